This is an optimization exercise on Yosys and OpenROAD, whose aim is small area, a short achievable clock period and few clock cycles per item, not a production implementation. At most, simulation tests tie the RTL to the original design; equivalence was not proved. Runs are listed by start time; runs that overlapped did not see each other's results, and the first one shown may already differ from the original design. Some runs may be left out. An edit can pass the tests and still lose a function that they never use. The RTL of runs 1 and 2 was laid out without a check of its function. Power is estimated from default activity; no workload was simulated.

--- flow/design.v ---
package slpq_pkg;
    localparam int CAPACITY_DEF  = 16;
    localparam int KEY_WIDTH_DEF = 32;
    localparam int KEY_FIELD_W   = 32;
    localparam int COUNT_FIELD_W = 5;
    localparam int STATUS_W      = 2;
    localparam int OUT_TDATA_W   = KEY_FIELD_W + 1 + COUNT_FIELD_W + STATUS_W;
    typedef enum logic {
        REQ_INSERT = 1'b0,
        REQ_REMOVE = 1'b1
    } t_req;
    typedef enum logic [STATUS_W-1:0] {
        ST_OK    = 2'd0,
        ST_FULL  = 2'd1,
        ST_EMPTY = 2'd2
    } t_status;
    typedef struct packed {
        logic ins_en;
        logic rem_en;
        logic min_first;
    } t_slpq_ctrl;
endpackage
module slpq_cell #(
    parameter int KEY_WIDTH = slpq_pkg::KEY_WIDTH_DEF
) (
    input  logic                  i_clk,
    input  logic                  i_rst_n,
    input  slpq_pkg::t_slpq_ctrl  i_ctrl,
    input  logic [KEY_WIDTH-1:0]  i_new_key,
    input  logic                  i_prev_take,
    input  logic [KEY_WIDTH-1:0]  i_prev_key,
    input  logic                  i_prev_valid,
    input  logic [KEY_WIDTH-1:0]  i_next_key,
    input  logic                  i_next_valid,
    output logic [KEY_WIDTH-1:0]  o_key,
    output logic                  o_valid,
    output logic                  o_take
);
    logic [KEY_WIDTH-1:0] r_key;
    logic [KEY_WIDTH-1:0] n_key;
    logic                 r_valid;
    logic                 n_valid;
    logic                 w_hit;
    logic                 w_take;
    assign w_hit  = r_valid && (i_ctrl.min_first ? (i_new_key < r_key)
                                                 : (i_new_key > r_key));
    assign w_take = w_hit || !r_valid;
    always_comb begin
        n_key   = r_key;
        n_valid = r_valid;
        if (i_ctrl.ins_en) begin
            if (i_prev_take) begin
                n_key   = i_prev_key;
                n_valid = i_prev_valid;
            end else if (w_take) begin
                n_key   = i_new_key;
                n_valid = 1'b1;
            end
        end else if (i_ctrl.rem_en) begin
            n_key   = i_next_key;
            n_valid = i_next_valid;
        end
    end
    always_ff @(posedge i_clk) begin
        if (!i_rst_n) begin
            r_valid <= 1'b0;
        end else begin
            r_valid <= n_valid;
        end
    end
    always_ff @(posedge i_clk) begin
        r_key <= n_key;
    end
    assign o_key   = r_key;
    assign o_valid = r_valid;
    assign o_take  = i_prev_take || w_take;
endmodule
module sorted_list_priority_queue_core #(
    parameter int CAPACITY  = slpq_pkg::CAPACITY_DEF,
    parameter int KEY_WIDTH = slpq_pkg::KEY_WIDTH_DEF
) (
    input  logic                              i_clk,
    input  logic                              i_rst_n,
    input  logic                              i_s_axis_tvalid,
    output logic                              o_s_axis_tready,
    input  logic [slpq_pkg::KEY_FIELD_W-1:0]  i_s_axis_tdata,   
    input  logic                              i_s_axis_tuser,   
    output logic                              o_m_axis_tvalid,
    input  logic                              i_m_axis_tready,
    output logic [slpq_pkg::OUT_TDATA_W-1:0]  o_m_axis_tdata,
    input  logic                              i_cfg_valid,
    output logic                              o_cfg_ready,
    input  logic                              i_cfg_data        
);
    localparam int CNT_W = $clog2(CAPACITY + 1);
    logic [KEY_WIDTH-1:0]  w_key  [CAPACITY];
    logic [CAPACITY-1:0]   w_valid;
    logic [CAPACITY-1:0]   w_take;
    logic [KEY_WIDTH-1:0]  w_new_key;
    logic                  r_min_first;
    logic [CNT_W-1:0]      r_count;
    logic [CNT_W-1:0]      n_count;
    logic [CNT_W-1:0]      w_count_dec;
    slpq_pkg::t_status     r_status;
    slpq_pkg::t_status     n_status;
    logic                  r_out_valid;
    logic                  w_accept;
    logic                  w_is_remove;
    logic                  w_full;
    logic                  w_empty;
    logic                  w_ins_drop;
    logic [CAPACITY-1:0]   w_valid_inc;
    slpq_pkg::t_slpq_ctrl  w_ctrl;
    logic [slpq_pkg::KEY_FIELD_W-1:0] w_top_key;
    assign o_s_axis_tready = !r_out_valid || i_m_axis_tready;
    assign w_accept        = i_s_axis_tvalid && o_s_axis_tready;
    assign w_is_remove     = (slpq_pkg::t_req'(i_s_axis_tuser) == slpq_pkg::REQ_REMOVE);
    assign w_new_key       = KEY_WIDTH'(i_s_axis_tdata);
    assign w_full  = w_valid[CAPACITY-1];
    assign w_empty = !w_valid[0];
    assign w_ctrl.ins_en    = w_accept && !w_is_remove && !w_full;
    assign w_ctrl.rem_en    = w_accept && w_is_remove && !w_empty;
    assign w_ctrl.min_first = r_min_first;
    assign w_ins_drop  = w_accept && !w_is_remove && w_full;
    assign w_count_dec = r_count - 1'b1;
    assign w_valid_inc = w_valid + 1'b1;
    for (genvar g = 0; g < CAPACITY; g++) begin : g_cell
        logic                 w_prev_take;
        logic [KEY_WIDTH-1:0] w_prev_key;
        logic                 w_prev_valid;
        logic [KEY_WIDTH-1:0] w_next_key;
        logic                 w_next_valid;
        if (g == 0) begin : g_head
            assign w_prev_take  = 1'b0;
            assign w_prev_key   = '0;
            assign w_prev_valid = 1'b0;
        end else begin : g_body
            assign w_prev_take  = w_take[g-1];
            assign w_prev_key   = w_key[g-1];
            assign w_prev_valid = w_valid[g-1];
        end
        if (g == CAPACITY - 1) begin : g_tail
            assign w_next_key   = '0;
            assign w_next_valid = 1'b0;
        end else begin : g_inner
            assign w_next_key   = w_key[g+1];
            assign w_next_valid = w_valid[g+1];
        end
        slpq_cell #(
            .KEY_WIDTH (KEY_WIDTH)
        ) u_cell (
            .i_clk        (i_clk),
            .i_rst_n      (i_rst_n),
            .i_ctrl       (w_ctrl),
            .i_new_key    (w_new_key),
            .i_prev_take  (w_prev_take),
            .i_prev_key   (w_prev_key),
            .i_prev_valid (w_prev_valid),
            .i_next_key   (w_next_key),
            .i_next_valid (w_next_valid),
            .o_key        (w_key[g]),
            .o_valid      (w_valid[g]),
            .o_take       (w_take[g])
        );
    end
    always_comb begin
        n_count  = r_count;
        n_status = r_status;
        if (w_accept) begin
            if (w_is_remove) begin
                if (w_empty) begin
                    n_status = slpq_pkg::ST_EMPTY;
                end else begin
                    n_status = slpq_pkg::ST_OK;
                    n_count  = w_count_dec;
                end
            end else begin
                if (w_full) begin
                    n_status = slpq_pkg::ST_FULL;
                end else begin
                    n_status = slpq_pkg::ST_OK;
                    n_count  = r_count + 1'b1;
                end
            end
        end
    end
    always_ff @(posedge i_clk) begin
        if (!i_rst_n) begin
            r_count     <= '0;
            r_status    <= slpq_pkg::ST_OK;
            r_out_valid <= 1'b0;
            r_min_first <= 1'b0;
        end else begin
            r_count  <= n_count;
            r_status <= n_status;
            if (w_accept) begin
                r_out_valid <= 1'b1;
            end else if (i_m_axis_tready) begin
                r_out_valid <= 1'b0;
            end
            if (i_cfg_valid) begin
                r_min_first <= i_cfg_data;
            end
        end
    end
    assign o_cfg_ready = 1'b1;
    assign w_top_key       = w_valid[0] ? slpq_pkg::KEY_FIELD_W'(w_key[0]) : '0;
    assign o_m_axis_tvalid = r_out_valid;
    assign o_m_axis_tdata  = {r_status,
                              slpq_pkg::COUNT_FIELD_W'(r_count),
                              w_valid[0],
                              w_top_key};
endmodule
--- flow/run.sh ---
#!/bin/bash
# synth_recipe.tcl (not shown) runs the flow's synth.tcl, then flattens the netlist and writes it again
# the make line also repeats each setting of config.mk as NAME=value (left out here)
make -C /OpenROAD-flow-scripts/flow DESIGN_CONFIG=/design/flow/config.mk WORK_HOME=/design/flow/orfs CLKGATE_MAP_FILE= SYNTH_SCRIPT=/design/flow/synth_recipe.tcl finish
--- flow/config.mk ---
export PLATFORM = sky130hd
export DESIGN_NAME = sorted_list_priority_queue_core
export DESIGN_NICKNAME = sorted_list_priority_queue_core
export VERILOG_FILES = /design/flow/design.v
export SDC_FILE = /design/flow/constraint.sdc
export NUM_CORES = 4
export LEC_CHECK = 0
export CAP_MARGIN = 20
export CORE_MARGIN = 2
export CORE_UTILIZATION = 40
export PLACE_DENSITY = 0.6
export SLEW_MARGIN = 20
--- flow/constraint.sdc ---
create_clock -name core_clock -period 6.0 [get_ports {i_clk}]
set_input_delay 1.2000 -clock core_clock [delete_from_list [all_inputs] [get_ports {i_clk}]]
set_output_delay 1.2000 -clock core_clock [all_outputs]
set_load 0.01 [all_outputs]
==> metrics.md, run 1 <==
| Metric | Value |
|---|---|
| TritonCTS Buffers | `60` |
| Core area | `97000 sq um` |
| Setup TNS Final | `0 ns` |
| Total track usage | `23.8%` |
| Skew-Pair Late Insertion Delay | `0.67 ns` |
| Status | `complete, no violations` |
| First-pass GRT wire length | `189000 um` |
| FF+latch count, synth | `537` |
| Max Cap Violations | `0` |
| Mapped Area | `39300 sq um` |
| Reg area | `15900 sq um` |
| Ports | `82` |
| FF-to-FF Start | `g_cell[2].u_cell.r_key[11]` |
| Fin crit share | `between 90 and 100%` |
| Lkg Pwr | `a little under 20 nW` |
| Tightest slew margin relative to the limit | `39.6%` |
| Critical path class | `input pin to register` |
| WHS Endpoint | `r_status[1]` |
| R2R depth | `14` |
| CTS HTree Levels | `2` |
| WP data arrival | `about 5.8 ns` |
| Fmax | `around 180 MHz` |
| Initial DRC Count | `3035` |
| Critical-path maximum fanout | `64` |
| Nets | `4720` |
| Root Driver | `clkbuf_16` |
| Number of global-route vias before repair | `31.4k` |
| Avg Cell Area, Syn | `9.45 sq um` |
| DR DRC count | `0` |
| Row cnt | `114` |
| RSZ-0062 raised after global routing | `false` |
| Drt first pass iters | `5` |
| Commonest non-fill, non-tap cell in the layout | `inv_1` |
| Final setup fails | `0` |
| CP max stage delay | `approximately 0.77 ns` |
| Most common flop cell mapped by yosys | `edfxtp_1` |
| Commonest non-fill, non-tap cells in the layout | `inv_1, edfxtp_1, nand2_1` |
| # fillers | `9232` |
| CP required | `6.37 ns` |
| EDFF count, synth | `512` |
| Global placer's final weighted congestion | `0.909` |
| CP startpoint kind | `input pin` |
| Max stage delay cell, worst path | `or4_2` |
| Worst Setup End Kind | `register` |
| Clock sink total | `537` |
| Post-CTS Setup Inserts | `0` |
| Final min period | `5.42 ns` |
| Final core occ | `45.8%` |
| DP HPWL | `about 92000 um` |
| Via count | `32.1k` |
| Clock-pin transition on the worst setup and hold timing paths | `0.06 ns` |
| CTS Buffer Depth | `3` |
| Post-route ant nets | `0` |
| Cts hold-fix bufs | `0` |
| Die H | `317 um` |
| Post-CTS Resized | `0` |
| Reg-to-reg setup timing slack | `1.46 ns` |
| Vias/cell | `around 5.8` |
| Power per cell area | `232 nW/um^2` |
| Fraction of layout cells with a size suffix above 1 | `6.41%` |
| Grt ovf | `0` |
| Worst Hold Depth | `2` |
| Post-synth cell types | `79` |
| Final hold violation count | `0` |
| Drt wl/cell | `22.3 um` |
| R2r endpoint | `g_cell[9].u_cell.r_key[30]` |
| Die width | `317 um` |
| Layout Area Growth over Synthesis | `13.1%` |
| Slew @ Worst Pin | `0.904 ns` |
| Async S/R FF share, synth | `0%` |
| Largest net degree at the start of global routing | `160` |
| Ys Warns | `3` |
| Starting Density | `40.5%` |
| Die area | `101000 sq um` |
| Worst vdd ir | `around 0.2 mV` |
| CTS tree | `done` |
| Syn Inst Count | `approximately 4.2k` |
| Total power | `0.0103 W` |
| Multi-input logic area | `20500 sq um` |
| Worst hold start | `r_status[1]` |
| Final wirelength | `123000 um` |
| Slew Limit Fails | `0` |
| Worst-path cell chain | `clkdlybuf4s50_1 -> buf_4 -> ha_1 -> nand4_1 -> nor4_1 -> buf_4 -> nand2_1 -> a31oi_1 -> mux2_2 -> nand2_1 -> nand3b_1 -> or4_2 -> buf_12 -> o21ai_0 -> a31oi_1` |
| IO Port Bufs | `80` |
| Hold crit path type | `register to register` |
| Antenna violations before repair | `0` |
| Clk_skew | `0.0256 ns` |
| Seq/Total Area, Yosys | `40.4%` |
==> through the flow <==
step | worst slack, ns | std cells | area, sq um | hold WS [ns]
finish | 0.581 | 5522 | 44400 | 0.459
global route | 0.446 | 5521 | 44400 | 0.494
CTS | 0.698 | 5520 | 44400 | 0.461
detailed placement | 0.0381 | 5410 | 42500 | 0.452
global placement | 0.135 | 5410 | 42500 | 0.448
floorplan | 0.263 | 4160 | 39300 | 0.463
==> power breakdown <==
| group | leakage (nW) | switching [W] | internal [W] |
|---|---|---|---|
| clock network | 0.928 | 0.00167 | 0.00209 |
| registers | 5.04 | 0.000209 | 0.00444 |
| logic | 13.6 | 0.00117 | 0.000737 |
| total | 19.6 | 0.00304 | 0.00727 |
==> worst max path at each step <==
stage                                   from                          to  slack (ns)  cells after the start
after floorplan            i_s_axis_tdata[0]  g_cell[13].u_cell.r_key[0]        0.26                     14
after global placement    i_s_axis_tdata[24]  g_cell[9].u_cell.r_key[28]        0.13                     15
after detailed placement  i_s_axis_tdata[24]  g_cell[9].u_cell.r_key[26]        0.04                     15
after CTS                 i_s_axis_tdata[24]  g_cell[9].u_cell.r_key[30]        0.70                     15
after global routing      i_s_axis_tdata[24]  g_cell[9].u_cell.r_key[19]        0.45                     15
final                     i_s_axis_tdata[24]  g_cell[9].u_cell.r_key[30]        0.58                     15
==> area by class of cell <==
type | count | share of cell area [%]
diodes | 1 | 0.00563
clock buffers | 74 | 3.50
clock inverters | 36 | 0.777
inverters | 528 | 4.46
multi-input cells | 2850 | 46.1
flip-flops and latches | 537 | 35.7
well taps | 1276 | 3.59
repair buffers | 220 | 5.82
==> routing by layer <==
metal / vias up / global-route usage (%) / wire, um
met3: 186 / 2.21 / 5940
met5: - / 0 / 0
met1: 15700 / 32.0 / 54100
met4: 0 / 7.71 / 3960
met2: 897 / 40.2 / 59000
li1: 15300 / - / -
==> cell usage after synthesis (25+ instances only) <==
cell      count  area share, %
inv_1       528            5.0
edfxtp_1    512             39
nand2_1     495            4.7
ha_1        483             15
o21ai_0     363            4.6
mux2i_1     264            6.7
a21oi_1     161            2.1
clkbuf_1    158            1.5
nor2_1      149            1.4
nor3_1      149            1.9
a221o_1     134            3.4
nand3_1     119            1.5
nand4_1      79            1.3
a31oi_1      76            1.2
buf_2        41           0.52
o221ai_1     39           0.87
and2_1       35           0.56
a21o_1       33           0.63
a211oi_1     26           0.50
dfxtp_1      25            1.3
==> flip-flops by register name, summed over array words and instances, names as in the netlist <==
register and cells:
g_cell.u_cell.r_key 512, g_cell.u_cell.r_valid 16, r_count 5, r_min_first 1, r_out_valid 1, r_status 2
==> logic make-up (layout without fill, tap and decap cells) <==
group                    after synthesis  in the layout  share of synthesized area, %
buffers and inverters                773            858                          7.93
multiplexers                         266            266                          6.79
adder cells (fa/ha/maj)              484            484                          15.4
flip-flops                           537            537                          40.4
XOR/XNOR                               4              4                        0.0891
AO/OA/AOI/OAI                        957            957                          15.9
AND/OR/NAND/NOR                     1138           1138                          13.5
other                                  1              2                       0.00954
==> worst max-delay path, delay by kind of cell <==
family,cells,cell delay (ns)
and+or+nand+nor,6,1.98
AOI/OAI and AO/OA,3,0.61
adders and majority gates,1,0.28
muxes,1,0.37
buffers and inverters,4,1.32
==> run 2: changes to the inputs <==
--- a/flow/design.v
+++ b/flow/design.v
@@ -21,4 +21,29 @@
     } t_slpq_ctrl;
 endpackage
+module slpq_cmp #(
+    parameter int W = slpq_pkg::KEY_WIDTH_DEF
+) (
+    input  logic [W-1:0] i_a,
+    input  logic [W-1:0] i_b,
+    input  logic         i_min_first,
+    output logic         o_hit
+);
+    localparam int LV = $clog2(W);
+    logic [W-1:0] g [LV+1];
+    logic [W-1:0] p [LV+1];
+    assign g[0] = i_a & ~i_b;
+    assign p[0] = i_a | ~i_b;
+    for (genvar l = 0; l < LV; l++) begin : g_lvl
+        for (genvar i = 0; i < (W >> (l + 1)); i++) begin : g_node
+            assign g[l+1][i] = g[l][2*i+1] | (p[l][2*i+1] & g[l][2*i]);
+            assign p[l+1][i] = p[l][2*i+1] & p[l][2*i];
+        end
+        for (genvar i = (W >> (l + 1)); i < W; i++) begin : g_pad
+            assign g[l+1][i] = 1'b0;
+            assign p[l+1][i] = 1'b0;
+        end
+    end
+    assign o_hit = (g[LV][0] | (p[LV][0] & i_min_first)) ^ i_min_first;
+endmodule
 module slpq_cell #(
     parameter int KEY_WIDTH = slpq_pkg::KEY_WIDTH_DEF
@@ -41,9 +66,13 @@
     logic                 r_valid;
     logic                 n_valid;
-    logic                 w_hit;
+    logic                 w_cmp;
     logic                 w_take;
-    assign w_hit  = r_valid && (i_ctrl.min_first ? (i_new_key < r_key)
-                                                 : (i_new_key > r_key));
-    assign w_take = w_hit || !r_valid;
+    slpq_cmp #(.W(KEY_WIDTH)) u_cmp (
+        .i_a         (i_new_key),
+        .i_b         (r_key),
+        .i_min_first (i_ctrl.min_first),
+        .o_hit       (w_cmp)
+    );
+    assign w_take = w_cmp || !r_valid;
     always_comb begin
         n_key   = r_key;
@@ -97,31 +126,44 @@
     logic [CAPACITY-1:0]   w_valid;
     logic [CAPACITY-1:0]   w_take;
-    logic [KEY_WIDTH-1:0]  w_new_key;
+    logic                  r_req_valid;
+    logic                  r_req_remove;
+    logic                  r_req_min_first;
+    logic [KEY_WIDTH-1:0]  r_req_key;
     logic                  r_min_first;
-    logic [CNT_W-1:0]      r_count;
-    logic [CNT_W-1:0]      n_count;
-    logic [CNT_W-1:0]      w_count_dec;
     slpq_pkg::t_status     r_status;
     slpq_pkg::t_status     n_status;
     logic                  r_out_valid;
     logic                  w_accept;
-    logic                  w_is_remove;
+    logic                  w_advance;
+    logic                  w_apply;
     logic                  w_full;
     logic                  w_empty;
-    logic                  w_ins_drop;
+    logic [CNT_W-1:0]      w_count;
     logic [CAPACITY-1:0]   w_valid_inc;
     slpq_pkg::t_slpq_ctrl  w_ctrl;
     logic [slpq_pkg::KEY_FIELD_W-1:0] w_top_key;
-    assign o_s_axis_tready = !r_out_valid || i_m_axis_tready;
+    assign w_advance       = !r_out_valid || i_m_axis_tready;
+    assign w_apply         = r_req_valid && w_advance;
+    assign o_s_axis_tready = !r_req_valid || w_advance;
     assign w_accept        = i_s_axis_tvalid && o_s_axis_tready;
-    assign w_is_remove     = (slpq_pkg::t_req'(i_s_axis_tuser) == slpq_pkg::REQ_REMOVE);
-    assign w_new_key       = KEY_WIDTH'(i_s_axis_tdata);
+    always_ff @(posedge i_clk) begin
+        if (!i_rst_n) begin
+            r_req_valid <= 1'b0;
+        end else if (o_s_axis_tready) begin
+            r_req_valid <= i_s_axis_tvalid;
+        end
+    end
+    always_ff @(posedge i_clk) begin
+        if (w_accept) begin
+            r_req_remove    <= (slpq_pkg::t_req'(i_s_axis_tuser) == slpq_pkg::REQ_REMOVE);
+            r_req_key       <= KEY_WIDTH'(i_s_axis_tdata);
+            r_req_min_first <= r_min_first;
+        end
+    end
     assign w_full  = w_valid[CAPACITY-1];
     assign w_empty = !w_valid[0];
-    assign w_ctrl.ins_en    = w_accept && !w_is_remove && !w_full;
-    assign w_ctrl.rem_en    = w_accept && w_is_remove && !w_empty;
-    assign w_ctrl.min_first = r_min_first;
-    assign w_ins_drop  = w_accept && !w_is_remove && w_full;
-    assign w_count_dec = r_count - 1'b1;
+    assign w_ctrl.ins_en    = w_apply && !r_req_remove && !w_full;
+    assign w_ctrl.rem_en    = w_apply && r_req_remove && !w_empty;
+    assign w_ctrl.min_first = r_req_min_first;
     assign w_valid_inc = w_valid + 1'b1;
     for (genvar g = 0; g < CAPACITY; g++) begin : g_cell
@@ -153,5 +195,5 @@
             .i_rst_n      (i_rst_n),
             .i_ctrl       (w_ctrl),
-            .i_new_key    (w_new_key),
+            .i_new_key    (r_req_key),
             .i_prev_take  (w_prev_take),
             .i_prev_key   (w_prev_key),
@@ -165,34 +207,27 @@
     end
     always_comb begin
-        n_count  = r_count;
         n_status = r_status;
-        if (w_accept) begin
-            if (w_is_remove) begin
-                if (w_empty) begin
-                    n_status = slpq_pkg::ST_EMPTY;
-                end else begin
-                    n_status = slpq_pkg::ST_OK;
-                    n_count  = w_count_dec;
-                end
+        if (w_apply) begin
+            if (r_req_remove) begin
+                n_status = w_empty ? slpq_pkg::ST_EMPTY : slpq_pkg::ST_OK;
             end else begin
-                if (w_full) begin
-                    n_status = slpq_pkg::ST_FULL;
-                end else begin
-                    n_status = slpq_pkg::ST_OK;
-                    n_count  = r_count + 1'b1;
-                end
-            end
+                n_status = w_full ? slpq_pkg::ST_FULL : slpq_pkg::ST_OK;
+            end
+        end
+    end
+    always_comb begin
+        w_count = '0;
+        for (int i = 0; i < CAPACITY; i++) begin
+            if (w_valid[i]) w_count = CNT_W'(i + 1);
         end
     end
     always_ff @(posedge i_clk) begin
         if (!i_rst_n) begin
-            r_count     <= '0;
             r_status    <= slpq_pkg::ST_OK;
             r_out_valid <= 1'b0;
             r_min_first <= 1'b0;
         end else begin
-            r_count  <= n_count;
             r_status <= n_status;
-            if (w_accept) begin
+            if (w_apply) begin
                 r_out_valid <= 1'b1;
             end else if (i_m_axis_tready) begin
@@ -208,5 +243,5 @@
     assign o_m_axis_tvalid = r_out_valid;
     assign o_m_axis_tdata  = {r_status,
-                              slpq_pkg::COUNT_FIELD_W'(r_count),
+                              slpq_pkg::COUNT_FIELD_W'(w_count),
                               w_valid[0],
                               w_top_key};
==> metrics.md, run 2 <==
| Metric | Value |
|---|---|
| Worst hold start | `r_min_first` |
| Hold crit path type | `register to register` |
| Fin crit share | `88.8% (-1.5 points)` |
| Ys Warns | `6 (+3)` |
| Clock power share | `40.1% (+3.7 points)` |
| Core area | `90100 sq um (-7.1%)` |
| Internal | `0.00729 W (+0.37%)` |
| Combinational share of power | `13.4% (-5.1 points)` |
| Post-CTS Setup Inserts | `0 (unchanged)` |
| Max stage delay cell, worst path | `a222oi_1` |
| Worst Hold Depth | `0 (-2)` |
| Switch Pwr | `0.00285 W (-6.1%)` |
| Final wirelength | `147000 um (+19%)` |
| CTS HTree Levels | `3 (+1)` |
| Flop pwr share | `46.5% (+1.4 points)` |
| Number of global-route vias before repair | `31.5k (+0.076%)` |
| IO Port Bufs | `80 (unchanged)` |
| Top post-synthesis cells by area | `edfxtp_1, nand2_1, mux2i_1` |
| Power per cell area | `244 nW/um^2 (+5.2%)` |
| Fraction of layout cells with a size suffix above 1 | `8.57% (+2.2 points)` |
| Die width | `306 um (-3.7%)` |
| Die H | `306 um (-3.7%)` |
| Clock sink total | `567 (+5.6%)` |
| CP top delay family | `simple AND/OR/NAND/NOR gates` |
| Top post-synthesis cells by count | `nand2_1, edfxtp_1, o21ai_0, a21oi_1, clkbuf_1` |
| CP max stage delay | `0.65 ns (-0.12 ns)` |
| DR DRC count | `0 (unchanged)` |
| Worst Setup End Kind | `register` |
| R2R depth | `12 (-2)` |
| Worst vdd ir | `0.180 mV (-9.1%)` |
| Layout Area Growth over Synthesis | `14.1%` |
| Most flops, register | `g_cell.u_cell.r_key` |
| Synth top area share | `45.0% (+5.9 points)` |
| Most common cell in the synthesized netlist | `nand2_1` |
| Drt wl/cell | `27.7 um (+24%)` |
| Commonest non-fill, non-tap cell in the layout | `nand2_1` |
| WHS Endpoint | `r_req_min_first` |
| CP Buf/Inv Count | `3 (-1)` |
| Clock-pin transition on the worst setup and hold timing paths | `0.06 ns (about the same)` |
| Avg Cell Area, Syn | `8.96 sq um (-5.2%)` |
| TritonCTS Buffers | `70 (+17%)` |
| Worst-path cell chain | `clkinv_1 -> a222oi_1 -> nor3b_1 -> and3_1 -> o41ai_1 -> a31oi_1 -> nand4_1 -> or2_1 -> buf_12 -> buf_4 -> a21oi_1 -> o21ai_1` |
| Antenna violations before repair | `2 (+2)` |
| Clk_skew | `0.0353 ns (+0.00970 ns)` |
| Critical-path maximum fanout | `15 (-77%)` |
| Ports | `82 (unchanged)` |
| RSZ-0062 raised after global routing | `false` |
| Post-route ant nets | `0 (unchanged)` |
| Final hold slack | `0.440 ns (-0.0190 ns)` |
| Cts hold-fix bufs | `0 (unchanged)` |
| Skew-Pair Late Insertion Delay | `0.63 ns (-0.04 ns)` |
| Slew @ Worst Pin | `1.12 ns (+0.219 ns)` |
| Final min period | `5.33 ns (-0.0923 ns)` |
| WP data arrival | `5.68 ns (-0.11 ns)` |
| Slew Limit Fails | `0 (unchanged)` |
| Drt first pass iters | `9 (+4)` |
| Largest net degree at the start of global routing | `126 (-21%)` |
| Vias/cell | `6.44 (+11%)` |
| Max FFs per register | `512 (unchanged)` |
| Lkg Pwr | `15.0 nW (-23%)` |
| Post-CTS Resized | `0 (unchanged)` |
| FF-to-FF Start | `r_req_key[27]` |
| Max Cap Violations | `0 (unchanged)` |
| Status | `complete, no violations` |
| # fillers | `8586 (-7.0%)` |
| CP startpoint kind | `register` |
| Nets | `4107 (-13%)` |
| Die area | `93500 sq um (-7.2%)` |
| Starting Density | `40.4% (-0.11 points)` |
| Setup TNS Final | `0 ns (unchanged)` |
| EDFF count, synth | `546 (+6.6%)` |
| Global placer's final weighted congestion | `0.953 (+4.9%)` |
| CTS Buffer Depth | `3 (unchanged)` |
| R2r endpoint | `g_cell[7].u_cell.r_key[9]` |
| FF+latch count, synth | `567 (+5.6%)` |
| Tightest slew margin relative to the limit | `24.4% (-15 points)` |
| Via count | `34.1k (+6.3%)` |
| Commonest non-fill, non-tap cells in the layout | `nand2_1, edfxtp_1, o21ai_0` |
| Post-synth cell types | `89 (+13%)` |
| Fmax | `188 MHz (+1.7%)` |
| Sw Ratio | `28.1% (-1.4 points)` |
| Initial DRC Count | `5662 (+87%)` |
| Final setup fails | `0 (unchanged)` |
| Reg-to-reg setup timing slack | `0.67 ns (-0.79 ns)` |
| Total track usage | `30.6% (+6.8 points)` |
| Leading area contributor after synthesis | `edfxtp_1` |
| First-pass GRT wire length | `215000 um (+14%)` |
| Critical path class | `register to register` |
| Async S/R FF share, synth | `0% (unchanged)` |
| Mapped Area | `36400 sq um (-7.3%)` |
| Biggest regs | `g_cell.u_cell.r_key x512, r_req_key x32, g_cell.u_cell.r_valid x16` |
| Most common flop cell mapped by yosys | `edfxtp_1` |
| DP HPWL | `103000 um (+13%)` |
| Final hold violation count | `0 (unchanged)` |
| CP required | `6.35 ns (-0.02 ns)` |
| Final core occ | `46.1% (+0.31 points)` |
| Grt ovf | `0 (unchanged)` |
| Syn Inst Count | `4066 (-2.3%)` |
| Row cnt | `110 (-3.5%)` |
| CTS tree | `done` |
| Root Driver | `clkbuf_16` |
| Seq/Total Area, Yosys | `46.2% (+5.8 points)` |
run 2: changes by cell type after synthesis, moves of 65 or more:
cell      before  now
maj3_1         0   71
o21ai_1       11   99
nor2b_1       20  124
a21oi_1      161  276
ha_1         483    0
o22ai_1        2   92
nand2_1      495  703
nand3_1      119   54
nor2_1       149  242
a221o_1      134   21
nand2b_1      13  119
nand4_1       79   11
inv_1        528  107
clkbuf_1     158  248
run 2: how the worst max path moves through the flow:
stage / startpoint / endpoint / cells after the start
CTS: r_req_key[27] / g_cell[7].u_cell.r_key[9] / 12
floorplan: r_req_key[24] / g_cell[13].u_cell.r_key[0] / 13
global route: r_req_key[27] / g_cell[7].u_cell.r_key[31] / 11
global placement: r_req_key[2] / g_cell[12].u_cell.r_key[3] / 13
detailed placement: r_req_key[27] / g_cell[7].u_cell.r_key[31] / 11
finish: r_req_key[27] / g_cell[7].u_cell.r_key[9] / 12
run 2: metal layers:
| metal | track usage [%] | vias up | wire length, um |
|---|---|---|---|
| met5 | 0 | - | 0 |
| met1 | 44.4 | 16600 | 61300 |
| li1 | - | 15100 | - |
| met3 | 5.93 | 286 | 16900 |
| met2 | 44.5 | 2176 | 62400 |
| met4 | 12.7 | 0 | 6270 |
run 2: power groups by stage:
stage | registers, W | logic, W | clock network (W)
after floorplan | 0.00470 | 0.000804 | 0
after global placement | 0.00479 | 0.00130 | 0
after detailed placement | 0.00478 | 0.00132 | 0
after CTS | 0.00470 | 0.00133 | 0.00411
after global routing | 0.00473 | 0.00145 | 0.00426
final | 0.00471 | 0.00136 | 0.00407
run 2: kinds of logic (layout without fill, tap and decap cells):
family          count (synthesis)  in the layout  synth area share [%]
compound gates               1269           1269                  22.2
fa+ha+maj                      71             71                  1.95
buf+inv                       480            531                  5.40
flops                         567            567                  46.2
mux                           217            217                  5.97
other cells                     1              2                0.0103
simple gates                 1461           1461                  18.4
run 2: layout make-up:
class | instances | area, sq um | area share [%]
inverter | 126 | 473 | 1.14
clock buffer | 90 | 1890 | 4.55
clock inverter | 31 | 208 | 0.500
timing repair buffer | 284 | 2870 | 6.90
tap | 1176 | 1470 | 3.54
multi-input combinational | 3019 | 17800 | 42.9
antenna | 1 | 2.50 | 0.00602
sequential | 567 | 16800 | 40.4
run 2: stage by stage:
step	setup WS (ns)	cells	total power, W	cell area (sq um)
final	0.674	5294	0.0101	41600
after global routing	0.528	5293	0.0104	41600
after CTS	0.838	5292	0.0101	41600
after detailed placement	0.902	5171	0.00610	39500
after global placement	0.739	5171	0.00609	39500
after floorplan	0.857	4066	0.00550	36400
run 2: worst reg2reg max path: cells and delay by family (launching register included):
family,cells,cell delay (ns)
compound gates,5,1.76
buf+inv,3,0.93
flops,1,0.57
simple gates,4,1.78
==> run 3: changes to the inputs <==
--- a/flow/design.v
+++ b/flow/design.v
@@ -53,4 +53,5 @@
     input  slpq_pkg::t_slpq_ctrl  i_ctrl,
     input  logic [KEY_WIDTH-1:0]  i_new_key,
+    input  logic                  i_take,
     input  logic                  i_prev_take,
     input  logic [KEY_WIDTH-1:0]  i_prev_key,
@@ -59,6 +60,5 @@
     input  logic                  i_next_valid,
     output logic [KEY_WIDTH-1:0]  o_key,
-    output logic                  o_valid,
-    output logic                  o_take
+    output logic                  o_valid
 );
     logic [KEY_WIDTH-1:0] r_key;
@@ -66,13 +66,4 @@
     logic                 r_valid;
     logic                 n_valid;
-    logic                 w_cmp;
-    logic                 w_take;
-    slpq_cmp #(.W(KEY_WIDTH)) u_cmp (
-        .i_a         (i_new_key),
-        .i_b         (r_key),
-        .i_min_first (i_ctrl.min_first),
-        .o_hit       (w_cmp)
-    );
-    assign w_take = w_cmp || !r_valid;
     always_comb begin
         n_key   = r_key;
@@ -82,5 +73,5 @@
                 n_key   = i_prev_key;
                 n_valid = i_prev_valid;
-            end else if (w_take) begin
+            end else if (i_take) begin
                 n_key   = i_new_key;
                 n_valid = 1'b1;
@@ -103,5 +94,4 @@
     assign o_key   = r_key;
     assign o_valid = r_valid;
-    assign o_take  = i_prev_take || w_take;
 endmodule
 module sorted_list_priority_queue_core #(
@@ -128,6 +118,12 @@
     logic                  r_req_valid;
     logic                  r_req_remove;
-    logic                  r_req_min_first;
     logic [KEY_WIDTH-1:0]  r_req_key;
+    logic [CAPACITY-1:0]   r_req_take;
+    logic [CAPACITY-1:0]   w_cmp;
+    logic                  w_cmp_new;
+    logic [CAPACITY-1:0]   w_go;         
+    logic [CAPACITY-1:0]   w_pre_all;    
+    logic [CAPACITY-1:0]   w_pre_tail;   
+    logic [CAPACITY-1:0]   w_take_next;  
     logic                  r_min_first;
     slpq_pkg::t_status     r_status;
@@ -147,4 +143,45 @@
     assign o_s_axis_tready = !r_req_valid || w_advance;
     assign w_accept        = i_s_axis_tvalid && o_s_axis_tready;
+    for (genvar g = 0; g < CAPACITY; g++) begin : g_cmp
+        slpq_cmp #(.W(KEY_WIDTH)) u_cmp (
+            .i_a         (KEY_WIDTH'(i_s_axis_tdata)),
+            .i_b         (w_key[g]),
+            .i_min_first (r_min_first),
+            .o_hit       (w_cmp[g])
+        );
+    end
+    slpq_cmp #(.W(KEY_WIDTH)) u_cmp_new (
+        .i_a         (KEY_WIDTH'(i_s_axis_tdata)),
+        .i_b         (r_req_key),
+        .i_min_first (r_min_first),
+        .o_hit       (w_cmp_new)
+    );
+    assign w_go = w_cmp | ~w_valid;
+    always_comb begin
+        w_pre_all[0]  = w_go[0];
+        w_pre_tail[0] = 1'b0;
+        for (int i = 1; i < CAPACITY; i++) begin
+            w_pre_all[i]  = w_pre_all[i-1] | w_go[i];
+            w_pre_tail[i] = w_pre_tail[i-1] | w_go[i];
+        end
+    end
+    for (genvar g = 0; g < CAPACITY; g++) begin : g_take
+        logic w_after_ins;
+        logic w_after_rem;
+        if (g == 0) begin : g_head
+            assign w_after_ins = w_cmp_new;
+        end else begin : g_body
+            assign w_after_ins = w_pre_all[g-1] | w_cmp_new;
+        end
+        if (g == CAPACITY - 1) begin : g_tail
+            assign w_after_rem = 1'b1;
+        end else begin : g_inner
+            assign w_after_rem = w_pre_tail[g+1];
+        end
+        assign w_take_next[g] = (w_ctrl.ins_en && r_req_take[g]) ? w_after_ins
+                              : w_ctrl.rem_en                    ? w_after_rem
+                              :                                    w_pre_all[g];
+    end
+    assign w_take = r_req_take;
     always_ff @(posedge i_clk) begin
         if (!i_rst_n) begin
@@ -156,7 +193,7 @@
     always_ff @(posedge i_clk) begin
         if (w_accept) begin
-            r_req_remove    <= (slpq_pkg::t_req'(i_s_axis_tuser) == slpq_pkg::REQ_REMOVE);
-            r_req_key       <= KEY_WIDTH'(i_s_axis_tdata);
-            r_req_min_first <= r_min_first;
+            r_req_remove <= (slpq_pkg::t_req'(i_s_axis_tuser) == slpq_pkg::REQ_REMOVE);
+            r_req_key    <= KEY_WIDTH'(i_s_axis_tdata);
+            r_req_take   <= w_take_next;
         end
     end
@@ -165,5 +202,5 @@
     assign w_ctrl.ins_en    = w_apply && !r_req_remove && !w_full;
     assign w_ctrl.rem_en    = w_apply && r_req_remove && !w_empty;
-    assign w_ctrl.min_first = r_req_min_first;
+    assign w_ctrl.min_first = r_min_first;
     assign w_valid_inc = w_valid + 1'b1;
     for (genvar g = 0; g < CAPACITY; g++) begin : g_cell
@@ -196,4 +233,5 @@
             .i_ctrl       (w_ctrl),
             .i_new_key    (r_req_key),
+            .i_take       (w_take[g]),
             .i_prev_take  (w_prev_take),
             .i_prev_key   (w_prev_key),
@@ -202,6 +240,5 @@
             .i_next_valid (w_next_valid),
             .o_key        (w_key[g]),
-            .o_valid      (w_valid[g]),
-            .o_take       (w_take[g])
+            .o_valid      (w_valid[g])
         );
     end
--- a/flow/config.mk
+++ b/flow/config.mk
@@ -10,3 +10,4 @@
 export CORE_UTILIZATION = 40
 export PLACE_DENSITY = 0.6
+export SETUP_SLACK_MARGIN = 3.0
 export SLEW_MARGIN = 20
==> metrics.md, run 3 <==
| Metric | Value |
|---|---|
| Final core occ | `48.9% (+2.8 points)` |
| CP startpoint kind | `input pin` |
| Slew Limit Fails | `0 (unchanged)` |
| Reg area | `17300 sq um (+2.8%)` |
| Fmax | `258 MHz (+37%)` |
| Clock sink total | `582 (+2.6%)` |
| Worst Setup End Kind | `register` |
| DP HPWL | `112000 um (+8.4%)` |
| Seq/Total Area, Yosys | `45.0% (-1.2 points)` |
| Combinational share of power | `16.4% (+3.0 points)` |
| Slew @ Worst Pin | `1.14 ns (+0.0180 ns)` |
| Final Non-Filler Cells | `5544 (+4.7%)` |
| Clock power share | `39.2% (-0.9 points)` |
| Status | `complete, no violations` |
| RSZ-0062 raised after global routing | `true` |
| CTS HTree Levels | `3 (unchanged)` |
| Critical path class | `input pin to register` |
| Synth top area share | `43.9% (-1.1 points)` |
| Clk_skew | `0.0368 ns (+0.00148 ns)` |
| Die H | `314 um (+2.6%)` |
| Antenna violations before repair | `2 (unchanged)` |
| Commonest non-fill, non-tap cell in the layout | `nand2_1` |
| Switch Pwr | `0.00330 W (+16%)` |
| Post-synthesis compound-gate area fraction | `21.1% (-1.0 points)` |
| Internal | `0.00780 W (+7.0%)` |
| Ys Warns | `6 (unchanged)` |
| Fraction of layout cells with a size suffix above 1 | `17.6% (+9.0 points)` |
| Most common flop cell mapped by yosys | `edfxtp_1` |
| Tightest slew margin relative to the limit | `21.9% (-2.5 points)` |
| Ports | `82 (unchanged)` |
| WP data arrival | `4.28 ns (-1.40 ns)` |
| Nets | `4263 (+3.8%)` |
| Vias/cell | `6.54 (+1.5%)` |
| Final setup fails | `0 (unchanged)` |
| Row cnt | `113 (+2.7%)` |
| IO Port Bufs | `80 (unchanged)` |
| Max Cap Violations | `0 (unchanged)` |
| Proportion of synthesized area in mux cells | `12.9% (+6.9 points)` |
| Layout Area Growth over Synthesis | `20.9%` |
| Final wirelength | `170000 um (+16%)` |
| Largest family of logic cells by synthesized area | `compound AO/OA/AOI/OAI gates` |
| Flop pwr share | `44.4% (-2.1 points)` |
| # fillers | `8881 (+3.4%)` |
| Xor/xnor share of the synthesized area | `0% (unchanged)` |
| Final min period | `3.88 ns (-1.44 ns)` |
| Post-synthesis adder-cell area fraction | `1.38% (-0.57 points)` |
| FF+latch count, synth | `582 (+2.6%)` |
| Drt wl/cell | `30.7 um (+11%)` |
| Fin crit share | `64.7% (-24 points)` |
| Global placer's final weighted congestion | `1.00 (+5.3%)` |
| Core area | `95000 sq um (+5.4%)` |
| Biggest regs | `g_cell.u_cell.r_key x512, r_req_key x32` |
| EDFF count, synth | `561 (+2.7%)` |
| DR DRC count | `0 (unchanged)` |
| Drt first pass iters | `10 (+1)` |
| Post-synth cell types | `86 (-3.4%)` |
| Lkg Pwr | `19.9 nW (+32%)` |
| CP required | `6.40 ns (+0.05 ns)` |
| Syn Inst Count | `4083 (+0.42%)` |
| Total track usage | `33.5% (+2.9 points)` |
| Avg Cell Area, Syn | `9.41 sq um (+5.0%)` |
| Sw Ratio | `29.7% (+1.6 points)` |
| Critical-path maximum fanout | `10 (-5)` |
| Fraction of the mapped netlist area in simple logic gates | `14.7% (-3.7 points)` |
| Mapped Area | `38400 sq um (+5.4%)` |
| Grt ovf | `0 (unchanged)` |
| Multi-input logic area | `20600 sq um (+16%)` |
| Worst vdd ir | `0.190 mV (+5.3%)` |
| Top post-synthesis cells by count | `nand2_1, o21ai_0, edfxtp_1, mux2i_1, clkbuf_1` |
| Largest net degree at the start of global routing | `249 (+98%)` |
| Placed insts | `5230 (+1.1%)` |
| Post-route ant nets | `0 (unchanged)` |
| Leading area contributor after synthesis | `edfxtp_1` |
| First-pass GRT wire length | `243000 um (+13%)` |
| Top post-synthesis cells by area | `edfxtp_1, mux2i_1, o21ai_0` |
| Final hold violation count | `0 (unchanged)` |
| Power per cell area | `239 nW/um^2 (-2.1%)` |
| Async S/R FF share, synth | `0% (unchanged)` |
| Starting Density | `40.4% (about the same)` |
| TritonCTS Buffers | `73 (+4.3%)` |
| Skew-Pair Late Insertion Delay | `0.67 ns (+0.04 ns)` |
| Hold crit path type | `register to register` |
| Initial DRC Count | `5676 (+0.25%)` |
| Max FFs per register | `512 (unchanged)` |
| Clock-pin transition on the worst setup and hold timing paths | `0.07 ns (about the same)` |
| Commonest non-fill, non-tap cells in the layout | `nand2_1, o21ai_0, edfxtp_1` |
| Die width | `314 um (+2.6%)` |
| Most flops, register | `g_cell.u_cell.r_key` |
| Cts hold-fix bufs | `0 (unchanged)` |
| Root Driver | `clkbuf_16` |
| Die area | `98500 sq um (+5.4%)` |
| CTS Buffer Depth | `3 (unchanged)` |
| Via count | `36.2k (+6.3%)` |
| Setup TNS Final | `0 ns (unchanged)` |
| CTS tree | `done` |
| Number of global-route vias before repair | `33.6k (+6.7%)` |
| Most common cell in the synthesized netlist | `nand2_1` |
## run 3: cell types whose count changed in the layout (fill, tap and decap cells not counted), sizes merged, moves of 71 or more
cell           change
a21oi            -190
buf              +172
clkdlybuf4s50     -71
mux2i            +280
nand2             -75
nor2             -118
o21ai            +175
## run 3: logic make-up after synthesis
group                    count (synthesis)
buffers and inverters                  490
flip-flops                             582
AO/OA/AOI/OAI                         1260
AND/OR/NAND/NOR                       1202
multiplexers                           495
other                                    1
adder cells (fa/ha/maj)                 53
## run 3: worst max-delay path: stages
cell       delay (ns)
buf_2            0.28
nand2b_1         0.09
a2111oi_0        1.01
o31a_1           0.27
a221o_1          0.18
a41oi_4          0.08
a311oi_2         0.44
o2111ai_2        0.25
nor4_4           0.35
nand4_1          0.13
## run 3: final timing paths
check / start / end / slack (ns) / depth (start not counted)
hold / removal: r_status[1] / r_status[1] / 0.52 / 2
hold reg to reg: r_status[1] / r_status[1] / 0.52 / 2
setup / recovery: i_s_axis_tdata[25] / r_req_take[14] / 2.12 / 10
setup reg to reg: g_cell[7].u_cell.r_key[31] / r_req_take[9] / 2.23 / 11
## run 3: layer usage
layer | routed length [um] | GRT usage [%] | vias up
met4 | 8160 | 14.6 | 0
met1 | 71600 | 48.8 | 17800
met2 | 70900 | 48.1 | 2449
li1 | - | - | 15600
met3 | 19500 | 6.39 | 354
met5 | 0 | 0 | -
## run 3: cell type report
class | count | area share [%]
tap | 1265 | 3.41
clock inverter | 40 | 0.701
multi-input combinational | 3018 | 44.5
antenna | 1 | 0.00539
timing repair buffer | 418 | 8.71
clock buffer | 89 | 4.13
sequential | 582 | 37.2
inverter | 129 | 1.32
timing repair inverter | 2 | 0.0242
## run 3: through the flow
stage          total power, W  worst slack, ns  hold slack, ns  cell area [sq um]
3_3_place_gp          0.00649            0.407           0.494              41100
3_5_place_dp          0.00650            0.394           0.509              41100
5_1_grt                0.0114             2.11           0.575              46400
2_1_floorplan         0.00582             2.11           0.506              38900
6_report               0.0111             2.12           0.520              46400
4_1_cts                0.0110             2.27           0.523              46000
## run 3: power groups by stage
stage	logic, W	clock network, W	registers (W)
6_report	0.00182	0.00435	0.00493
3_3_place_gp	0.00148	0	0.00500
4_1_cts	0.00173	0.00438	0.00492
2_1_floorplan	0.000961	0	0.00486
5_1_grt	0.00191	0.00452	0.00494
3_5_place_dp	0.00150	0	0.00500
## run 3: timing repair
action / CTS / global route
resized for setup: 559 / 77
pin swaps: 112 / 24
endpoints found under the setup margin: 1027 / 529
setup buffers: 149 / 18
gates cloned: 14 / 1
Testbench counts for the RTL of run 3, summed over its fixed seeds: cycles 32,016, items 32,000.
==> run 4: changes to the inputs <==
==> flow/design.v (replaced) <==
package slpq_pkg;
    localparam int CAPACITY_DEF  = 16;
    localparam int KEY_WIDTH_DEF = 32;
    localparam int KEY_FIELD_W   = 32;
    localparam int COUNT_FIELD_W = 5;
    localparam int STATUS_W      = 2;
    localparam int OUT_TDATA_W   = KEY_FIELD_W + 1 + COUNT_FIELD_W + STATUS_W;
    typedef enum logic {
        REQ_INSERT = 1'b0,
        REQ_REMOVE = 1'b1
    } t_req;
    typedef enum logic [STATUS_W-1:0] {
        ST_OK    = 2'd0,
        ST_FULL  = 2'd1,
        ST_EMPTY = 2'd2
    } t_status;
    typedef struct packed {
        logic ins_en;
        logic rem_en;
        logic min_first;
    } t_slpq_ctrl;
endpackage
module slpq_gp_leaf (
    input  logic i_a,
    input  logic i_nb,
    output logic o_gn,
    output logic o_pn
);
    assign o_gn = ~(i_a & i_nb);
    assign o_pn = ~(i_a | i_nb);
endmodule
module slpq_gp_leaf_t (
    input  logic i_na,
    input  logic i_b,
    output logic o_g,
    output logic o_p
);
    assign o_g = ~(i_na | i_b);
    assign o_p = ~(i_na & i_b);
endmodule
module slpq_gp_from_n (
    input  logic i_gn_hi,
    input  logic i_pn_hi,
    input  logic i_gn_lo,
    input  logic i_pn_lo,
    output logic o_g,
    output logic o_p
);
    assign o_g = ~(i_gn_hi & (i_pn_hi | i_gn_lo));
    assign o_p = ~(i_pn_hi | i_pn_lo);
endmodule
module slpq_gp_to_n (
    input  logic i_g_hi,
    input  logic i_p_hi,
    input  logic i_g_lo,
    input  logic i_p_lo,
    output logic o_gn,
    output logic o_pn
);
    assign o_gn = ~(i_g_hi | (i_p_hi & i_g_lo));
    assign o_pn = ~(i_p_hi & i_p_lo);
endmodule
module slpq_cmp #(
    parameter int W     = slpq_pkg::KEY_WIDTH_DEF,    
    parameter bit INV_B = 1'b1
) (
    input  logic [W-1:0] i_x,
    input  logic [W-1:0] i_y,
    input  logic         i_min_first,
    output logic         o_hit
);
    localparam int LV = $clog2(W);
    logic [W-1:0] g [LV+1];
    logic [W-1:0] p [LV+1];
    for (genvar i = 0; i < W; i++) begin : g_leaf
        if (INV_B) begin : g_n
            slpq_gp_leaf u_leaf (
                .i_a  (i_x[i]),
                .i_nb (i_y[i]),
                .o_gn (g[0][i]),
                .o_pn (p[0][i])
            );
        end else begin : g_t
            slpq_gp_leaf_t u_leaf (
                .i_na (i_x[i]),
                .i_b  (i_y[i]),
                .o_g  (g[0][i]),
                .o_p  (p[0][i])
            );
        end
    end
    for (genvar l = 0; l < LV; l++) begin : g_lvl
        localparam bit L_INV = ((l % 2) == 0) == INV_B;
        for (genvar i = 0; i < (W >> (l + 1)); i++) begin : g_node
            if (L_INV) begin : g_from_n
                slpq_gp_from_n u_node (
                    .i_gn_hi (g[l][2*i+1]),
                    .i_pn_hi (p[l][2*i+1]),
                    .i_gn_lo (g[l][2*i]),
                    .i_pn_lo (p[l][2*i]),
                    .o_g     (g[l+1][i]),
                    .o_p     (p[l+1][i])
                );
            end else begin : g_to_n
                slpq_gp_to_n u_node (
                    .i_g_hi  (g[l][2*i+1]),
                    .i_p_hi  (p[l][2*i+1]),
                    .i_g_lo  (g[l][2*i]),
                    .i_p_lo  (p[l][2*i]),
                    .o_gn    (g[l+1][i]),
                    .o_pn    (p[l+1][i])
                );
            end
        end
        for (genvar i = (W >> (l + 1)); i < W; i++) begin : g_pad
            assign g[l+1][i] = 1'b0;
            assign p[l+1][i] = 1'b0;
        end
    end
    localparam bit TOP_INV = ((LV % 2) == 0) == INV_B;
    logic w_gt;
    logic w_ge;
    if (!TOP_INV) begin : g_true
        assign w_gt = g[LV][0];
        assign w_ge = g[LV][0] | p[LV][0];
    end else begin : g_inv
        assign w_gt = ~g[LV][0];
        assign w_ge = ~(g[LV][0] & p[LV][0]);
    end
    assign o_hit = i_min_first ? ~w_ge : w_gt;
endmodule
module slpq_aoi222 (
    input  logic i_a1,
    input  logic i_b1,
    input  logic i_a2,
    input  logic i_b2,
    input  logic i_a3,
    input  logic i_b3,
    output logic o_y
);
    assign o_y = ~((i_a1 & i_b1) | (i_a2 & i_b2) | (i_a3 & i_b3));
endmodule
module slpq_aoi22 (
    input  logic i_a1,
    input  logic i_b1,
    input  logic i_a2,
    input  logic i_b2,
    output logic o_y
);
    assign o_y = ~((i_a1 & i_b1) | (i_a2 & i_b2));
endmodule
module slpq_nor2 (input logic i_a, input logic i_b, output logic o_y);
    assign o_y = ~(i_a | i_b);
endmodule
module slpq_nor3 (input logic i_a, input logic i_b, input logic i_c, output logic o_y);
    assign o_y = ~(i_a | i_b | i_c);
endmodule
module slpq_nor4 (input logic i_a, input logic i_b, input logic i_c, input logic i_d, output logic o_y);
    assign o_y = ~(i_a | i_b | i_c | i_d);
endmodule
module slpq_nand2 (input logic i_a, input logic i_b, output logic o_y);
    assign o_y = ~(i_a & i_b);
endmodule
module slpq_nand3 (input logic i_a, input logic i_b, input logic i_c, output logic o_y);
    assign o_y = ~(i_a & i_b & i_c);
endmodule
module slpq_nand4 (input logic i_a, input logic i_b, input logic i_c, input logic i_d, output logic o_y);
    assign o_y = ~(i_a & i_b & i_c & i_d);
endmodule
module slpq_inv (input logic i_a, output logic o_y);
    assign o_y = ~i_a;
endmodule
module slpq_norn #(
    parameter int N = 4
) (
    input  logic [N-1:0] i_x,
    output logic         o_y
);
    if (N == 1) begin : g_1
        slpq_inv  u_g (.i_a(i_x[0]), .o_y(o_y));
    end else if (N == 2) begin : g_2
        slpq_nor2 u_g (.i_a(i_x[0]), .i_b(i_x[1]), .o_y(o_y));
    end else if (N == 3) begin : g_3
        slpq_nor3 u_g (.i_a(i_x[0]), .i_b(i_x[1]), .i_c(i_x[2]), .o_y(o_y));
    end else begin : g_4
        slpq_nor4 u_g (.i_a(i_x[0]), .i_b(i_x[1]), .i_c(i_x[2]), .i_d(i_x[3]), .o_y(o_y));
    end
endmodule
module slpq_nandn #(
    parameter int N = 4
) (
    input  logic [N-1:0] i_x,
    output logic         o_y
);
    if (N == 1) begin : g_1
        slpq_inv   u_g (.i_a(i_x[0]), .o_y(o_y));
    end else if (N == 2) begin : g_2
        slpq_nand2 u_g (.i_a(i_x[0]), .i_b(i_x[1]), .o_y(o_y));
    end else if (N == 3) begin : g_3
        slpq_nand3 u_g (.i_a(i_x[0]), .i_b(i_x[1]), .i_c(i_x[2]), .o_y(o_y));
    end else begin : g_4
        slpq_nand4 u_g (.i_a(i_x[0]), .i_b(i_x[1]), .i_c(i_x[2]), .i_d(i_x[3]), .o_y(o_y));
    end
endmodule
module slpq_prefix16 (
    input  logic [15:0] i_x,
    output logic [15:0] o_all,
    output logic [15:0] o_tail
);
    logic [15:0] w_win_all;
    logic [15:0] w_win_tail;
    for (genvar j = 0; j < 16; j++) begin : g_win
        localparam int LO_A = (j >= 3) ? j - 3 : 0;
        slpq_norn #(.N(j - LO_A + 1)) u_all (.i_x(i_x[j:LO_A]), .o_y(w_win_all[j]));
        if (j == 0) begin : g_t0
            assign w_win_tail[j] = 1'b1;
        end else if (j <= 3) begin : g_tlo
            slpq_norn #(.N(j)) u_tail (.i_x(i_x[j:1]), .o_y(w_win_tail[j]));
        end else begin : g_tsame
            assign w_win_tail[j] = w_win_all[j];
        end
    end
    for (genvar j = 0; j < 16; j++) begin : g_out
        localparam int NW = j / 4 + 1;
        logic [NW-1:0] w_all_in;
        logic [NW-1:0] w_tail_in;
        for (genvar k = 0; k < NW; k++) begin : g_k
            assign w_all_in[k]  = w_win_all[j - 4 * k];
            assign w_tail_in[k] = (j - 4 * k <= 3) ? w_win_tail[j - 4 * k] : w_win_all[j - 4 * k];
        end
        slpq_nandn #(.N(NW)) u_all (.i_x(w_all_in), .o_y(o_all[j]));
        if (j == 0) begin : g_t0
            assign o_tail[j] = 1'b0;
        end else begin : g_t
            slpq_nandn #(.N(NW)) u_tail (.i_x(w_tail_in), .o_y(o_tail[j]));
        end
    end
endmodule
module sorted_list_priority_queue_core #(
    parameter int CAPACITY  = slpq_pkg::CAPACITY_DEF,
    parameter int KEY_WIDTH = slpq_pkg::KEY_WIDTH_DEF
) (
    input  logic                              i_clk,
    input  logic                              i_rst_n,
    input  logic                              i_s_axis_tvalid,
    output logic                              o_s_axis_tready,
    input  logic [slpq_pkg::KEY_FIELD_W-1:0]  i_s_axis_tdata,   
    input  logic                              i_s_axis_tuser,   
    output logic                              o_m_axis_tvalid,
    input  logic                              i_m_axis_tready,
    output logic [slpq_pkg::OUT_TDATA_W-1:0]  o_m_axis_tdata,
    input  logic                              i_cfg_valid,
    output logic                              o_cfg_ready,
    input  logic                              i_cfg_data        
);
    localparam int CNT_W = $clog2(CAPACITY + 1);
    logic [KEY_WIDTH-1:0]  r_key  [CAPACITY];
    logic [CAPACITY-1:0]   r_valid;
    logic                  r_req_valid;
    logic                  r_req_remove;
    logic [KEY_WIDTH-1:0]  r_req_nkey;
    logic [CAPACITY-1:0]   r_req_take;
    logic                  r_min_first;
    logic [CNT_W-1:0]      r_count;
    slpq_pkg::t_status     r_status;
    logic                  r_out_valid;
    logic                  w_accept;
    logic                  w_advance;
    logic                  w_apply;
    logic                  w_full;
    logic                  w_empty;
    logic                  w_do_ins;
    logic                  w_do_rem;
    logic [CAPACITY-1:0]   w_cmp;
    logic                  w_cmp_new;
    logic [CAPACITY-1:0]   w_go;
    logic [CAPACITY-1:0]   w_pre_all;
    logic [CAPACITY-1:0]   w_pre_tail;
    logic [CAPACITY-1:0]   w_take_next;
    assign w_advance       = !r_out_valid || i_m_axis_tready;
    assign w_apply         = r_req_valid && w_advance;
    assign o_s_axis_tready = !r_req_valid || w_advance;
    assign w_accept        = i_s_axis_tvalid && o_s_axis_tready;
    assign w_full   = r_valid[CAPACITY-1];
    assign w_empty  = !r_valid[0];
    assign w_do_ins = r_req_valid && !r_req_remove && !w_full;
    assign w_do_rem = r_req_valid && r_req_remove && !w_empty;
    logic [KEY_WIDTH-1:0]  w_in_key;
    logic [KEY_WIDTH-1:0]  w_in_nkey;
    assign w_in_key  = KEY_WIDTH'(i_s_axis_tdata);
    assign w_in_nkey = ~w_in_key;
    for (genvar g = 0; g < CAPACITY; g++) begin : g_cmp
        slpq_cmp #(.W(KEY_WIDTH), .INV_B(g % 2 == 0)) u_cmp (
            .i_x         ((g % 2 == 0) ? w_in_key : w_in_nkey),
            .i_y         (r_key[g]),
            .i_min_first (r_min_first),
            .o_hit       (w_cmp[g])
        );
    end
    slpq_cmp #(.W(KEY_WIDTH), .INV_B(1'b1)) u_cmp_new (
        .i_x         (w_in_key),
        .i_y         (r_req_nkey),
        .i_min_first (r_min_first),
        .o_hit       (w_cmp_new)
    );
    assign w_go = w_cmp | ~r_valid;
    slpq_prefix16 u_prefix (
        .i_x    (w_go),
        .o_all  (w_pre_all),
        .o_tail (w_pre_tail)
    );
    for (genvar g = 0; g < CAPACITY; g++) begin : g_take
        logic w_after_ins;
        logic w_after_rem;
        if (g == 0) begin : g_head
            assign w_after_ins = w_cmp_new;
        end else begin : g_body
            assign w_after_ins = w_pre_all[g-1] | w_cmp_new;
        end
        if (g == CAPACITY - 1) begin : g_tail
            assign w_after_rem = 1'b1;
        end else begin : g_inner
            assign w_after_rem = w_pre_tail[g+1];
        end
        assign w_take_next[g] = (w_do_ins && r_req_take[g]) ? w_after_ins
                              : w_do_rem                    ? w_after_rem
                              :                               w_pre_all[g];
    end
    always_ff @(posedge i_clk) begin
        if (!i_rst_n) begin
            r_req_valid <= 1'b0;
        end else if (o_s_axis_tready) begin
            r_req_valid <= i_s_axis_tvalid;
        end
    end
    always_ff @(posedge i_clk) begin
        if (w_accept) begin
            r_req_remove <= (slpq_pkg::t_req'(i_s_axis_tuser) == slpq_pkg::REQ_REMOVE);
            r_req_nkey   <= ~(KEY_WIDTH'(i_s_axis_tdata));
            r_req_take   <= w_take_next;
        end
    end
    logic [KEY_WIDTH-1:0]  w_new_true;
    assign w_new_true = ~r_req_nkey;
    for (genvar g = 0; g < CAPACITY; g++) begin : g_cell
        logic                 w_sel_prev;
        logic                 w_sel_new;
        logic                 w_sel_ins;
        logic                 w_en;
        logic [KEY_WIDTH-1:0] w_new;
        logic [KEY_WIDTH-1:0] w_key_d;
        logic                 w_valid_d;
        assign w_new     = (g % 2 == 0) ? w_new_true : r_req_nkey;
        assign w_sel_ins = w_do_ins && r_req_take[g];
        assign w_en      = w_advance && (w_sel_ins || w_do_rem);
        if (g == 0) begin : g_head
            assign w_sel_prev = 1'b0;
            assign w_sel_new  = w_sel_ins;
            for (genvar i = 0; i < KEY_WIDTH; i++) begin : g_bit
                slpq_aoi22 u_d (
                    .i_a1 (w_sel_new), .i_b1 (w_new[i]),
                    .i_a2 (w_do_rem),  .i_b2 (r_key[g+1][i]),
                    .o_y  (w_key_d[i])
                );
            end
            assign w_valid_d = w_sel_ins || r_valid[g+1];
        end else if (g == CAPACITY - 1) begin : g_tail
            assign w_sel_prev = w_do_ins && r_req_take[g-1];
            assign w_sel_new  = w_sel_ins && !r_req_take[g-1];
            for (genvar i = 0; i < KEY_WIDTH; i++) begin : g_bit
                slpq_aoi22 u_d (
                    .i_a1 (w_sel_prev), .i_b1 (r_key[g-1][i]),
                    .i_a2 (w_sel_new),  .i_b2 (w_new[i]),
                    .o_y  (w_key_d[i])
                );
            end
            assign w_valid_d = w_sel_new || (w_sel_prev && r_valid[g-1]);
        end else begin : g_body
            assign w_sel_prev = w_do_ins && r_req_take[g-1];
            assign w_sel_new  = w_sel_ins && !r_req_take[g-1];
            for (genvar i = 0; i < KEY_WIDTH; i++) begin : g_bit
                slpq_aoi222 u_d (
                    .i_a1 (w_sel_prev), .i_b1 (r_key[g-1][i]),
                    .i_a2 (w_sel_new),  .i_b2 (w_new[i]),
                    .i_a3 (w_do_rem),   .i_b3 (r_key[g+1][i]),
                    .o_y  (w_key_d[i])
                );
            end
            assign w_valid_d = w_sel_new || (w_sel_prev && r_valid[g-1])
                            || (w_do_rem && r_valid[g+1]);
        end
        always_ff @(posedge i_clk) begin
            if (!i_rst_n) begin
                r_valid[g] <= 1'b0;
            end else if (w_en) begin
                r_valid[g] <= w_valid_d;
            end
        end
        always_ff @(posedge i_clk) begin
            if (w_en) begin
                r_key[g] <= w_key_d;
            end
        end
    end
    always_ff @(posedge i_clk) begin
        if (!i_rst_n) begin
            r_count     <= '0;
            r_status    <= slpq_pkg::ST_OK;
            r_out_valid <= 1'b0;
            r_min_first <= 1'b0;
        end else begin
            if (w_apply) begin
                if (r_req_remove) begin
                    r_status <= w_empty ? slpq_pkg::ST_EMPTY : slpq_pkg::ST_OK;
                    if (!w_empty) r_count <= r_count - 1'b1;
                end else begin
                    r_status <= w_full ? slpq_pkg::ST_FULL : slpq_pkg::ST_OK;
                    if (!w_full) r_count <= r_count + 1'b1;
                end
            end
            if (w_apply) begin
                r_out_valid <= 1'b1;
            end else if (i_m_axis_tready) begin
                r_out_valid <= 1'b0;
            end
            if (i_cfg_valid) begin
                r_min_first <= i_cfg_data;
            end
        end
    end
    assign o_cfg_ready = 1'b1;
    assign o_m_axis_tvalid = r_out_valid;
    assign o_m_axis_tdata  = {r_status,
                              slpq_pkg::COUNT_FIELD_W'(r_count),
                              r_valid[0],
                              r_valid[0] ? ~(slpq_pkg::KEY_FIELD_W'(r_key[0])) : '0};
endmodule
--- a/flow/config.mk
+++ b/flow/config.mk
@@ -12,2 +12,4 @@
 export SETUP_SLACK_MARGIN = 3.0
 export SLEW_MARGIN = 20
+export SYNTH_HIERARCHICAL = 1
+export SYNTH_MINIMUM_KEEP_SIZE = 0
==> metrics.md, run 4 <==
| Metric | Value |
|---|---|
| Antenna violations before repair | `3 (+1)` |
| Critical path origin | `i_s_axis_tdata[17]` |
| RSZ-0062 raised after global routing | `true` |
| Nets | `4308 (+1.1%)` |
| Final min period | `3.41 ns (-0.474 ns)` |
| Cell mode on critical path | `nor2_1` |
| Vias/cell | `6.77 (+3.6%)` |
| Max Cap Violations | `0 (unchanged)` |
| DR DRC count | `0 (unchanged)` |
| IO Port Bufs | `80 (unchanged)` |
| CP max stage delay | `0.39 ns (-0.62 ns)` |
| Critical-path maximum fanout | `6 (-4)` |
| Most flops, register | `r_key` |
| Die H | `305 um (-2.9%)` |
| Worst vdd ir | `0.204 mV (+7.4%)` |
| Met2 routed WL | `74200 um (+4.7%)` |
| Power per cell area | `227 nW/um^2 (-5.1%)` |
| Slew @ Worst Pin | `1.15 ns (+0.00581 ns)` |
| Lkg Pwr | `16.2 nW (-18%)` |
| R2r endpoint | `r_req_take[14]` |
| Worst-path cell chain | `buf_8 -> buf_8 -> nor2_1 -> nor2_1 -> nand2_1 -> nor2_4 -> nand2_2 -> o21ai_2 -> nor2_1 -> mux2_4 -> nand2b_4 -> nor4_4 -> buf_4 -> nand4_1 -> nand2_1 -> a31oi_1` |
| Ys Warns | `19 (+13)` |
| Fmax | `293 MHz (+14%)` |
| Number of global-route vias before repair | `34.9k (+3.8%)` |
| Fraction of layout cells with a size suffix above 1 | `37.4% (+20 points)` |
| Total track usage | `35.0% (+1.6 points)` |
| Via count | `37.2k (+2.7%)` |
| Top Layer Used | `met5` |
| Clock-pin transition on the worst setup and hold timing paths | `0.06 ns (about the same)` |
| Mapped Area | `36100 sq um (-5.9%)` |
| Grt ovf | `0 (unchanged)` |
| Drt wl/cell | `30.8 um (+0.42%)` |
| CTS tree | `done` |
| CP startpoint kind | `input pin` |
| Post-route ant nets | `0 (unchanged)` |
| Reg-to-reg setup timing slack | `2.92 ns (+0.69 ns)` |
| Drt first pass iters | `12 (+2)` |
| Biggest regs | `r_key x512, r_req_nkey x32` |
| Final hold slack | `0.469 ns (-0.0511 ns)` |
| Starting Density | `40.3% (-0.14 points)` |
| FF-to-FF Start | `r_key[2][3]` |
| Clock sink total | `587 (+0.86%)` |
| Commonest non-fill, non-tap cell in the layout | `nand2_1` |
| Slew Limit Fails | `0 (unchanged)` |
| Crit path to | `r_req_take[13]` |
| Die width | `305 um (-2.9%)` |
| Avg Cell Area, Syn | `9.67 sq um (+2.8%)` |
| Core area | `89700 sq um (-5.6%)` |
| WP data arrival | `3.76 ns (-0.52 ns)` |
| DP HPWL | `108000 um (-3.4%)` |
| Skew-Pair Late Insertion Delay | `0.63 ns (-0.04 ns)` |
| Row cnt | `110 (-2.7%)` |
| WL met1 | `60700 um (-15%)` |
| # fillers | `7878 (-11%)` |
| Critical path class | `input pin to register` |
| Syn Inst Count | `3739 (-8.4%)` |
| Layout Area Growth over Synthesis | `32.6%` |
| R2R depth | `13 (+2)` |
| Initial DRC Count | `7929 (+40%)` |
| First-pass GRT wire length | `240000 um (-1.3%)` |
| Cts hold-fix bufs | `0 (unchanged)` |
| Clk_skew | `0.0191 ns (-0.0177 ns)` |
| WL met3 | `21500 um (+11%)` |
| Setup TNS Final | `0 ns (unchanged)` |
| CTS HTree Levels | `3 (unchanged)` |
| Root Driver | `clkbuf_16` |
| Final hold violation count | `0 (unchanged)` |
| Ports | `82 (unchanged)` |
| Largest net degree at the start of global routing | `130 (-48%)` |
| Global placer's final weighted congestion | `1.00 (-0.29%)` |
| Max stage delay cell, worst path | `nor4_4` |
| Status | `complete, no violations` |
| Final setup fails | `0 (unchanged)` |
| Max FFs per register | `512 (unchanged)` |
| Final wirelength | `169000 um (-0.49%)` |
| CTS Buffer Depth | `3 (unchanged)` |
| Commonest non-fill, non-tap cells in the layout | `nand2_1, nor2_1, edfxtp_1` |
| Tightest slew margin relative to the limit | `23.4% (+1.5 points)` |
| Hold crit path type | `register to register` |
| Fin crit share | `56.8% (-7.9 points)` |
| Die area | `92800 sq um (-5.8%)` |
| CP required | `6.35 ns (-0.05 ns)` |
| TritonCTS Buffers | `71 (-2.7%)` |
| Worst Setup End Kind | `register` |
-- run 4: per-stage QoR --
step           area [sq um]  util [%]  instances  setup slack [ns]  power, W
5_1_grt               47900      53.4       5493              2.53    0.0111
2_1_floorplan         36500         -       3741              2.54   0.00560
3_3_place_gp          39600      44.2       5068             0.820   0.00616
6_report              47900      53.4       5494              2.59    0.0109
3_5_place_dp          39700      44.2       5069             0.866   0.00617
4_1_cts               47100      52.5       5464              2.67    0.0108
-- run 4: timing repair --
item | 4_1_cts | 5_1_grt
endpoints found under the hold margin | 0 | 0
pin swaps | 240 | 82
resized for setup | 828 | 138
setup buffers | 228 | 26
cloned | 42 | 3
endpoints found under the setup margin | 1072 | 332
-- run 4: how the worst min path moves through the flow --
stage	start	end	cells after the start	slack [ns]
2_1_floorplan	r_valid[10]	r_valid[10]	2	0.48
3_3_place_gp	r_status[1]	r_status[1]	2	0.46
3_5_place_dp	r_status[1]	r_status[1]	2	0.46
4_1_cts	r_status[1]	r_status[1]	2	0.47
5_1_grt	r_status[1]	r_status[1]	2	0.49
6_report	r_status[1]	r_status[1]	2	0.47
-- run 4: power breakdown --
group / internal (W) / switching, W
sequential: 0.00460 / 0.000153
combinational: 0.000698 / 0.00113
clock: 0.00248 / 0.00181
-- run 4: critical path, delay by kind of cell --
family,cells,cell delay [ns]
mux,1,0.25
buf+inv,3,0.38
simple gates,10,1.65
compound gates,2,0.29
-- run 4: cell type report --
| type | count | area (sq um) | area share [%] |
|---|---|---|---|
| repair inverters | 7 | 53.8 | 0.112 |
| inverters | 93 | 533 | 1.11 |
| well taps | 1176 | 1470 | 3.07 |
| clock buffers | 94 | 1940 | 4.04 |
| multi-input cells | 3038 | 20900 | 43.6 |
| clock inverters | 31 | 278 | 0.579 |
| diodes | 1 | 2.50 | 0.00522 |
| flip-flops and latches | 587 | 17400 | 36.2 |
| repair buffers | 467 | 5410 | 11.3 |
-- run 4: layer usage --
metal,GRT usage [%],vias to the layer above
met3,7.90,644
met4,23.1,4
met1,44.7,18000
met5,0,-
li1,-,15600
met2,53.4,2977
Testbench counts for the RTL of run 4, summed over its fixed seeds: cycles 32,016, items 32,000.
==> run 5: changes to the inputs <==
--- a/flow/config.mk
+++ b/flow/config.mk
@@ -10,5 +10,5 @@
 export CORE_UTILIZATION = 40
 export PLACE_DENSITY = 0.6
-export SETUP_SLACK_MARGIN = 3.0
+export SETUP_SLACK_MARGIN = 2.5
 export SLEW_MARGIN = 20
 export SYNTH_HIERARCHICAL = 1
==> metrics.md, run 5 <==
| Metric | Value |
|---|---|
| CP required | `6.37 ns (+0.02 ns)` |
| Post-route ant nets | `0 (unchanged)` |
| CTS HTree Levels | `3 (unchanged)` |
| Root Driver | `clkbuf_16` |
| DP HPWL | `101000 um (-6.4%)` |
| Drt wl/cell | `29.0 um (-5.8%)` |
| Layout Area Growth over Synthesis | `26.5%` |
| Status | `complete, no violations` |
| Fmax | `290 MHz (-1.2%)` |
| Skew-Pair Late Insertion Delay | `0.65 ns (+0.02 ns)` |
| Tightest slew margin relative to the limit | `23.6% (+0.15 points)` |
| Fraction of layout cells with a size suffix above 1 | `33.1% (-4.4 points)` |
| Worst Hold Depth | `2 (unchanged)` |
| Lkg Pwr | `15.2 nW (-6.6%)` |
| Critical-path maximum fanout | `6 (unchanged)` |
| Placed insts | `5072 (+0.059%)` |
| # fillers | `8249 (+4.7%)` |
| Die width | `305 um (unchanged)` |
| R2R depth | `5 (-8)` |
| Worst Setup End Kind | `register` |
| Via count | `36.0k (-3.4%)` |
| Ant diodes | `0 (-1)` |
| Grt ovf | `0 (unchanged)` |
| Nets | `4260 (-1.1%)` |
| Worst vdd ir | `0.180 mV (-12%)` |
| Setup TNS Final | `0 ns (unchanged)` |
| Critical path class | `input pin to register` |
| Final setup fails | `0 (unchanged)` |
| CTS tree | `done` |
| Final hold violation count | `0 (unchanged)` |
| Avg Cell Area, Syn | `9.67 sq um (unchanged)` |
| Commonest non-fill, non-tap cells in the layout | `nand2_1, nor2_1, edfxtp_1` |
| Slew @ Worst Pin | `1.15 ns (-0.00101 ns)` |
| Ys Warns | `19 (unchanged)` |
| Post-route cell area | `45700 sq um (-4.6%)` |
| Mapped Area | `36100 sq um (unchanged)` |
| Ports | `82 (unchanged)` |
| Die H | `305 um (unchanged)` |
| Final Non-Filler Cells | `5445 (-0.89%)` |
| Global placer's final weighted congestion | `1.01 (+1.1%)` |
| Vias/cell | `6.60 (-2.5%)` |
| Initial DRC Count | `7299 (-7.9%)` |
| Hold crit path type | `register to register` |
| Slew Limit Fails | `0 (unchanged)` |
| Final wirelength | `158000 um (-6.6%)` |
| Most flops, register | `r_key` |
| WP data arrival | `3.82 ns (+0.06 ns)` |
| Number of global-route vias before repair | `33.6k (-3.7%)` |
| First-pass GRT wire length | `226000 um (-5.9%)` |
| Final hold slack | `0.451 ns (-0.0184 ns)` |
| Max Cap Violations | `0 (unchanged)` |
| DR DRC count | `0 (unchanged)` |
| Syn Inst Count | `3739 (unchanged)` |
| TritonCTS Buffers | `70 (-1.4%)` |
| Antenna violations before repair | `1 (-2)` |
| Die area | `92800 sq um (unchanged)` |
| Largest net degree at the start of global routing | `118 (-9.2%)` |
| Row cnt | `110 (unchanged)` |
| Multi-input logic area | `20000 sq um (-4.2%)` |
| Final core occ | `51.0% (-2.5 points)` |
| Cts hold-fix bufs | `0 (unchanged)` |
| Commonest non-fill, non-tap cell in the layout | `nand2_1` |
| Drt first pass iters | `14 (+2)` |
| Reg area | `17400 sq um (about the same)` |
| Max FFs per register | `512 (unchanged)` |
| Core area | `89700 sq um (unchanged)` |
| Biggest regs | `r_key x512, r_req_nkey x32` |
| Placed Area | `39500 sq um (-0.52%)` |
| Final min period | `3.45 ns (+0.0418 ns)` |
| Clock-pin transition on the worst setup and hold timing paths | `0.06 ns (about the same)` |
| Clock sink total | `587 (unchanged)` |
| Starting Density | `40.3% (unchanged)` |
| Fin crit share | `57.5% (+0.70 points)` |
| Clk_skew | `0.0322 ns (+0.0131 ns)` |
| IO Port Bufs | `80 (unchanged)` |
| Power per cell area | `233 nW/um^2 (+2.5%)` |
| Total track usage | `32.7% (-2.3 points)` |
| CP startpoint kind | `input pin` |
| CTS Buffer Depth | `3 (unchanged)` |
| RSZ-0062 raised after global routing | `true` |
-- run 5: worst paths after layout --
check / from / slack (ns) / endpoint
worst max register to register: r_valid[0] / 2.59 / r_key[7][19]
worst min-delay path: r_status[1] / 0.45 / r_status[1]
worst max-delay path: i_s_axis_tdata[3] / 2.55 / r_req_take[12]
worst min register to register: r_status[1] / 0.45 / r_status[1]
-- run 5: metal layers --
| metal | part of all wire (%) | global-route usage (%) |
|---|---|---|
| met1 | 37 | 42.4 |
| met2 | 45 | 51.3 |
| met3 | 12 | 5.98 |
| met4 | 6.6 | 18.7 |
| met5 | 0 | 0 |
-- run 5: repair_timing --
item                                    in CTS  in global routing
endpoints found under the setup margin     429                184
pin swaps                                   96                 89
setup buffers                              150                 66
resized for setup                          390                227
cloned                                      29                  4
hold endpoints to repair                     0                  0
-- run 5: power by group --
part,leakage [nW],total (W),internal [W],switching (W)
Combinational,9.38,0.00165,0.000609,0.00105
Sequential,4.72,0.00476,0.00460,0.000152
Clock,1.06,0.00422,0.00236,0.00187
-- run 5: metrics by stage --
stage | power [W] | setup slack [ns]
3_3_place_gp | 0.00613 | 0.857
3_5_place_dp | 0.00615 | 0.823
2_1_floorplan | 0.00559 | 2.16
4_1_cts | 0.0105 | 2.46
6_report | 0.0106 | 2.55
5_1_grt | 0.0109 | 2.42
-- run 5: critical path, cell delays in order --
cell,delay [ns]
buf_6,0.10
buf_12,0.13
clkinvlp_4,0.16
buf_6,0.19
nand2_4,0.09
nand2_4,0.07
o21ai_4,0.17
a21oi_4,0.09
o21ai_4,0.20
a21oi_4,0.09
nand3_2,0.11
o21ai_4,0.08
nand2b_4,0.18
buf_6,0.13
nor4_4,0.40
buf_4,0.18
nand4_1,0.07
nand2_1,0.08
a31oi_1,0.10
-- run 5: area by class of cell --
cell class / instances / area share, %
Multi-Input combinational cell: 3035 / 43.7
Timing Repair Buffer: 421 / 9.07
Clock buffer: 87 / 4.08
Timing Repair inverter: 9 / 0.140
Clock inverter: 37 / 0.709
Sequential cell: 587 / 38.0
Inverter: 93 / 1.08
Tap cell: 1176 / 3.22
==> run 6: changes to the inputs <==
--- a/flow/design.v
+++ b/flow/design.v
@@ -150,13 +150,15 @@
     assign o_y = ~((i_a1 & i_b1) | (i_a2 & i_b2));
 endmodule
+module slpq_o21ai (
+    input  logic i_a1,
+    input  logic i_a2,
+    input  logic i_b1,
+    output logic o_y
+);
+    assign o_y = ~((i_a1 | i_a2) & i_b1);
+endmodule
 module slpq_nor2 (input logic i_a, input logic i_b, output logic o_y);
     assign o_y = ~(i_a | i_b);
 endmodule
-module slpq_nor3 (input logic i_a, input logic i_b, input logic i_c, output logic o_y);
-    assign o_y = ~(i_a | i_b | i_c);
-endmodule
-module slpq_nor4 (input logic i_a, input logic i_b, input logic i_c, input logic i_d, output logic o_y);
-    assign o_y = ~(i_a | i_b | i_c | i_d);
-endmodule
 module slpq_nand2 (input logic i_a, input logic i_b, output logic o_y);
     assign o_y = ~(i_a & i_b);
@@ -165,40 +167,31 @@
     assign o_y = ~(i_a & i_b & i_c);
 endmodule
-module slpq_nand4 (input logic i_a, input logic i_b, input logic i_c, input logic i_d, output logic o_y);
-    assign o_y = ~(i_a & i_b & i_c & i_d);
-endmodule
 module slpq_inv (input logic i_a, output logic o_y);
     assign o_y = ~i_a;
 endmodule
-module slpq_norn #(
-    parameter int N = 4
+module slpq_prefix_ks #(
+    parameter int N = 16
 ) (
     input  logic [N-1:0] i_x,
-    output logic         o_y
+    output logic [N-1:0] o_y
 );
-    if (N == 1) begin : g_1
-        slpq_inv  u_g (.i_a(i_x[0]), .o_y(o_y));
-    end else if (N == 2) begin : g_2
-        slpq_nor2 u_g (.i_a(i_x[0]), .i_b(i_x[1]), .o_y(o_y));
-    end else if (N == 3) begin : g_3
-        slpq_nor3 u_g (.i_a(i_x[0]), .i_b(i_x[1]), .i_c(i_x[2]), .o_y(o_y));
-    end else begin : g_4
-        slpq_nor4 u_g (.i_a(i_x[0]), .i_b(i_x[1]), .i_c(i_x[2]), .i_d(i_x[3]), .o_y(o_y));
+    localparam int LV = $clog2(N);
+    logic [N-1:0] w_l [LV+1];
+    assign w_l[0] = i_x;
+    for (genvar l = 0; l < LV; l++) begin : g_lvl
+        for (genvar j = 0; j < N; j++) begin : g_bit
+            if (j < (1 << l)) begin : g_pass
+                slpq_inv u_g (.i_a(w_l[l][j]), .o_y(w_l[l+1][j]));
+            end else if (l % 2 == 0) begin : g_nor
+                slpq_nor2 u_g (.i_a(w_l[l][j]), .i_b(w_l[l][j-(1<<l)]), .o_y(w_l[l+1][j]));
+            end else begin : g_nand
+                slpq_nand2 u_g (.i_a(w_l[l][j]), .i_b(w_l[l][j-(1<<l)]), .o_y(w_l[l+1][j]));
+            end
+        end
     end
-endmodule
-module slpq_nandn #(
-    parameter int N = 4
-) (
-    input  logic [N-1:0] i_x,
-    output logic         o_y
-);
-    if (N == 1) begin : g_1
-        slpq_inv   u_g (.i_a(i_x[0]), .o_y(o_y));
-    end else if (N == 2) begin : g_2
-        slpq_nand2 u_g (.i_a(i_x[0]), .i_b(i_x[1]), .o_y(o_y));
-    end else if (N == 3) begin : g_3
-        slpq_nand3 u_g (.i_a(i_x[0]), .i_b(i_x[1]), .i_c(i_x[2]), .o_y(o_y));
-    end else begin : g_4
-        slpq_nand4 u_g (.i_a(i_x[0]), .i_b(i_x[1]), .i_c(i_x[2]), .i_d(i_x[3]), .o_y(o_y));
+    if (LV % 2 == 0) begin : g_true
+        assign o_y = w_l[LV];
+    end else begin : g_inv
+        assign o_y = ~w_l[LV];
     end
 endmodule
@@ -208,32 +201,14 @@
     output logic [15:0] o_tail
 );
-    logic [15:0] w_win_all;
-    logic [15:0] w_win_tail;
-    for (genvar j = 0; j < 16; j++) begin : g_win
-        localparam int LO_A = (j >= 3) ? j - 3 : 0;
-        slpq_norn #(.N(j - LO_A + 1)) u_all (.i_x(i_x[j:LO_A]), .o_y(w_win_all[j]));
-        if (j == 0) begin : g_t0
-            assign w_win_tail[j] = 1'b1;
-        end else if (j <= 3) begin : g_tlo
-            slpq_norn #(.N(j)) u_tail (.i_x(i_x[j:1]), .o_y(w_win_tail[j]));
-        end else begin : g_tsame
-            assign w_win_tail[j] = w_win_all[j];
-        end
-    end
-    for (genvar j = 0; j < 16; j++) begin : g_out
-        localparam int NW = j / 4 + 1;
-        logic [NW-1:0] w_all_in;
-        logic [NW-1:0] w_tail_in;
-        for (genvar k = 0; k < NW; k++) begin : g_k
-            assign w_all_in[k]  = w_win_all[j - 4 * k];
-            assign w_tail_in[k] = (j - 4 * k <= 3) ? w_win_tail[j - 4 * k] : w_win_all[j - 4 * k];
-        end
-        slpq_nandn #(.N(NW)) u_all (.i_x(w_all_in), .o_y(o_all[j]));
-        if (j == 0) begin : g_t0
-            assign o_tail[j] = 1'b0;
-        end else begin : g_t
-            slpq_nandn #(.N(NW)) u_tail (.i_x(w_tail_in), .o_y(o_tail[j]));
-        end
-    end
+    logic [14:0] w_tail;
+    slpq_prefix_ks #(.N(16)) u_all (
+        .i_x (i_x),
+        .o_y (o_all)
+    );
+    slpq_prefix_ks #(.N(15)) u_tail (
+        .i_x (i_x[15:1]),
+        .o_y (w_tail)
+    );
+    assign o_tail = {w_tail, 1'b0};
 endmodule
 module sorted_list_priority_queue_core #(
@@ -274,5 +249,4 @@
     logic [CAPACITY-1:0]   w_cmp;
     logic                  w_cmp_new;
-    logic [CAPACITY-1:0]   w_go;
     logic [CAPACITY-1:0]   w_pre_all;
     logic [CAPACITY-1:0]   w_pre_tail;
@@ -304,26 +278,45 @@
         .o_hit       (w_cmp_new)
     );
-    assign w_go = w_cmp | ~r_valid;
     slpq_prefix16 u_prefix (
-        .i_x    (w_go),
+        .i_x    (w_cmp),
         .o_all  (w_pre_all),
         .o_tail (w_pre_tail)
     );
     for (genvar g = 0; g < CAPACITY; g++) begin : g_take
-        logic w_after_ins;
-        logic w_after_rem;
+        logic w_s_ins;       
+        logic w_s_rem;       
+        logic w_s_stay;      
+        logic w_empty_n;     
+        logic w_t_ins_n;
+        logic w_t_rest_n;
+        assign w_s_ins  = w_do_ins && r_req_take[g];
+        assign w_s_rem  = w_do_rem;
+        assign w_s_stay = !w_s_ins && !w_do_rem;
         if (g == 0) begin : g_head
-            assign w_after_ins = w_cmp_new;
+            assign w_empty_n = w_s_ins  ? 1'b1
+                             : w_s_rem  ? r_valid[g+1]
+                             :            r_valid[g];
+            slpq_nand2 u_ins (.i_a(w_s_ins), .i_b(w_cmp_new), .o_y(w_t_ins_n));
+        end else if (g == CAPACITY - 1) begin : g_tail
+            assign w_empty_n = w_s_ins  ? r_valid[g-1]
+                             : w_s_rem  ? 1'b0
+                             :            r_valid[g];
+            slpq_o21ai u_ins (.i_a1(w_pre_all[g-1]), .i_a2(w_cmp_new), .i_b1(w_s_ins), .o_y(w_t_ins_n));
         end else begin : g_body
-            assign w_after_ins = w_pre_all[g-1] | w_cmp_new;
+            assign w_empty_n = w_s_ins  ? r_valid[g-1]
+                             : w_s_rem  ? r_valid[g+1]
+                             :            r_valid[g];
+            slpq_o21ai u_ins (.i_a1(w_pre_all[g-1]), .i_a2(w_cmp_new), .i_b1(w_s_ins), .o_y(w_t_ins_n));
         end
-        if (g == CAPACITY - 1) begin : g_tail
-            assign w_after_rem = 1'b1;
-        end else begin : g_inner
-            assign w_after_rem = w_pre_tail[g+1];
+        if (g == CAPACITY - 1) begin : g_rest_tail
+            slpq_nand2 u_rest (.i_a(w_s_stay), .i_b(w_pre_all[g]), .o_y(w_t_rest_n));
+        end else begin : g_rest
+            slpq_aoi22 u_rest (
+                .i_a1 (w_s_rem),  .i_b1 (w_pre_tail[g+1]),
+                .i_a2 (w_s_stay), .i_b2 (w_pre_all[g]),
+                .o_y  (w_t_rest_n)
+            );
         end
-        assign w_take_next[g] = (w_do_ins && r_req_take[g]) ? w_after_ins
-                              : w_do_rem                    ? w_after_rem
-                              :                               w_pre_all[g];
+        slpq_nand3 u_take (.i_a(w_t_ins_n), .i_b(w_t_rest_n), .i_c(w_empty_n), .o_y(w_take_next[g]));
     end
     always_ff @(posedge i_clk) begin
--- a/flow/config.mk
+++ b/flow/config.mk
@@ -8,7 +8,7 @@
 export CAP_MARGIN = 20
 export CORE_MARGIN = 2
-export CORE_UTILIZATION = 40
-export PLACE_DENSITY = 0.6
-export SETUP_SLACK_MARGIN = 2.5
+export CORE_UTILIZATION = 55
+export PLACE_DENSITY = 0.75
+export SETUP_SLACK_MARGIN = 3.5
 export SLEW_MARGIN = 20
 export SYNTH_HIERARCHICAL = 1
==> metrics.md, run 6 <==
| Metric | Value |
|---|---|
| Global placer's final weighted congestion | `1.06 (+5.2%)` |
| CP max stage delay | `0.26 ns (-0.14 ns)` |
| R2R depth | `10 (+5)` |
| Clock-pin transition on the worst setup and hold timing paths | `0.06 ns (about the same)` |
| Critical-path maximum fanout | `6 (unchanged)` |
| Grt ovf | `0 (unchanged)` |
| Reg-to-reg setup timing slack | `3.17 ns (+0.58 ns)` |
| Via count | `37.8k (+5.0%)` |
| Clk_skew | `0.0200 ns (-0.0122 ns)` |
| Tightest slew margin relative to the limit | `27.1% (+3.5 points)` |
| Starting Density | `55.7% (+15 points)` |
| Drt first pass iters | `15 (+1)` |
| CTS tree | `done` |
| Final hold slack | `0.465 ns (+0.0138 ns)` |
| Cts hold-fix bufs | `0 (unchanged)` |
| Max stage delay cell, worst path | `a21oi_4` |
| CP required | `6.35 ns (-0.02 ns)` |
| CP startpoint kind | `input pin` |
| Ports | `82 (unchanged)` |
| Antenna violations before repair | `2 (+1)` |
| Critical path class | `input pin to register` |
| Final setup fails | `0 (unchanged)` |
| Commonest non-fill, non-tap cells in the layout | `nand2_1, nor2_1, edfxtp_1` |
| Ys Warns | `25 (+6)` |
| R2r endpoint | `r_req_take[5]` |
| Final min period | `3.20 ns (-0.248 ns)` |
| Root Driver | `clkbuf_16` |
| WHS Endpoint | `r_status[1]` |
| Fmax | `312 MHz (+7.7%)` |
| Row cnt | `94 (-15%)` |
| Post-route ant nets | `0 (unchanged)` |
| Total track usage | `45.6% (+13 points)` |
| Die H | `262 um (-14%)` |
| RSZ-0062 raised after global routing | `true` |
| Slew Limit Fails | `0 (unchanged)` |
| Final hold violation count | `0 (unchanged)` |
| Nets | `4304 (+1.0%)` |
| Worst vdd ir | `0.182 mV (+1.0%)` |
| Vias/cell | `7.30 (+10%)` |
| WP data arrival | `3.56 ns (-0.26 ns)` |
| Hold crit path type | `register to register` |
| Drt wl/cell | `31.3 um (+7.8%)` |
| Core area | `66000 sq um (-26%)` |
| Worst hold start | `r_status[1]` |
| Layout Area Growth over Synthesis | `24.1%` |
| Final wirelength | `162000 um (+2.5%)` |
| Power per cell area | `234 nW/um^2 (+0.57%)` |
| Status | `complete, no violations` |
| Largest net degree at the start of global routing | `91 (-23%)` |
| Worst-path cell chain | `buf_6 -> buf_8 -> clkinvlp_4 -> buf_4 -> nand2_2 -> a21oi_4 -> o21ai_4 -> a21oi_4 -> o21ai_2 -> a21oi_2 -> o21ai_4 -> nor2_4 -> nand2_2 -> nor2_4 -> nand2_2 -> o21ai_1 -> nand3_1` |
| Slew @ Worst Pin | `1.09 ns (-0.0522 ns)` |
| Number of global-route vias before repair | `35.1k (+4.7%)` |
| Die area | `68900 sq um (-26%)` |
| Initial DRC Count | `9360 (+28%)` |
| DR DRC count | `0 (unchanged)` |
| Worst Setup End Kind | `register` |
| Biggest regs | `r_key x512, r_req_nkey x32` |
| Fin crit share | `53.4% (-4.1 points)` |
| First-pass GRT wire length | `233000 um (+3.2%)` |
| Avg Cell Area, Syn | `9.52 sq um (-1.5%)` |
| CTS Buffer Depth | `3 (unchanged)` |
| FF-to-FF Start | `r_req_nkey[31]` |
| TritonCTS Buffers | `67 (-4.3%)` |
| Max Cap Violations | `0 (unchanged)` |
| Cell mode on critical path | `nand2_2` |
| DP HPWL | `105000 um (+3.3%)` |
| Syn Inst Count | `3857 (+3.2%)` |
| Skew-Pair Late Insertion Delay | `0.63 ns (-0.02 ns)` |
| Setup TNS Final | `0 ns (unchanged)` |
| Lkg Pwr | `14.9 nW (-1.5%)` |
| Total power | `0.0107 W (+0.26%)` |
| CTS HTree Levels | `3 (unchanged)` |
| IO Port Bufs | `80 (unchanged)` |
| Worst Hold Depth | `2 (unchanged)` |
| Clock sink total | `587 (unchanged)` |
| Most flops, register | `r_key` |
| Fraction of layout cells with a size suffix above 1 | `35.2% (+2.1 points)` |
| Max FFs per register | `512 (unchanged)` |
| Commonest non-fill, non-tap cell in the layout | `nand2_1` |
| Mapped Area | `36700 sq um (+1.6%)` |
| Die width | `262 um (-14%)` |
[run 6: metal layers]
layer | up-vias | part of all wire, % | GRT usage, % | wire (um)
li1 | 15700 | - | - | -
met1 | 17400 | 33 | 57.6 | 53500
met2 | 3735 | 41 | 66.4 | 67000
met3 | 926 | 16 | 14.0 | 26400
met4 | 4 | 9.3 | 33.0 | 15100
met5 | - | 0.079 | 0 | 128
[run 6: how the worst max path moves through the flow]
stage	from	end	slack, ns	cells past startpoint
after CTS	r_valid[0]	o_m_axis_tdata[23]	2.94	6
after detailed placement	i_s_axis_tdata[15]	r_req_take[7]	1.13	16
after floorplan	i_s_axis_tdata[31]	r_req_take[14]	2.90	15
final	i_s_axis_tdata[3]	r_req_take[15]	2.80	17
after global routing	i_s_axis_tdata[1]	r_req_take[14]	2.74	18
after global placement	i_s_axis_tdata[15]	r_req_take[7]	1.14	16
[run 6: worst max-delay path: cells and delay by family]
family                 cells  cell delay [ns]
AO/OA/AOI/OAI              7             1.24
buffers and inverters      4             0.48
AND/OR/NAND/NOR            6             0.61
[run 6: area by class of cell]
| type | count | area, sq um |
|---|---|---|
| Sequential cell | 587 | 17400 |
| Clock inverter | 35 | 310 |
| Antenna cell | 1 | 2.50 |
| Timing Repair Buffer | 354 | 3750 |
| Inverter | 113 | 607 |
| Multi-Input combinational cell | 3133 | 20600 |
| Timing Repair inverter | 5 | 35.0 |
| Clock buffer | 85 | 1810 |
| Tap cell | 864 | 1080 |
| Fill cell | 4995 | 20400 |
[run 6: through the flow]
stage,setup WS (ns),instance area (sq um),std cells,util (%)
finish,2.80,45600,5177,69.1
global placement,1.14,39600,4849,60.0
floorplan,2.90,37200,3857,-
CTS,2.94,45000,5170,68.1
global route,2.74,45600,5176,69.1
detailed placement,1.13,39600,4849,60.0
[run 6: where the power goes]
group	internal (W)	switching (W)
clock network	0.00235	0.00179
logic	0.000611	0.00114
registers	0.00460	0.000162
[run 6: what timing repair did]
item	4_1_cts	5_1_grt
setup buffers	181	4
setup endpoints to repair	1114	453
pin swaps	193	43
cloned	20	2
resized for setup	766	146
Testbench counts for the RTL of run 6, summed over its fixed seeds: cycles 32,016, items 32,000.
==> run 7: changes to the inputs <==
--- a/flow/design.v
+++ b/flow/design.v
@@ -236,4 +236,9 @@
     logic [KEY_WIDTH-1:0]  r_req_nkey;
     logic [CAPACITY-1:0]   r_req_take;
+    logic                  r_in_valid;
+    logic                  r_in_remove;
+    logic                  r_in_min_first;
+    logic [KEY_WIDTH-1:0]  r_in_key;
+    logic                  w_move;
     logic                  r_min_first;
     logic [CNT_W-1:0]      r_count;
@@ -254,6 +259,21 @@
     assign w_advance       = !r_out_valid || i_m_axis_tready;
     assign w_apply         = r_req_valid && w_advance;
-    assign o_s_axis_tready = !r_req_valid || w_advance;
+    assign w_move          = r_in_valid && (!r_req_valid || w_advance);
+    assign o_s_axis_tready = !r_in_valid || !r_req_valid || w_advance;
     assign w_accept        = i_s_axis_tvalid && o_s_axis_tready;
+    always_ff @(posedge i_clk) begin
+        if (!i_rst_n) begin
+            r_in_valid <= 1'b0;
+        end else if (o_s_axis_tready) begin
+            r_in_valid <= i_s_axis_tvalid;
+        end
+    end
+    always_ff @(posedge i_clk) begin
+        if (w_accept) begin
+            r_in_remove    <= (slpq_pkg::t_req'(i_s_axis_tuser) == slpq_pkg::REQ_REMOVE);
+            r_in_key       <= KEY_WIDTH'(i_s_axis_tdata);
+            r_in_min_first <= r_min_first;
+        end
+    end
     assign w_full   = r_valid[CAPACITY-1];
     assign w_empty  = !r_valid[0];
@@ -262,5 +282,5 @@
     logic [KEY_WIDTH-1:0]  w_in_key;
     logic [KEY_WIDTH-1:0]  w_in_nkey;
-    assign w_in_key  = KEY_WIDTH'(i_s_axis_tdata);
+    assign w_in_key  = r_in_key;
     assign w_in_nkey = ~w_in_key;
     for (genvar g = 0; g < CAPACITY; g++) begin : g_cmp
@@ -268,5 +288,5 @@
             .i_x         ((g % 2 == 0) ? w_in_key : w_in_nkey),
             .i_y         (r_key[g]),
-            .i_min_first (r_min_first),
+            .i_min_first (r_in_min_first),
             .o_hit       (w_cmp[g])
         );
@@ -275,5 +295,5 @@
         .i_x         (w_in_key),
         .i_y         (r_req_nkey),
-        .i_min_first (r_min_first),
+        .i_min_first (r_in_min_first),
         .o_hit       (w_cmp_new)
     );
@@ -323,12 +343,12 @@
         if (!i_rst_n) begin
             r_req_valid <= 1'b0;
-        end else if (o_s_axis_tready) begin
-            r_req_valid <= i_s_axis_tvalid;
+        end else if (!r_req_valid || w_advance) begin
+            r_req_valid <= r_in_valid;
         end
     end
     always_ff @(posedge i_clk) begin
-        if (w_accept) begin
-            r_req_remove <= (slpq_pkg::t_req'(i_s_axis_tuser) == slpq_pkg::REQ_REMOVE);
-            r_req_nkey   <= ~(KEY_WIDTH'(i_s_axis_tdata));
+        if (w_move) begin
+            r_req_remove <= r_in_remove;
+            r_req_nkey   <= ~r_in_key;
             r_req_take   <= w_take_next;
         end
--- a/flow/config.mk
+++ b/flow/config.mk
@@ -10,5 +10,5 @@
 export CORE_UTILIZATION = 55
 export PLACE_DENSITY = 0.75
-export SETUP_SLACK_MARGIN = 3.5
+export SETUP_SLACK_MARGIN = 3.8
 export SLEW_MARGIN = 20
 export SYNTH_HIERARCHICAL = 1
==> metrics.md, run 7 <==
| Metric | Value |
|---|---|
| Total track usage | `43.3% (-2.3 points)` |
| CTS Buffer Depth | `3 (unchanged)` |
| Cts hold-fix bufs | `0 (unchanged)` |
| Clock sink total | `622 (+6.0%)` |
| First-pass GRT wire length | `226000 um (-2.8%)` |
| Most flops, register | `r_key` |
| Vias/cell | `7.48 (+2.5%)` |
| Critical path origin | `r_in_key[25]` |
| Ys Warns | `25 (unchanged)` |
| Lkg Pwr | `15.9 nW (+6.7%)` |
| Skew-Pair Late Insertion Delay | `0.64 ns (about the same)` |
| Combinational share of power | `17.6% (+1.2 points)` |
| WP data arrival | `3.51 ns (-0.05 ns)` |
| Sw Ratio | `29.5% (+0.43 points)` |
| Status | `complete, no violations` |
| Nets | `4395 (+2.1%)` |
| Switch Pwr | `0.00329 W (+6.4%)` |
| Post-route ant nets | `0 (unchanged)` |
| Final min period | `3.13 ns (-0.0718 ns)` |
| Fin crit share | `52.2% (-1.2 points)` |
| Clock power share | `38.2% (-0.7 points)` |
| Starting Density | `55.3% (-0.34 points)` |
| Final hold slack | `0.431 ns (-0.0336 ns)` |
| CP Buf/Inv Count | `3 (-1)` |
| DR DRC count | `0 (unchanged)` |
| Worst vdd ir | `0.187 mV (+3.3%)` |
| Via count | `39.6k (+4.8%)` |
| Setup TNS Final | `0 ns (unchanged)` |
| CTS HTree Levels | `3 (unchanged)` |
| Slew @ Worst Pin | `0.674 ns (-0.419 ns)` |
| Worst Setup End Kind | `register` |
| CP required | `6.38 ns (+0.03 ns)` |
| Mapped Area | `37800 sq um (+2.8%)` |
| Final hold violation count | `0 (unchanged)` |
| Met2 Usage GRT | `64.1% (-2.2 points)` |
| Critical-path maximum fanout | `8 (+2)` |
| RSZ-0062 raised after global routing | `true` |
| Avg Cell Area, Syn | `9.69 sq um (+1.7%)` |
| Met3 usage | `12.2% (-1.8 points)` |
| Root Driver | `clkbuf_16` |
| Antenna violations before repair | `3 (+1)` |
| Die H | `266 um (+1.4%)` |
| Cell mode on critical path | `o21ai_2` |
| Commonest non-fill, non-tap cells in the layout | `nand2_1, nor2_1, edfxtp_1` |
| Final core occ | `70.5% (+1.4 points)` |
| FF-to-FF Start | `r_in_key[25]` |
| Initial DRC Count | `10.2k (+8.8%)` |
| Post-route cell area | `48100 sq um (+5.4%)` |
| Grt peak-use layer | `met2` |
| Ports | `82 (unchanged)` |
| Clk_skew | `0.0185 ns (-0.00158 ns)` |
| Max FFs per register | `512 (unchanged)` |
| Row cnt | `96 (+2.1%)` |
| R2r endpoint | `r_req_take[5]` |
| Worst-path cell chain | `buf_12 -> clkinvlp_4 -> nor2_1 -> a21oi_2 -> o21ai_2 -> a21oi_4 -> o21ai_2 -> a21oi_2 -> o21ai_2 -> nor2_4 -> nand2_2 -> nor2_4 -> inv_2 -> a22oi_2 -> nand3_1` |
| CP top delay family | `compound AO/OA/AOI/OAI gates` |
| Die area | `70800 sq um (+2.7%)` |
| Drt first pass iters | `22 (+7)` |
| Grt ovf | `0 (unchanged)` |
| CP max stage delay | `0.48 ns (+0.22 ns)` |
| IO Port Bufs | `80 (unchanged)` |
| Max Cap Violations | `0 (unchanged)` |
| R2R depth | `15 (+5)` |
| Flop pwr share | `44.3% (-0.4 points)` |
| Hold crit path type | `register to register` |
| Reg-to-reg setup timing slack | `2.87 ns (-0.30 ns)` |
| Max stage delay cell, worst path | `edfxtp_1` |
| Critical path class | `register to register` |
| Die width | `266 um (+1.4%)` |
| Commonest non-fill, non-tap cell in the layout | `nand2_1` |
| Tightest slew margin relative to the limit | `55.0% (+28 points)` |
| Total power | `0.0112 W (+4.8%)` |
| Clock-pin transition on the worst setup and hold timing paths | `0.06 ns (about the same)` |
| CTS tree | `done` |
| Slew Limit Fails | `0 (unchanged)` |
| Fmax | `319 MHz (+2.3%)` |
| DP HPWL | `96900 um (-7.4%)` |
| TritonCTS Buffers | `72 (+7.5%)` |
| Internal | `0.00788 W (+4.2%)` |
| Power per cell area | `232 nW/um^2 (-0.59%)` |
| Placed Area | `40800 sq um (+3.0%)` |
| Final setup fails | `0 (unchanged)` |
| Fraction of layout cells with a size suffix above 1 | `34.4% (-0.83 points)` |
| Core area | `68200 sq um (+3.4%)` |
| Final wirelength | `174000 um (+7.3%)` |
| CP startpoint kind | `register` |
| GR Util met1 | `54.5% (-3.2 points)` |
| Number of global-route vias before repair | `35.3k (+0.43%)` |
| Layout Area Growth over Synthesis | `27.4%` |
| Syn Inst Count | `3897 (+1.0%)` |
| Critical path depth in cells | `15 (-2)` |
| Global placer's final weighted congestion | `1.01 (-5.0%)` |
| Crit path to | `r_req_take[5]` |
| Drt wl/cell | `32.9 um (+5.0%)` |
| Largest net degree at the start of global routing | `95 (+4.4%)` |
| Biggest regs | `r_key x512, r_in_key x32, r_req_nkey x32` |
run 7: how the worst min path moves through the flow:
stage               depth (start not counted)            to        start  slack [ns]
CTS                                         0  r_req_remove  r_in_remove        0.42
floorplan                                   0  r_req_remove  r_in_remove        0.40
global route                                0  r_req_remove  r_in_remove        0.44
global placement                            0  r_req_remove  r_in_remove        0.40
detailed placement                          0  r_req_remove  r_in_remove        0.41
finish                                      0  r_req_remove  r_in_remove        0.43
run 7: through the flow:
stage               setup WS, ns  std cells
global placement            1.99       4885
CTS                         3.15       5219
finish                      2.87       5293
global route                2.79       5283
detailed placement          1.97       4893
floorplan                   3.15       3897
run 7: area by class of cell:
| type | instances | area [sq um] |
|---|---|---|
| Fill cell | 4765 | 20100 |
| Clock inverter | 25 | 140 |
| Clock buffer | 98 | 2030 |
| Sequential cell | 622 | 18400 |
| Inverter | 114 | 581 |
| Timing Repair Buffer | 404 | 5040 |
| Timing Repair inverter | 4 | 46.3 |
| Tap cell | 882 | 1100 |
| Multi-Input combinational cell | 3134 | 20700 |
| Antenna cell | 10 | 25.0 |
run 7: routing by layer:
layer  vias to the layer above  part of all wire [%]
met5                         -                 0.076
met4                         6                    10
met3                      1118                    18
met2                      4143                    41
met1                     18400                    31
li1                      16000                     -
run 7: power by group through the flow:
stage / Sequential (W) / Clock [W] / Combinational, W
detailed placement: 0.00512 / 0 / 0.00134
CTS: 0.00493 / 0.00423 / 0.00172
finish: 0.00495 / 0.00427 / 0.00196
floorplan: 0.00504 / 0 / 0.000927
global route: 0.00495 / 0.00439 / 0.00201
global placement: 0.00512 / 0 / 0.00131
run 7: timing repair:
item / 4_1_cts / 5_1_grt
resized for setup: 540 / 254
setup buffers: 189 / 34
pin swaps: 95 / 126
endpoints found under the hold margin: 0 / 0
endpoints found under the setup margin: 1186 / 774
gates cloned: 14 / 30
Testbench counts for the RTL of run 7, summed over its fixed seeds: cycles 32,024, items 32,000.
==> run 8: changes to the inputs <==
--- a/flow/config.mk
+++ b/flow/config.mk
@@ -10,5 +10,5 @@
 export CORE_UTILIZATION = 55
 export PLACE_DENSITY = 0.75
-export SETUP_SLACK_MARGIN = 3.8
+export SETUP_SLACK_MARGIN = 3.5
 export SLEW_MARGIN = 20
 export SYNTH_HIERARCHICAL = 1
==> metrics.md, run 8 <==
| Metric | Value |
|---|---|
| Status | `complete, no violations` |
| Power per cell area | `234 nW/um^2 (+0.50%)` |
| Reg-to-reg setup timing slack | `2.97 ns (+0.10 ns)` |
| Number of global-route vias before repair | `34.7k (-1.6%)` |
| Ys Warns | `25 (unchanged)` |
| Worst Setup End Kind | `register` |
| WP data arrival | `3.40 ns (-0.11 ns)` |
| Ports | `82 (unchanged)` |
| Combinational share of power | `16.9% (-0.7 points)` |
| Final min period | `3.03 ns (-0.105 ns)` |
| Antenna violations before repair | `3 (unchanged)` |
| Die area | `70800 sq um (unchanged)` |
| Largest net degree at the start of global routing | `100 (+5.3%)` |
| Global placer's final weighted congestion | `1.02 (+0.79%)` |
| Clock sink total | `622 (unchanged)` |
| Total power | `0.0109 W (-2.4%)` |
| Met2 Usage GRT | `62.9% (-1.3 points)` |
| Clock power share | `37.8% (-0.4 points)` |
| Root Driver | `clkbuf_16` |
| Biggest regs | `r_key x512, r_in_key x32, r_req_nkey x32` |
| Max Cap Violations | `0 (unchanged)` |
| Cts hold-fix bufs | `0 (unchanged)` |
| Sw Ratio | `29.1% (-0.36 points)` |
| Via count | `38.1k (-3.9%)` |
| Core area | `68200 sq um (unchanged)` |
| Mapped Area | `37800 sq um (unchanged)` |
| Slew @ Worst Pin | `0.876 ns (+0.202 ns)` |
| Max FFs per register | `512 (unchanged)` |
| Grt ovf | `0 (unchanged)` |
| Internal | `0.00773 W (-1.9%)` |
| Nets | `4366 (-0.66%)` |
| Critical-path maximum fanout | `8 (unchanged)` |
| Critical path class | `register to register` |
| DR DRC count | `0 (unchanged)` |
| Most flops, register | `r_key` |
| Row cnt | `96 (unchanged)` |
| RSZ-0062 raised after global routing | `true` |
| Switch Pwr | `0.00317 W (-3.6%)` |
| CP required | `6.37 ns (about the same)` |
| IO Port Bufs | `80 (unchanged)` |
| Initial DRC Count | `7935 (-22%)` |
| DP HPWL | `94900 um (-2.1%)` |
| Skew-Pair Late Insertion Delay | `0.65 ns (about the same)` |
| Fraction of layout cells with a size suffix above 1 | `32.7% (-1.7 points)` |
| Die H | `266 um (unchanged)` |
| Hold crit path type | `register to register` |
| Final hold violation count | `0 (unchanged)` |
| Vias/cell | `7.25 (-3.1%)` |
| Fin crit share | `50.5% (-1.7 points)` |
| Flop pwr share | `45.3% (+1.0 points)` |
| TritonCTS Buffers | `71 (-1.4%)` |
| Die width | `266 um (unchanged)` |
| Final setup fails | `0 (unchanged)` |
| Tightest slew margin relative to the limit | `41.2% (-14 points)` |
| Clock-pin transition on the worst setup and hold timing paths | `0.06 ns (about the same)` |
| CTS tree | `done` |
| First-pass GRT wire length | `227000 um (+0.37%)` |
| Final wirelength | `161000 um (-7.7%)` |
| Lkg Pwr | `15.5 nW (-2.8%)` |
| Commonest non-fill, non-tap cells in the layout | `nand2_1, nor2_1, edfxtp_1` |
| CP startpoint kind | `register` |
| CTS HTree Levels | `3 (unchanged)` |
| Met3 usage | `15.3% (+3.2 points)` |
| Grt peak-use layer | `met2` |
| GR Util met1 | `54.9% (+0.48 points)` |
| Commonest non-fill, non-tap cell in the layout | `nand2_1` |
| Clk_skew | `0.0244 ns (+0.00596 ns)` |
| CTS Buffer Depth | `3 (unchanged)` |
| Post-route ant nets | `0 (unchanged)` |
| Worst vdd ir | `0.245 mV (+30%)` |
| Fmax | `330 MHz (+3.5%)` |
| Layout Area Growth over Synthesis | `23.7%` |
| Drt first pass iters | `13 (-41%)` |
| Slew Limit Fails | `0 (unchanged)` |
| Final core occ | `68.4% (-2.0 points)` |
| Starting Density | `55.3% (unchanged)` |
| Syn Inst Count | `3897 (unchanged)` |
| Drt wl/cell | `30.6 um (-7.0%)` |
| Setup TNS Final | `0 ns (unchanged)` |
| Avg Cell Area, Syn | `9.69 sq um (unchanged)` |
| Total track usage | `43.8% (+0.48 points)` |
[run 8: worst paths after layout]
check / depth (start not counted) / endpoint / startpoint
setup / recovery: 16 / r_req_take[9] / r_in_key[15]
hold / removal: 0 / r_req_remove / r_in_remove
setup reg to reg: 16 / r_req_take[9] / r_in_key[15]
hold reg to reg: 0 / r_req_remove / r_in_remove
[run 8: per-layer routing]
layer,routed length (um),vias to the layer above
met3,26100,805
met1,53200,18000
li1,-,15900
met2,66600,3396
met4,14600,4
met5,110,-
[run 8: repair_timing]
| item | 4_1_cts | 5_1_grt |
|---|---|---|
| cloned | 24 | 6 |
| pin swaps | 100 | 45 |
| setup buffers | 189 | 27 |
| resized for setup | 454 | 131 |
| endpoints found under the setup margin | 996 | 525 |
[run 8: cell type report]
| class | instances | area, sq um |
|---|---|---|
| Antenna cell | 2 | 5.00 |
| Tap cell | 882 | 1100 |
| Inverter | 114 | 569 |
| Clock buffer | 84 | 1840 |
| Multi-Input combinational cell | 3141 | 20500 |
| Sequential cell | 622 | 18400 |
| Timing Repair Buffer | 371 | 3970 |
| Clock inverter | 32 | 226 |
| Timing Repair inverter | 2 | 18.8 |
| Fill cell | 5103 | 21500 |
[run 8: critical path, cell delays in order, from the launching register on]
cell and delay (ns):
edfxtp_1 0.38, buf_12 0.14, buf_4 0.18, nor2_2 0.07
nor2_2 0.18, nand2_2 0.13, o21ai_2 0.29, a21oi_2 0.06
o21ai_2 0.17, nor2_1 0.06, mux2_4 0.34, nor2_4 0.16
nand2_2 0.08, nor2_1 0.12, nand2_1 0.09, a22oi_2 0.15
nand3_1 0.12
[run 8: power groups by stage]
| stage | clock network, W | registers, W | logic, W |
|---|---|---|---|
| finish | 0.00412 | 0.00494 | 0.00184 |
| global placement | 0 | 0.00510 | 0.00133 |
| global route | 0.00426 | 0.00495 | 0.00192 |
| detailed placement | 0 | 0.00511 | 0.00136 |
| floorplan | 0 | 0.00505 | 0.000933 |
| CTS | 0.00412 | 0.00494 | 0.00169 |
[run 8: stage by stage]
step	hold WS (ns)	cell area, sq um	worst slack, ns	instances
2_1_floorplan	0.400	38300	3.14	3897
3_3_place_gp	0.424	40600	1.83	4886
3_5_place_dp	0.417	40600	1.85	4886
4_1_cts	0.443	45800	3.05	5215
5_1_grt	0.450	46700	2.88	5248
6_report	0.436	46700	2.97	5250
==> run 9: changes to the inputs <==
--- a/flow/config.mk
+++ b/flow/config.mk
@@ -8,7 +8,7 @@
 export CAP_MARGIN = 20
 export CORE_MARGIN = 2
-export CORE_UTILIZATION = 55
-export PLACE_DENSITY = 0.75
-export SETUP_SLACK_MARGIN = 3.5
+export CORE_UTILIZATION = 50
+export PLACE_DENSITY = 0.7
+export SETUP_SLACK_MARGIN = 3.8
 export SLEW_MARGIN = 20
 export SYNTH_HIERARCHICAL = 1
==> metrics.md, run 9 <==
| Metric | Value |
|---|---|
| Tightest slew margin relative to the limit | `42.0% (+0.80 points)` |
| Fmax | `305 MHz (-7.8%)` |
| Worst vdd ir | `0.177 mV (-28%)` |
| CP required | `6.39 ns (+0.02 ns)` |
| DP HPWL | `95300 um (+0.40%)` |
| Fraction of layout cells with a size suffix above 1 | `37.4% (+4.8 points)` |
| TritonCTS Buffers | `72 (+1.4%)` |
| CTS Buffer Depth | `3 (unchanged)` |
| Max FFs per register | `512 (unchanged)` |
| Avg Cell Area, Syn | `9.69 sq um (unchanged)` |
| Core area | `74600 sq um (+9.3%)` |
| Reg area | `18400 sq um (about the same)` |
| Via count | `40.2k (+5.7%)` |
| Grt ovf | `0 (unchanged)` |
| Most flops, register | `r_key` |
| CP startpoint kind | `register` |
| # fillers | `5369 (+5.2%)` |
| Final setup fails | `0 (unchanged)` |
| Critical path class | `register to register` |
| Commonest non-fill, non-tap cell in the layout | `nand2_1` |
| Antenna violations before repair | `3 (unchanged)` |
| Ys Warns | `25 (unchanged)` |
| Lkg Pwr | `17.2 nW (+11%)` |
| Nets | `4545 (+4.1%)` |
| Row cnt | `100 (+4.2%)` |
| Die width | `279 um (+4.8%)` |
| Post-route ant nets | `0 (unchanged)` |
| Skew-Pair Late Insertion Delay | `0.65 ns (about the same)` |
| Number of global-route vias before repair | `35.2k (+1.3%)` |
| Total track usage | `39.9% (-3.9 points)` |
| Initial DRC Count | `9793 (+23%)` |
| Max Cap Violations | `0 (unchanged)` |
| Vias/cell | `7.29 (+0.53%)` |
| Placed insts | `4972 (+1.8%)` |
| Hold crit path type | `register to register` |
| Syn Inst Count | `3897 (unchanged)` |
| Starting Density | `50.6% (-4.7 points)` |
| Layout Area Growth over Synthesis | `33.7%` |
| Power per cell area | `224 nW/um^2 (-4.3%)` |
| Clk_skew | `0.0359 ns (+0.0115 ns)` |
| RSZ-0062 raised after global routing | `true` |
| Final min period | `3.28 ns (+0.255 ns)` |
| Drt wl/cell | `32.7 um (+6.8%)` |
| Clock sink total | `622 (unchanged)` |
| Final hold violation count | `0 (unchanged)` |
| Ports | `82 (unchanged)` |
| Root Driver | `clkbuf_16` |
| Global placer's final weighted congestion | `1.01 (-0.62%)` |
| Mapped Area | `37800 sq um (unchanged)` |
| IO Port Bufs | `80 (unchanged)` |
| Biggest regs | `r_key x512, r_in_key x32, r_req_nkey x32` |
| Die area | `77700 sq um (+9.8%)` |
| Slew Limit Fails | `0 (unchanged)` |
| Ant diodes | `0 (-2)` |
| Fin crit share | `54.7% (+4.2 points)` |
| Final wirelength | `180000 um (+12%)` |
| Largest net degree at the start of global routing | `70 (-30%)` |
| Worst Setup End Kind | `register` |
| CTS tree | `done` |
| Slew @ Worst Pin | `0.869 ns (-0.00687 ns)` |
| First-pass GRT wire length | `229000 um (+0.87%)` |
| DR DRC count | `0 (unchanged)` |
| WP data arrival | `3.67 ns (+0.27 ns)` |
| CTS HTree Levels | `3 (unchanged)` |
| Multi-input logic area | `20800 sq um (+1.5%)` |
| Status | `complete, no violations` |
| Setup TNS Final | `0 ns (unchanged)` |
| Final Non-Filler Cells | `5520 (+5.1%)` |
| Die H | `279 um (+4.8%)` |
| Commonest non-fill, non-tap cells in the layout | `nand2_1, nor2_1, edfxtp_1` |
| Critical-path maximum fanout | `17 (+9)` |
| Clock-pin transition on the worst setup and hold timing paths | `0.06 ns (about the same)` |
| Drt first pass iters | `14 (+1)` |
-- run 9: per-stage QoR --
step	total power (W)	worst slack, ns	hold slack (ns)	cell area, sq um	utilization [%]
2_1_floorplan	0.00597	3.15	0.400	38300	-
5_1_grt	0.0115	2.66	0.450	50500	67.7
6_report	0.0113	2.72	0.435	50500	67.7
3_3_place_gp	0.00642	2.02	0.412	40600	54.5
3_5_place_dp	0.00645	2.00	0.415	40600	54.5
4_1_cts	0.0110	3.09	0.429	46900	62.9
-- run 9: layout make-up --
type	instances	area share [%]
timing repair buffer	523	13.1
clock inverter	36	0.672
tap	969	2.40
timing repair inverter	30	1.09
multi-input combinational	3139	41.3
inverter	114	1.13
clock buffer	87	3.72
sequential	622	36.5
-- run 9: report_power, final --
group | leakage (nW) | switching [W] | internal [W] | total, W
registers | 5.23 | 0.000129 | 0.00482 | 0.00495
clock network | 1.09 | 0.00192 | 0.00248 | 0.00440
logic | 10.9 | 0.00126 | 0.000665 | 0.00193
-- run 9: what timing repair did --
action                     in CTS  in global routing
hold buffers                    0                  0
setup buffers                 236                 84
setup endpoints to repair    1187                716
resized for setup             646                312
cloned                         27                 77
pin swaps                     171                485
-- run 9: final timing paths --
kind                startpoint             end  slack [ns]  depth (start not counted)
setup / recovery  r_in_key[26]  r_req_take[14]        2.72                         15
hold / removal     r_in_remove    r_req_remove        0.44                          0
setup reg to reg  r_in_key[26]  r_req_take[14]        2.72                         15
hold reg to reg    r_in_remove    r_req_remove        0.44                          0
-- run 9: per-layer routing --
layer	vias to the layer above	track usage [%]	part of all wire [%]
li1	16300	-	-
met1	18700	50.3	31
met2	4031	59.8	41
met3	1180	9.72	17
met4	6	29.2	11
met5	-	0	0.022
-- run 9: worst max-delay path, stage by stage, from the launching register on --
cell and delay, ns:
edfxtp_1 0.44, buf_4 0.18, inv_4 0.17, nor2_1 0.11, a21oi_2 0.18, o21ai_2 0.08
a21oi_2 0.53, o21ai_2 0.18, a21oi_2 0.22, o21ai_4 0.14, nor2_4 0.17, nand2_2 0.10
nor2_2 0.13, nand2_2 0.09, a22oi_2 0.18, nand3_1 0.10

## re-timing with driven ports
The results above use ideal ports. As a check the final layouts listed here were re-extracted and re-timed, cells and wires unchanged. Step 1 (the two cells are an assumption about what drives the block):
set clk [get_ports {i_clk}]
set_driving_cell -lib_cell sky130_fd_sc_hd__clkbuf_16 $clk
set_driving_cell -lib_cell sky130_fd_sc_hd__buf_2 [delete_from_list [all_inputs] $clk]
Step 2 times the ports against the registers' clock, not the clock port: input delays grow and output delays shrink by t, the midpoint of the rising clock arrivals with the driver on. Three values: no drivers, after step 1, after step 2; two values: the first two.
run | t (ns) | setup slack, ns | worst register clock-pin slew, ns
run 1 | 0.722 | 0.581 / 0.591 / -0.131 | 0.07 / 0.07
run 2 | 0.682 | 0.674 / 0.674 / 0.674 | 0.06 / 0.06
run 3 | 0.716 | 2.117 / 2.148 / 1.431 | 0.07 / 0.07
run 4 | 0.685 | 2.591 / 2.606 / 1.920 | 0.06 / 0.06
run 5 | 0.704 | 2.549 / 2.512 / 1.880 | 0.07 / 0.07
run 6 | 0.683 | 2.797 / 2.832 / 2.149 | 0.07 / 0.07
run 7 | 0.704 | 2.868 / 2.868 / 2.868 | 0.06 / 0.06
run 8 | 0.710 | 2.973 / 2.931 / 2.859 | 0.07 / 0.07
run 9 | 0.704 | 2.718 / 2.718 / 2.718 | 0.07 / 0.07
With both steps, setup timing fails in run 1, where it was met with ideal ports. For run 1, which loses most, drivers alone change the setup slack by +0.010 ns; drivers and shift together by -0.712 ns.
